Source: an optimization exercise on an open RTL-to-GDS flow (aim: a short achievable clock period and few clock cycles). Production flows keep margins and buffers that such runs may drop.
Function was checked by simulation only, so behaviour that the tests miss may differ from the original.
Order is by start time. A run may have started before the one above it ended, and the first run may already hold edits.
Not every run is shown, and edits may drop behaviour that the tests do not exercise.
No driver is modelled on the clock port, so clocking that relies on it looks cheaper here than on a real chip.

File: design/flow/design.v
package dcache_pkg;
	typedef logic [10-1:0] addr_t;
	typedef logic [32-1:0] data_t;
	typedef logic [3-1:0] set_t;
	typedef logic [(10 - 3)-1:0] tag_t;
	typedef logic [2-1:0] way_t;
	typedef logic [4-2:0] tree_t;
	typedef logic [2:0] lat_cnt_t;
	typedef enum logic [2:0] {
		IDLE,
		LOOKUP,
		EVICT,
		REFILL,
		FILL_WRITE,
		RESPOND
	} ctrl_state_t;
endpackage
module line_store (
	input logic clk,
	input logic rst,
	input dcache_pkg::set_t set,
	input dcache_pkg::tag_t tag,
	input dcache_pkg::way_t sel_way,
	input logic wr_line,
	input dcache_pkg::way_t wr_way,
	input dcache_pkg::tag_t wr_tag,
	input dcache_pkg::data_t wr_data,
	input logic wr_dirty,
	input logic clr_dirty,
	output logic hit,
	output dcache_pkg::way_t hit_way,
	output logic free_found,
	output dcache_pkg::way_t free_way,
	output dcache_pkg::data_t line_data,
	output dcache_pkg::tag_t line_tag,
	output logic line_dirty
);
	logic [(1 << 3) * 4 - 1:0] valid_q;
	logic [(1 << 3) * 4 - 1:0] dirty_mem;
	dcache_pkg::tag_t tag_mem [(1 << 3) * 4];
	dcache_pkg::data_t data_mem [(1 << 3) * 4];
	logic [4-1:0] set_valid;
	logic [4-1:0] set_dirty;
	assign set_valid = valid_q[set * 4 +: 4];
	assign set_dirty = dirty_mem[set * 4 +: 4];
	always_comb begin
		hit = 1'b0;
		hit_way = '0;
		for (int w = 0; w < 4; w++) begin
			if (set_valid[w] && (tag_mem[{set, dcache_pkg::way_t'(w)}] == tag)) begin
				hit = 1'b1;
				hit_way = dcache_pkg::way_t'(w);
			end
		end
	end
	always_comb begin
		free_found = 1'b0;
		free_way = '0;
		for (int w = 4 - 1; w >= 0; w--) begin
			if (!set_valid[w]) begin
				free_found = 1'b1;
				free_way = dcache_pkg::way_t'(w);
			end
		end
	end
	assign line_data = data_mem[{set, sel_way}];
	assign line_tag = tag_mem[{set, sel_way}];
	assign line_dirty = set_valid[sel_way] & set_dirty[sel_way];
	always_ff @(posedge clk) begin
		if (!rst) begin
			valid_q <= '0;
		end else if (wr_line) begin
			valid_q[{set, wr_way}] <= 1'b1;
		end
	end
	always_ff @(posedge clk) begin
		if (wr_line) begin
			tag_mem[{set, wr_way}] <= wr_tag;
			data_mem[{set, wr_way}] <= wr_data;
		end
	end
	always_ff @(posedge clk) begin
		if (clr_dirty) begin
			dirty_mem[{set, sel_way}] <= 1'b0;
		end
		if (wr_line) begin
			dirty_mem[{set, wr_way}] <= wr_dirty;
		end
	end
endmodule
module plru_tree (
	input logic clk,
	input logic rst,
	input dcache_pkg::set_t set,
	input logic touch,
	input dcache_pkg::way_t touch_way,
	output dcache_pkg::way_t victim
);
	dcache_pkg::tree_t tree_q [(1 << 3)];
	dcache_pkg::tree_t cur_tree;
	dcache_pkg::tree_t next_tree;
	assign cur_tree = tree_q[set];
	always_comb begin
		if (!cur_tree[0]) begin
			victim = {1'b0, cur_tree[1]};
		end else begin
			victim = {1'b1, cur_tree[2]};
		end
	end
	always_comb begin
		next_tree = cur_tree;
		if (!touch_way[1]) begin
			next_tree[0] = 1'b1;
			next_tree[1] = ~touch_way[0];
		end else begin
			next_tree[0] = 1'b0;
			next_tree[2] = ~touch_way[0];
		end
	end
	always_ff @(posedge clk) begin
		if (!rst) begin
			for (int s = 0; s < (1 << 3); s++) begin
				tree_q[s] <= '0;
			end
		end else if (touch) begin
			tree_q[set] <= next_tree;
		end
	end
endmodule
module dcache_ctrl (
	input logic clk,
	input logic rst,
	input logic rd_en,
	input logic wr_en,
	input dcache_pkg::addr_t addr,
	input dcache_pkg::data_t wr_data,
	output dcache_pkg::data_t rd_data,
	output logic busy,
	output logic valid,
	output logic mem_rd_en,
	output logic mem_wr_en,
	output dcache_pkg::addr_t mem_addr,
	output dcache_pkg::data_t mem_wr_data,
	input dcache_pkg::data_t mem_rd_data,
	output dcache_pkg::set_t lk_set,
	output dcache_pkg::tag_t lk_tag,
	output dcache_pkg::way_t lk_sel_way,
	output logic lk_wr_line,
	output dcache_pkg::way_t lk_wr_way,
	output dcache_pkg::tag_t lk_wr_tag,
	output dcache_pkg::data_t lk_wr_data,
	output logic lk_wr_dirty,
	output logic lk_clr_dirty,
	input logic lk_hit,
	input dcache_pkg::way_t lk_hit_way,
	input logic lk_free_found,
	input dcache_pkg::way_t lk_free_way,
	input dcache_pkg::data_t lk_line_data,
	input dcache_pkg::tag_t lk_line_tag,
	input logic lk_line_dirty,
	output dcache_pkg::set_t lru_set,
	output logic lru_touch,
	output dcache_pkg::way_t lru_touch_way,
	input dcache_pkg::way_t lru_victim
);
	dcache_pkg::ctrl_state_t state_q;
	dcache_pkg::lat_cnt_t cnt_q;
	logic is_wr_q;
	logic accept;
	logic victim_dirty;
	logic mem_last;
	dcache_pkg::addr_t addr_q;
	dcache_pkg::data_t wdata_q;
	dcache_pkg::set_t req_set;
	dcache_pkg::tag_t req_tag;
	dcache_pkg::way_t pick_way;
	dcache_pkg::way_t way_q;
	dcache_pkg::data_t rd_q;
	assign accept = (state_q == dcache_pkg::IDLE) && (rd_en ^ wr_en);
	assign req_set = addr_q[3-1:0];
	assign req_tag = addr_q[10-1:3];
	always_comb begin
		if (lk_hit) begin
			pick_way = lk_hit_way;
		end else if (lk_free_found) begin
			pick_way = lk_free_way;
		end else begin
			pick_way = lru_victim;
		end
	end
	assign victim_dirty = !lk_hit && !lk_free_found && lk_line_dirty;
	assign mem_last = (cnt_q == '0);
	always_comb begin
		lk_set = req_set;
		lk_tag = req_tag;
		lk_sel_way = (state_q == dcache_pkg::LOOKUP) ? pick_way : way_q;
		lk_wr_way = (state_q == dcache_pkg::LOOKUP) ? pick_way : way_q;
		lk_wr_tag = req_tag;
		lk_wr_data = (state_q == dcache_pkg::REFILL) ? mem_rd_data : wdata_q;
		lk_wr_dirty = is_wr_q;
		lk_wr_line = ((state_q == dcache_pkg::LOOKUP) && is_wr_q && (lk_hit || lk_free_found)) ||
			((state_q == dcache_pkg::REFILL) && mem_last) ||
			(state_q == dcache_pkg::FILL_WRITE);
		lk_clr_dirty = (state_q == dcache_pkg::EVICT) && mem_last;
		lru_set = req_set;
		lru_touch = (state_q == dcache_pkg::LOOKUP);
		lru_touch_way = pick_way;
	end
	always_ff @(posedge clk) begin
		if (!rst) begin
			state_q <= dcache_pkg::IDLE;
			cnt_q <= '0;
			is_wr_q <= 1'b0;
		end else begin
			case (state_q)
				dcache_pkg::IDLE: begin
					if (accept) begin
						is_wr_q <= wr_en;
						state_q <= dcache_pkg::LOOKUP;
					end
				end
				dcache_pkg::LOOKUP: begin
					if (lk_hit || (is_wr_q && lk_free_found)) begin
						state_q <= dcache_pkg::RESPOND;
					end else if (victim_dirty) begin
						cnt_q <= dcache_pkg::lat_cnt_t'(5 - 1);
						state_q <= dcache_pkg::EVICT;
					end else if (is_wr_q) begin
						state_q <= dcache_pkg::FILL_WRITE;
					end else begin
						cnt_q <= dcache_pkg::lat_cnt_t'(5 - 1);
						state_q <= dcache_pkg::REFILL;
					end
				end
				dcache_pkg::EVICT: begin
					if (!mem_last) begin
						cnt_q <= cnt_q - 1'b1;
					end else if (is_wr_q) begin
						state_q <= dcache_pkg::FILL_WRITE;
					end else begin
						cnt_q <= dcache_pkg::lat_cnt_t'(5 - 1);
						state_q <= dcache_pkg::REFILL;
					end
				end
				dcache_pkg::REFILL: begin
					if (mem_last) begin
						state_q <= dcache_pkg::RESPOND;
					end else begin
						cnt_q <= cnt_q - 1'b1;
					end
				end
				dcache_pkg::FILL_WRITE: state_q <= dcache_pkg::RESPOND;
				dcache_pkg::RESPOND: state_q <= dcache_pkg::IDLE;
				default: state_q <= dcache_pkg::IDLE;
			endcase
		end
	end
	always_ff @(posedge clk) begin
		if (accept) begin
			addr_q <= addr;
			wdata_q <= wr_data;
		end
		if (state_q == dcache_pkg::LOOKUP) begin
			way_q <= pick_way;
		end
		if ((state_q == dcache_pkg::LOOKUP) && lk_hit) begin
			rd_q <= lk_line_data;
		end else if ((state_q == dcache_pkg::REFILL) && mem_last) begin
			rd_q <= mem_rd_data;
		end
	end
	assign busy = (state_q != dcache_pkg::IDLE);
	assign valid = (state_q == dcache_pkg::RESPOND);
	assign rd_data = rd_q;
	assign mem_rd_en = (state_q == dcache_pkg::REFILL);
	assign mem_wr_en = (state_q == dcache_pkg::EVICT);
	assign mem_addr = (state_q == dcache_pkg::EVICT) ? {lk_line_tag, req_set} : addr_q;
	assign mem_wr_data = lk_line_data;
endmodule
module dcache_top (
	input logic clk,
	input logic rst,
	input logic rd_en,
	input logic wr_en,
	input dcache_pkg::addr_t addr,
	input dcache_pkg::data_t wr_data,
	output dcache_pkg::data_t rd_data,
	output logic busy,
	output logic valid,
	output logic mem_rd_en,
	output logic mem_wr_en,
	output dcache_pkg::addr_t mem_addr,
	output dcache_pkg::data_t mem_wr_data,
	input dcache_pkg::data_t mem_rd_data
);
	dcache_pkg::set_t lk_set;
	dcache_pkg::tag_t lk_tag;
	dcache_pkg::way_t lk_sel_way;
	logic lk_wr_line;
	dcache_pkg::way_t lk_wr_way;
	dcache_pkg::tag_t lk_wr_tag;
	dcache_pkg::data_t lk_wr_data;
	logic lk_wr_dirty;
	logic lk_clr_dirty;
	logic lk_hit;
	dcache_pkg::way_t lk_hit_way;
	logic lk_free_found;
	dcache_pkg::way_t lk_free_way;
	dcache_pkg::data_t lk_line_data;
	dcache_pkg::tag_t lk_line_tag;
	logic lk_line_dirty;
	dcache_pkg::set_t lru_set;
	logic lru_touch;
	dcache_pkg::way_t lru_touch_way;
	dcache_pkg::way_t lru_victim;
	dcache_ctrl u_ctrl (
		.clk (clk),
		.rst (rst),
		.rd_en (rd_en),
		.wr_en (wr_en),
		.addr (addr),
		.wr_data (wr_data),
		.rd_data (rd_data),
		.busy (busy),
		.valid (valid),
		.mem_rd_en (mem_rd_en),
		.mem_wr_en (mem_wr_en),
		.mem_addr (mem_addr),
		.mem_wr_data (mem_wr_data),
		.mem_rd_data (mem_rd_data),
		.lk_set (lk_set),
		.lk_tag (lk_tag),
		.lk_sel_way (lk_sel_way),
		.lk_wr_line (lk_wr_line),
		.lk_wr_way (lk_wr_way),
		.lk_wr_tag (lk_wr_tag),
		.lk_wr_data (lk_wr_data),
		.lk_wr_dirty (lk_wr_dirty),
		.lk_clr_dirty (lk_clr_dirty),
		.lk_hit (lk_hit),
		.lk_hit_way (lk_hit_way),
		.lk_free_found (lk_free_found),
		.lk_free_way (lk_free_way),
		.lk_line_data (lk_line_data),
		.lk_line_tag (lk_line_tag),
		.lk_line_dirty (lk_line_dirty),
		.lru_set (lru_set),
		.lru_touch (lru_touch),
		.lru_touch_way (lru_touch_way),
		.lru_victim (lru_victim)
	);
	line_store u_store (
		.clk (clk),
		.rst (rst),
		.set (lk_set),
		.tag (lk_tag),
		.sel_way (lk_sel_way),
		.wr_line (lk_wr_line),
		.wr_way (lk_wr_way),
		.wr_tag (lk_wr_tag),
		.wr_data (lk_wr_data),
		.wr_dirty (lk_wr_dirty),
		.clr_dirty (lk_clr_dirty),
		.hit (lk_hit),
		.hit_way (lk_hit_way),
		.free_found (lk_free_found),
		.free_way (lk_free_way),
		.line_data (lk_line_data),
		.line_tag (lk_line_tag),
		.line_dirty (lk_line_dirty)
	);
	plru_tree u_plru (
		.clk (clk),
		.rst (rst),
		.set (lru_set),
		.touch (lru_touch),
		.touch_way (lru_touch_way),
		.victim (lru_victim)
	);
endmodule
File: design/flow/constraint.sdc
create_clock -name core_clock -period 7.5 [get_ports {clk}]
set_input_delay 1.5000 -clock core_clock [delete_from_list [all_inputs] [get_ports {clk}]]
set_output_delay 1.5000 -clock core_clock [all_outputs]
set_load 0.01 [all_outputs]
File: design/flow/run.sh
#!/bin/bash
# synth_recipe.tcl (not shown) runs the flow's synth.tcl, then flattens the netlist and writes it again
# the make line also repeats each setting of config.mk as NAME=value (left out here)
make -C /OpenROAD-flow-scripts/flow DESIGN_CONFIG=/design/flow/config.mk WORK_HOME=/design/flow/orfs CLKGATE_MAP_FILE= SYNTH_SCRIPT=/design/flow/synth_recipe.tcl finish
File: design/flow/config.mk
export PLATFORM = sky130hd
export DESIGN_NAME = dcache_top
export DESIGN_NICKNAME = dcache_top
export VERILOG_FILES = /design/flow/design.v
export SDC_FILE = /design/flow/constraint.sdc
export NUM_CORES = 4
export LEC_CHECK = 0
export CAP_MARGIN = 20
export CORE_MARGIN = 2
export CORE_UTILIZATION = 40
export SLEW_MARGIN = 20
==> summary.txt, run 1 <==
Synthesis
  • Top cell type's share of synthesized area: 70.9%
  • Area leader, netlist: edfxtp_1
  • Mapped Nets: 3518
  • Mux contribution to synthesized area: 15.5%
  • Yosys warns: 3
  • Main combinational cell family by area after synthesis: multiplexers
  • Dominant cells by area after synthesis: edfxtp_1, mux2i_1, o22ai_1
  • Number of synthesized flops with an enable pin: around 1400
  • Post-Syn Area: roughly 0.058 sq mm
  • Netlist cell types: 76
  • Synthesized instance count: 3434
  • Complex-gate fraction of the synthesized area: under 10%
  • Synthesized flop and latch total: 1422
  • Xor and xnor area share after synthesis: 0.463%
  • Sequential share of the synthesized area: 72.4%
  • Post-synthesis simple-gate area fraction: 3.39%
  • Top FF cell, synth: edfxtp_1
  • Syn Area/Cell: 17.0 sq um
  • Asr flop ratio synth: 0%
  • Adder-cell share of the synthesized area: less than 1%

Placement
  • RD Place Congestion: 0.901
  • HPWL Detailed: 93000 um
  • Port Buffers: approximately 160

Worst setup path
  • Critical Path Max Stage Delay: between 0.6 and 0.7 ns
  • R2R setup slack: 1.20 ns
  • WP data arrival: 5.87 ns
  • Worst Setup Start Kind: flip-flop
  • Worst setup path category: reg -> out
  • Critical Path, Cell by Cell: buf_12 -> mux4_2 -> mux2i_1 -> xor2_1 -> nand4_1 -> or4_4 -> nand3_2 -> a31o_4 -> buf_12 -> mux2i_1 -> o21ai_0 -> o21a_1 -> a21oi_1 -> a31oi_1 -> clkdlybuf4s50_1
  • Max FO, Critical Path: 62
  • Slowest CP cell: clkdlybuf4s50_1
  • R2R depth: 16
  • Critical Path RT: 6.00 ns
  • CP delay by family, top: compound AO/OA/AOI/OAI gates
  • Crit path buffers/inverters: 3
  • WP depth: 15
  • Setup crit end kind: output pin
  • Reg2reg end: u_store.data_mem[7][20]

Die
  • Starting Density: approximately 40%
  • Row cnt: 140
  • Die Width: 386 um
  • Num ports: 156
  • Core ar.: approximately 0.15 sq mm
  • Die Area: approximately 0.15 sq mm
  • Die height: 386 um

Routing
  • Routed WL: 169000 um
  • Drt via density: a little under 6
  • Routed wire per std cell: 29.5 um
  • DRT iter0 DRCs: 3705
  • Via count: 33700
  • First-pass DRT Iterations: 6
  • Routed Antenna Nets: 0
  • DRC viols: 0

Clock tree
  • Root Driver: clkbuf_16
  • CTS buffer count: roughly 150
  • CTS Sinks: roughly 1400
  • CTS tree: built
  • Longest Clk Path Bufs: 3
  • Clock transition at path regs: 0.06 ns
  • CTS HTree Levels: 4
  • Hold buffer count at cts: 0
  • Clk latency of the worst-skew pair: ~0.8 ns

Global routing
  • Largest net degree at the start of global routing: 64
  • Total gr overflow: 0
  • Initial antenna violation count: 1
  • GRT Util Overall: 22.4%
  • Vias in the first global route: ~32000
  • First-pass GRT wire length: 238000 um

Timing
  • Final Skew: between 0.04 and 0.05 ns
  • Slew HR: between 20% and 30%
  • Fin. max-slew vios: 0
  • Final setup TNS: 0 ns
  • Fin crit share: 98.2%
  • Fmax: 136 MHz
  • Fin. Hold Viols: 0
  • Worst-Margin Slew: roughly 1.1 ns
  • RSZ-0062 raised after global routing: true
  • Final setup violation count: 0
  • Minimum clock period: between 7 and 8 ns

Cells and area
  • Final Net Count: 3783
  • Util after Layout: 46.9%
  • Area Overhead vs Synth: 16.9%
  • Share of post-route cells with drive strength above 1: 14.7%

Worst hold path
  • Hold Crit Class: reg -> reg
  • Hold Path Origin: u_ctrl.cnt_q[0]
  • Min-Delay Endpoint: u_ctrl.cnt_q[0]
  • Hold path cells: 1

Status
  • Outcome: complete, no violations

Flow run
  • Max Cap Violations: 0
cell type report:
cell class | instances | area [sq um]
well taps | 1917 | 2400
multi-input cells | 1784 | 15200
inverters | 12 | 76.3
clock inverters | 84 | 802
clock buffers | 187 | 4010
repair inverters | 1 | 11.3
diodes | 1 | 2.50
fillers | 12200 | 77000
flip-flops and latches | 1422 | 42300
repair buffers | 326 | 3450
cells in the final DEF (no fill, tap or decap), types with 14 or more instances in the layout:
cell type        synthesis  layout
and2_1                  14      14
o22ai_1                308     307
mux4_2                  42      42
clkbuf_1               103      30
mux2_2                  65      65
nor4_1                  70      62
clkinv_2                 0      17
clkinv_1                 0      36
mux2_1                  31      31
nor2_1                 106      73
nor2_4                   0      32
a211oi_1                17      16
clkdlybuf4s50_1          0     155
nand2_1                 98      91
edfxtp_1              1377    1377
mux2i_1                702     700
xnor2_1                 17      17
dfxtp_1                 45      42
buf_12                   0      39
a31oi_1                 31      30
o21ai_0                 41      41
clkbuf_16                0     155
nor2b_1                 29      28
buf_4                   21     125
o21a_1                  15      15
o211ai_1                18      18
nand3_1                 15      14
worst max-delay path by stage:
stage	startpoint	end	slack (ns)
final	flip-flop	mem_addr[8]	0.13
after CTS	flip-flop	mem_wr_data[8]	0.04
after floorplan	flip-flop	u_store.data_mem[11][0]	1.52
after detailed placement	flip-flop	mem_wr_data[25]	0.50
after global placement	flip-flop	mem_wr_data[25]	0.47
after global routing	flip-flop	mem_wr_data[21]	-0.06
flip-flops by register name, indices dropped and copies added, names as in the netlist, named ones only:
signal	count
u_store.data_mem	1024
u_store.tag_mem	224
u_ctrl.rd_q	32
u_ctrl.wdata_q	32
u_store.valid_q	32
u_plru.tree_q	24
u_ctrl.addr_q	10
u_ctrl.cnt_q	3
u_ctrl.state_q	3
u_ctrl.way_q	2
u_ctrl.is_wr_q	1
u_store.dirty_mem	1
cells by family (layout without fill, tap and decap cells):
family,count (synthesis),count (layout)
buffers and inverters,228,610
multiplexers,840,840
other,0,1
AND/OR/NAND/NOR,397,397
adder cells (fa/ha/maj),6,6
XOR/XNOR,30,30
AO/OA/AOI/OAI,511,511
flip-flops,1422,1422
through the flow:
step                worst slack, ns  hold slack [ns]  area (sq um)  cells
floorplan                      1.52            0.412         58300   3434
global placement              0.466            0.426         63000   5437
detailed placement            0.504            0.440         63000   5437
CTS                          0.0433            0.454         68000   5723
global route                -0.0624            0.487         68200   5733
finish                        0.134            0.460         68200   5734
synth_stat cells (14+ instances only):
library cell and number:
buf_1 16, a31oi_1 31, xnor2_1 17, o21a_1 15
edfxtp_1 1377, nand3_1 15, nor2b_1 29, mux4_2 42
mux2_2 65, nor2_1 106, and2_1 14, o22ai_1 308
a211oi_1 17, nor4_1 70, dfxtp_1 45, o211ai_1 18
buf_6 46, mux2_1 31, mux2i_1 702, o21ai_0 41
buf_2 29, buf_4 21, clkbuf_1 103, nand2_1 98
worst register-to-register path: stages (launching register included):
cell and delay, ns:
dfxtp_4 0.36, buf_4 0.14, buf_4 0.13, buf_4 0.13
clkinv_2 0.24, mux2i_1 0.29, xnor2_1 0.09, or3b_1 0.41
or4_1 0.47, and2_1 0.22, a31o_4 0.32, clkinv_16 0.16
buf_4 0.30, ha_1 0.60, nand2_1 0.69, nor2_4 1.04
buf_12 0.34
what timing repair did:
| item | CTS | global route |
|---|---|---|
| pin swaps | 0 | 3 |
| gates cloned | 1 | 2 |
| setup endpoints to repair | 35 | 31 |
| resized for setup | 13 | 8 |
| setup buffers | 14 | 8 |
metal layers:
layer  share of wire (%)  vias to the layer above  wire length (um)  track usage, %
li1                    -                    14400                 -               -
met1                  43                    17500             72600            31.5
met2                  47                     1503             79500            35.8
met3                 7.5                      260             12800            3.87
met4                 2.7                        0              4500            5.99
met5                   0                        -                 0               0
Testbench counts, summed over its fixed seeds: cycles 14,997.
Power of run 1 is not shown: the default activity estimate is doubtful for this run.
==> run 2, diff against run 1 <==
==> design/flow/design.v (replaced) <==
package dcache_pkg;
	typedef logic [10-1:0] addr_t;
	typedef logic [32-1:0] data_t;
	typedef logic [3-1:0] set_t;
	typedef logic [(10 - 3)-1:0] tag_t;
	typedef logic [2-1:0] way_t;
	typedef logic [4-2:0] tree_t;
	typedef logic [2:0] lat_cnt_t;
	typedef enum logic [2:0] {
		IDLE,
		LOOKUP,
		EVICT,
		REFILL,
		FILL_WRITE,
		RESPOND
	} ctrl_state_t;
endpackage
module dcache_top (
	input logic clk,
	input logic rst,
	input logic rd_en,
	input logic wr_en,
	input dcache_pkg::addr_t addr,
	input dcache_pkg::data_t wr_data,
	output dcache_pkg::data_t rd_data,
	output logic busy,
	output logic valid,
	output logic mem_rd_en,
	output logic mem_wr_en,
	output dcache_pkg::addr_t mem_addr,
	output dcache_pkg::data_t mem_wr_data,
	input dcache_pkg::data_t mem_rd_data
);
	localparam int NL = 32;    
	localparam int TW = 7;
	localparam int DW = 32;
	localparam int QD = 8;     
	localparam int QPW = 3;
	localparam int RD = 32;    
	localparam int RPW = 5;
	localparam int IW = 5;     
	logic [NL*TW-1:0] ltag;
	logic [NL-1:0] lval;
	logic [NL-1:0] ldirty;
	logic [NL-1:0] lpend;
	logic [NL*IW-1:0] lpid;
	logic [NL*DW-1:0] ldata;
	logic [8*3-1:0] tree;
	logic b_v;
	logic b_wr;
	logic [9:0] b_addr;
	logic [DW-1:0] b_wdata;
	logic [3:0] b_m4;      
	logic [3:0] b_sval;    
	logic [2:0] b_tree;
	logic [2:0] b_set;
	logic [TW-1:0] b_tag;
	assign b_set = b_addr[2:0];
	assign b_tag = b_addr[9:3];
	logic dist_v;
	logic dist_vd;
	logic dist_act;
	logic [IW-1:0] dist_id;
	logic [DW-1:0] dist_data;
	assign dist_act = dist_v || dist_vd;
	logic [IW-1:0] rid_tail;
	logic [IW-1:0] rid_done;
	logic busy_q;
	logic hit;
	logic [1:0] hway;
	logic free;
	logic [1:0] fway;
	logic [1:0] vway;
	logic [1:0] nway;
	logic [1:0] pick;
	logic [3:0] ndec;
	logic [3:0] wsel;
	logic [7:0] bsdec;
	logic [NL-1:0] sel;
	logic [2:0] next_tree;
	logic [4:0] vl;
	logic wb_cand;
	logic vic_dirty;
	logic miss_rd;
	logic [4*DW-1:0] set_data;
	logic [4*IW-1:0] set_pid;
	logic [3:0] set_pend;
	logic [DW-1:0] hdata;
	logic hpend;
	logic [IW-1:0] hpid;
	logic [DW-1:0] push_data;
	assign hit = |b_m4;
	assign hway = {b_m4[2] | b_m4[3], b_m4[1] | b_m4[3]};
	assign free = ~&b_sval;
	assign fway = !b_sval[0] ? 2'd0 : !b_sval[1] ? 2'd1 : !b_sval[2] ? 2'd2 : 2'd3;
	assign vway = b_tree[0] ? {1'b1, b_tree[2]} : {1'b0, b_tree[1]};
	assign nway = free ? fway : vway;
	assign pick = hit ? hway : nway;
	always_comb begin
		for (int w = 0; w < 4; w++) begin
			ndec[w] = (nway == 2'(w));
			wsel[w] = b_v && (hit ? b_m4[w] : ndec[w]);
		end
		for (int s = 0; s < 8; s++) begin
			bsdec[s] = (b_set == 3'(s));
		end
		for (int i = 0; i < NL; i++) begin
			sel[i] = bsdec[i >> 2] && wsel[i % 4];
		end
	end
	always_comb begin
		next_tree = b_tree;
		if (!pick[1]) begin
			next_tree[0] = 1'b1;
			next_tree[1] = ~pick[0];
		end else begin
			next_tree[0] = 1'b0;
			next_tree[2] = ~pick[0];
		end
	end
	assign vl = {b_set, vway};
	assign wb_cand = !free && ldirty[vl];
	assign vic_dirty = b_v && !hit && wb_cand;
	assign miss_rd = b_v && !b_wr && !hit;
	assign set_data = ldata[b_set*4*DW +: 4*DW];
	assign set_pid = lpid[b_set*4*IW +: 4*IW];
	assign set_pend = lpend[b_set*4 +: 4];
	always_comb begin
		hdata = '0;
		hpid = '0;
		for (int w = 0; w < 4; w++) begin
			if (b_m4[w]) begin
				hdata = hdata | set_data[w*DW +: DW];
				hpid = hpid | set_pid[w*IW +: IW];
			end
		end
		hpend = |(b_m4 & set_pend);
	end
	logic acc;
	logic i_v;
	logic i_wr;
	logic [9:0] i_addr;
	logic [DW-1:0] i_wdata;
	logic [2:0] a_set;
	logic [TW-1:0] a_tag;
	logic [NL-1:0] lm;
	logic [3:0] cur_a;
	logic [3:0] sval_a;
	logic [2:0] tree_a;
	logic same;
	logic tag_ab;
	logic [3:0] fwd;
	logic [3:0] m4_next;
	logic [3:0] sval_next;
	logic [2:0] tree_next;
	assign acc = rst && !busy_q && (rd_en ^ wr_en);
	assign a_set = i_addr[2:0];
	assign a_tag = i_addr[9:3];
	always_comb begin
		for (int i = 0; i < NL; i++) begin
			lm[i] = lval[i] && (ltag[i*TW +: TW] == a_tag);
		end
		for (int w = 0; w < 4; w++) begin
			cur_a[w] = lm[{a_set, 2'(w)}];
			sval_a[w] = lval[{a_set, 2'(w)}];
		end
		tree_a = tree[a_set*3 +: 3];
	end
	assign same = b_v && (b_set == a_set);
	assign tag_ab = (b_tag == a_tag);
	always_comb begin
		for (int w = 0; w < 4; w++) begin
			fwd[w] = same && wsel[w];
			m4_next[w] = fwd[w] ? tag_ab : cur_a[w];
			sval_next[w] = sval_a[w] | fwd[w];
		end
		tree_next = same ? next_tree : tree_a;
	end
	always_ff @(posedge clk) begin
		if (!rst) begin
			i_v <= 1'b0;
			b_v <= 1'b0;
		end else begin
			i_v <= acc;
			b_v <= i_v;
		end
		i_wr <= wr_en;
		i_addr <= addr;
		i_wdata <= wr_data;
		b_wr <= i_wr;
		b_addr <= i_addr;
		b_wdata <= i_wdata;
		b_m4 <= m4_next;
		b_sval <= sval_next;
		b_tree <= tree_next;
	end
	logic c_wr;
	logic [2:0] c_set;
	logic [3:0] c_way;
	logic [DW-1:0] c_wdata;
	logic c_fwd;
	always_ff @(posedge clk) begin
		if (!rst) begin
			c_wr <= 1'b0;
		end else begin
			c_wr <= b_v && b_wr;
		end
		c_set <= b_set;
		c_way <= wsel;
		c_wdata <= b_wdata;
	end
	assign c_fwd = c_wr && (c_set == b_set) && |(c_way & b_m4);
	genvar gi;
	generate
		for (gi = 0; gi < NL; gi++) begin : g_line
			logic wr_i;
			logic alloc_i;
			logic fill_i;
			logic cw_i;
			assign wr_i = sel[gi] && b_wr;
			assign cw_i = c_wr && (c_set == 3'(gi >> 2)) && c_way[gi % 4];
			assign alloc_i = sel[gi] && !b_wr && !hit;
			assign fill_i = dist_act && lpend[gi] && (lpid[gi*IW +: IW] == dist_id);
			always_ff @(posedge clk) begin
				if (!rst) begin
					lval[gi] <= 1'b0;
					lpend[gi] <= 1'b0;
				end else begin
					if (sel[gi]) begin
						lval[gi] <= 1'b1;
					end
					if (wr_i) begin
						lpend[gi] <= 1'b0;
					end else if (alloc_i) begin
						lpend[gi] <= 1'b1;
					end else if (fill_i) begin
						lpend[gi] <= 1'b0;
					end
				end
			end
			always_ff @(posedge clk) begin
				if (sel[gi]) begin
					ltag[gi*TW +: TW] <= b_tag;
				end
				if (wr_i) begin
					ldirty[gi] <= 1'b1;
				end else if (alloc_i) begin
					ldirty[gi] <= 1'b0;
				end
				if (alloc_i) begin
					lpid[gi*IW +: IW] <= rid_tail;
				end
				if (cw_i) begin
					ldata[gi*DW +: DW] <= c_wdata;
				end else if (fill_i) begin
					ldata[gi*DW +: DW] <= dist_data;
				end
			end
		end
	endgenerate
	always_ff @(posedge clk) begin
		if (!rst) begin
			tree <= '0;
		end else if (b_v) begin
			tree[b_set*3 +: 3] <= next_tree;
		end
	end
	logic [QD-1:0] mq_hwb;
	logic [QD-1:0] mq_hrd;
	logic [QD*10-1:0] mq_wbaddr;
	logic [QD*DW-1:0] mq_wbdata;
	logic [QD*10-1:0] mq_rdaddr;
	logic [QPW-1:0] mq_hp;
	logic [QPW-1:0] mq_tp;
	logic [QPW:0] mq_cnt;
	logic m_rd;
	logic m_wr;
	logic [2:0] m_cnt;
	logic [9:0] m_addr;
	logic [DW-1:0] m_wdata;
	logic rdp;
	logic [9:0] rdp_addr;
	logic m_free;
	logic from_q;
	logic bypass;
	logic need;
	logic push;
	logic pop_q;
	logic [9:0] wb_addr;
	logic [DW-1:0] wb_data;
	logic h_wb;
	logic h_rd;
	logic [9:0] h_wbaddr;
	logic [DW-1:0] h_wbdata;
	logic [9:0] h_rdaddr;
	assign wb_addr = {ltag[vl*TW +: TW], b_set};
	assign wb_data = ldata[vl*DW +: DW];
	assign h_wb = mq_hwb[mq_hp];
	assign h_rd = mq_hrd[mq_hp];
	assign h_wbaddr = mq_wbaddr[mq_hp*10 +: 10];
	assign h_wbdata = mq_wbdata[mq_hp*DW +: DW];
	assign h_rdaddr = mq_rdaddr[mq_hp*10 +: 10];
	assign m_free = !(m_rd || m_wr) || (m_cnt == 3'd4);
	assign from_q = (mq_cnt != 0);
	assign need = vic_dirty || miss_rd;
	assign bypass = m_free && !rdp && !from_q;
	assign push = need && !bypass;
	assign pop_q = m_free && !rdp && from_q;
	always_ff @(posedge clk) begin
		if (!rst) begin
			m_rd <= 1'b0;
			m_wr <= 1'b0;
			m_cnt <= '0;
			rdp <= 1'b0;
		end else if (m_free) begin
			m_cnt <= '0;
			if (rdp) begin
				m_rd <= 1'b1;
				m_wr <= 1'b0;
				rdp <= 1'b0;
			end else if (from_q) begin
				m_rd <= !h_wb;
				m_wr <= h_wb;
				rdp <= h_wb && h_rd;
			end else begin
				m_rd <= miss_rd && !vic_dirty;
				m_wr <= vic_dirty;
				rdp <= vic_dirty && miss_rd;
			end
		end else begin
			m_cnt <= m_cnt + 3'd1;
		end
	end
	always_ff @(posedge clk) begin
		if (m_free) begin
			if (rdp) begin
				m_addr <= rdp_addr;
			end else if (from_q) begin
				m_addr <= h_wb ? h_wbaddr : h_rdaddr;
				m_wdata <= h_wbdata;
				rdp_addr <= h_rdaddr;
			end else begin
				m_addr <= wb_cand ? wb_addr : b_addr;
				m_wdata <= wb_data;
				rdp_addr <= b_addr;
			end
		end
	end
	always_ff @(posedge clk) begin
		if (!rst) begin
			mq_hp <= '0;
			mq_tp <= '0;
			mq_cnt <= '0;
		end else begin
			mq_hp <= mq_hp + QPW'(pop_q);
			mq_tp <= mq_tp + QPW'(push);
			mq_cnt <= mq_cnt + (QPW+1)'(push) - (QPW+1)'(pop_q);
		end
	end
	generate
		for (gi = 0; gi < QD; gi++) begin : g_mq
			always_ff @(posedge clk) begin
				if ((mq_tp == QPW'(gi)) && (mq_cnt != (QPW+1)'(QD))) begin
					mq_hwb[gi] <= vic_dirty;
					mq_hrd[gi] <= miss_rd;
					mq_wbaddr[gi*10 +: 10] <= wb_addr;
					mq_wbdata[gi*DW +: DW] <= wb_data;
					mq_rdaddr[gi*10 +: 10] <= b_addr;
				end
			end
		end
	endgenerate
	always_ff @(posedge clk) begin
		if (!rst) begin
			dist_v <= 1'b0;
			dist_vd <= 1'b0;
			rid_done <= '0;
			rid_tail <= '0;
		end else begin
			dist_v <= m_rd && (m_cnt == 3'd4);
			dist_vd <= dist_v;
			if (m_rd && (m_cnt == 3'd4)) begin
				rid_done <= rid_done + 1'b1;
			end
			if (miss_rd) begin
				rid_tail <= rid_tail + 1'b1;
			end
		end
		if (m_rd && (m_cnt == 3'd4)) begin
			dist_id <= rid_done;
			dist_data <= mem_rd_data;
		end
	end
	logic [RD-1:0] rq_val;
	logic [RD-1:0] rq_rdy;
	logic [RD*DW-1:0] rq_data;
	logic [RD*IW-1:0] rq_id;
	logic [RD-1:0] rq_hp;
	logic [RPW-1:0] rq_tp;
	logic [RPW:0] rq_cnt;
	logic pop;
	logic push_rdy;
	logic [IW-1:0] push_id;
	logic valid_q;
	logic [DW-1:0] rdata_q;
	logic [DW-1:0] head_data;
	assign push_rdy = b_wr || (hit && !hpend);
	assign push_id = hit ? hpid : rid_tail;
	assign push_data = c_fwd ? c_wdata : hdata;
	assign pop = |(rq_rdy & rq_hp);
	always_comb begin
		head_data = '0;
		for (int j = 0; j < RD; j++) begin
			if (rq_hp[j]) begin
				head_data = head_data | rq_data[j*DW +: DW];
			end
		end
	end
	generate
		for (gi = 0; gi < RD; gi++) begin : g_resp
			logic push_j;
			logic pop_j;
			logic fill_j;
			assign push_j = b_v && (rq_tp == RPW'(gi));
			assign pop_j = rq_hp[gi] && rq_rdy[gi];
			assign fill_j = dist_act && rq_val[gi] && !rq_rdy[gi] && (rq_id[gi*IW +: IW] == dist_id);
			always_ff @(posedge clk) begin
				if (!rst) begin
					rq_val[gi] <= 1'b0;
					rq_rdy[gi] <= 1'b0;
				end else if (push_j) begin
					rq_val[gi] <= 1'b1;
					rq_rdy[gi] <= push_rdy;
				end else if (pop_j) begin
					rq_val[gi] <= 1'b0;
					rq_rdy[gi] <= 1'b0;
				end else if (fill_j) begin
					rq_rdy[gi] <= 1'b1;
				end
			end
			always_ff @(posedge clk) begin
				if (push_j) begin
					rq_data[gi*DW +: DW] <= push_data;
					rq_id[gi*IW +: IW] <= push_id;
				end else if (fill_j) begin
					rq_data[gi*DW +: DW] <= dist_data;
				end
			end
		end
	endgenerate
	always_ff @(posedge clk) begin
		if (!rst) begin
			rq_hp <= RD'(1);
			rq_tp <= '0;
			rq_cnt <= '0;
			valid_q <= 1'b0;
			busy_q <= 1'b0;
		end else begin
			if (pop) begin
				rq_hp <= {rq_hp[RD-2:0], rq_hp[RD-1]};
			end
			rq_tp <= rq_tp + RPW'(b_v);
			rq_cnt <= rq_cnt + (RPW+1)'(b_v) - (RPW+1)'(pop);
			valid_q <= pop;
			busy_q <= ((32'(rq_cnt) + 32'(b_v) + 32'(i_v) + 2) > RD) ||
				((32'(mq_cnt) + 32'(b_v) + 32'(i_v) + 2) > QD);
		end
		rdata_q <= head_data;
	end
	assign busy = busy_q;
	assign valid = valid_q;
	assign rd_data = rdata_q;
	assign mem_rd_en = m_rd;
	assign mem_wr_en = m_wr;
	assign mem_addr = m_addr;
	assign mem_wr_data = m_wdata;
endmodule
--- a/design/flow/config.mk
+++ b/design/flow/config.mk
@@ -5,7 +5,10 @@
 export SDC_FILE = /design/flow/constraint.sdc
 export NUM_CORES = 4
 export LEC_CHECK = 0
+export ABC_CLOCK_PERIOD_IN_PS = 3000
 export CAP_MARGIN = 20
 export CORE_MARGIN = 2
 export CORE_UTILIZATION = 40
+export SETUP_SLACK_MARGIN = 4.5
 export SLEW_MARGIN = 20
+export TNS_END_PERCENT = 10
==> run 2 against run 1 <==
- still clean on timing, DRC and antenna
- sequential share of layout area fell by 10 points
- cell count increased to 3.1 times the previous value
- synthesized cell count grew to 3.5 times the previous value
- hold slack lost 0.14 ns
==> summary.txt, run 2 <==
Status
  • Outcome: complete, no violations

Routing
  • Highest metal used: met5
  • Routed Antenna Nets: 0
  • M1 wire length: approximately 240000 um
  • Routed wire per std cell: ~38 um
  • Met2 WL post-DR: ~290000 um
  • Drt via density: 6.64
  • Via count: between 100k and 150k
  • Routed WL: 677000 um
  • WL met3: 104000 um
  • First-pass DRT Iterations: 7
  • DRT iter0 DRCs: 21800
  • DRC viols: 0

Timing
  • Fin. max-slew vios: 0
  • Final Skew: between 0.08 and 0.09 ns
  • Worst-Margin Slew: 1.29 ns
  • Fin. Hold Viols: 0
  • Fin crit share: between 40% and 50%
  • Fmax: between 200 and 300 MHz
  • Final setup TNS: 0 ns
  • Final setup violation count: 0
  • Minimum clock period: 3.56 ns
  • Slew HR: between 10% and 20%
  • RSZ-0062 raised after global routing: true

Die
  • Starting Density: between 40% and 50%
  • Num ports: approximately 160
  • Die Width: 652 um
  • Die Area: 0.425 sq mm
  • Row cnt: 237
  • Die height: around 650 um
  • Core ar.: 0.417 sq mm

Synthesis
  • Syn Area/Cell: 13.9 sq um
  • Top FF cell, synth: edfxtp_1
  • Dominant cells by area after synthesis: edfxtp_1, mux4_2, mux2_2
  • Mapped Nets: around 12000
  • Asr flop ratio synth: 0%
  • Number of synthesized flops with an enable pin: 3089
  • Yosys warns: 1
  • Synthesized instance count: 12100
  • Area leader, netlist: edfxtp_1
  • Synthesized flop and latch total: 3517
  • Post-Syn Area: 0.168 sq mm
  • Post-synth top cells: edfxtp_1, nand2_1, mux2_2, o21ai_0, clkbuf_1
  • Netlist cell types: 71
  • Top cell type's share of synthesized area: 55.3%
  • Most common cell in the netlist: edfxtp_1
  • Sequential share of the synthesized area: 60.4%

Cells and area
  • Final Net Count: ~12000
  • Layout filler cell count: 35400
  • Area Overhead vs Synth: 16.6%
  • Largest registers: ldata (1024), rq_data (1024), mq_wbdata (256)
  • Commonest non-fill, non-tap cell in the layout: edfxtp_1
  • Most frequent cells in the layout: edfxtp_1, nand2_1, mux2_2, o21ai_0, mux4_2
  • Multi-input combinational cell area: 0.0646 sq mm
  • Share of post-route cells with drive strength above 1: 29.8%
  • Sequential Area: 0.101 sq mm

Worst setup path
  • CP delay by family, top: simple AND/OR/NAND/NOR gates
  • WP data arrival: 4.16 ns
  • Critical Path RT: 8.09 ns
  • Setup crit end kind: flip-flop
  • Most used cell, CP: nand2_4
  • Worst setup path category: reg -> reg
  • Critical Path, Cell by Cell: nand2b_1 -> nor2_1 -> nand2_4 -> nand2_4
  • Slowest CP cell: nand2_4
  • Max FO, Critical Path: 32
  • Worst Setup Start Kind: flip-flop
  • Critical Path Max Stage Delay: between 0.9 and 1 ns
  • Crit path buffers/inverters: 0

Clock tree
  • CTS tree: built
  • Clock transition at path regs: 0.06 ns
  • Clk latency of the worst-skew pair: 1.04 ns
  • Longest Clk Path Bufs: 4
  • CTS buffer count: 384
  • CTS HTree Levels: 5
  • Root Driver: clkbuf_16
  • CTS Sinks: about 3500
  • Hold buffer count at cts: 0

Placement
  • HPWL Detailed: ~320000 um
  • RD Place Congestion: 0.860
  • Port Buffers: 155

Global routing
  • Total gr overflow: 0
  • Initial antenna violation count: 25
  • Largest net degree at the start of global routing: roughly 150
  • Vias in the first global route: between 100k and 150k
  • GRT Util Overall: 30.3%
  • First-pass GRT wire length: 906000 um

Flow run
  • Max Cap Violations: 0

Worst hold path
  • Hold Crit Class: reg -> reg
## run 2: routing by layer
metal  vias up  GRT usage (%)
li1      46300              -
met2     10600           44.2
met1     59600           40.6
met5         -              0
met3      2211           9.19
met4        15           16.4
## run 2: path summary, 6_finish.rpt
check                                  from          end  slack (ns)  cells after the start
worst max register to register         c_wr   ldata[868]        3.94                      4
worst min register to register  b_wdata[22]  c_wdata[22]        0.32                      0
worst max-delay path                   c_wr   ldata[868]        3.94                      4
worst min-delay path            b_wdata[22]  c_wdata[22]        0.32                      0
## run 2: logic make-up (layout without fill, tap and decap cells)
group	after synthesis	after routing	share of synthesized area, %
XOR/XNOR	568	568	2.96
buffers and inverters	1367	1583	3.35
flip-flops	3517	3517	60.4
AO/OA/AOI/OAI	2119	2146	7.75
adder cells (fa/ha/maj)	43	43	0.338
AND/OR/NAND/NOR	2326	2344	6.10
multiplexers	2121	2121	19.1
other	0	32	0
## run 2: timing repair
item	CTS	global route
resized for setup	457	211
cloned	87	31
pin swaps	68	66
setup endpoints to repair	4245	4393
setup buffers	145	89
## run 2: cell type report
| type | count | share of cell area [%] |
|---|---|---|
| multi-input cells | 7222 | 33.0 |
| well taps | 5497 | 3.51 |
| clock inverters | 180 | 0.930 |
| inverters | 85 | 0.193 |
| clock buffers | 526 | 5.51 |
| diodes | 32 | 0.0409 |
| flip-flops and latches | 3517 | 51.8 |
| repair buffers | 791 | 4.96 |
| repair inverters | 1 | 0.00448 |
## run 2: through the flow
stage / hold slack [ns] / instance area, sq um / util, % / std cells / setup slack (ns)
after CTS: 0.323 / 193000 / 46.3 / 17700 / 4.03
after floorplan: 0.310 / 168000 / - / 12100 / 4.03
after global routing: 0.329 / 196000 / 46.9 / 17800 / 4.03
after detailed placement: 0.312 / 175000 / 42.0 / 16800 / 2.73
after global placement: 0.314 / 175000 / 42.0 / 16800 / 2.72
final: 0.322 / 196000 / 46.9 / 17900 / 3.94
Testbench counts for the RTL of run 2, summed over its fixed seeds: cycles 5,306.
Power of run 2 is not shown: the default activity estimate is doubtful for this run.
==> run 3, diff against run 2 <==
--- a/design/flow/design.v
+++ b/design/flow/design.v
@@ -55,6 +55,10 @@
 	logic [2:0] b_tree;
 	logic [2:0] b_set;
 	logic [TW-1:0] b_tag;
+	logic [TW-1:0] b_vtag;
+	logic b_vdirty;
+	logic [DW-1:0] b_vdata;
+	logic [DW-1:0] b_hdata;
 	assign b_set = b_addr[2:0];
 	assign b_tag = b_addr[9:3];
 	logic dist_v;
@@ -66,6 +70,12 @@
 	logic [IW-1:0] rid_tail;
 	logic [IW-1:0] rid_done;
 	logic busy_q;
+	logic c_wr;
+	logic [2:0] c_set;
+	logic [3:0] c_way;
+	logic [NL-1:0] c_line;
+	logic [DW-1:0] c_wdata;
+	logic c_fwd;
 	logic hit;
 	logic [1:0] hway;
 	logic free;
@@ -82,10 +92,8 @@
 	logic wb_cand;
 	logic vic_dirty;
 	logic miss_rd;
-	logic [4*DW-1:0] set_data;
-	logic [4*IW-1:0] set_pid;
-	logic [3:0] set_pend;
-	logic [DW-1:0] hdata;
+	logic [4*IW-1:0] b_spid;
+	logic [3:0] b_spend;
 	logic hpend;
 	logic [IW-1:0] hpid;
 	logic [DW-1:0] push_data;
@@ -119,22 +127,17 @@
 		end
 	end
 	assign vl = {b_set, vway};
-	assign wb_cand = !free && ldirty[vl];
+	assign wb_cand = !free && b_vdirty;
 	assign vic_dirty = b_v && !hit && wb_cand;
 	assign miss_rd = b_v && !b_wr && !hit;
-	assign set_data = ldata[b_set*4*DW +: 4*DW];
-	assign set_pid = lpid[b_set*4*IW +: 4*IW];
-	assign set_pend = lpend[b_set*4 +: 4];
 	always_comb begin
-		hdata = '0;
 		hpid = '0;
 		for (int w = 0; w < 4; w++) begin
 			if (b_m4[w]) begin
-				hdata = hdata | set_data[w*DW +: DW];
-				hpid = hpid | set_pid[w*IW +: IW];
+				hpid = hpid | b_spid[w*IW +: IW];
 			end
 		end
-		hpend = |(b_m4 & set_pend);
+		hpend = |(b_m4 & b_spend);
 	end
 	logic acc;
 	logic i_v;
@@ -153,6 +156,19 @@
 	logic [3:0] m4_next;
 	logic [3:0] sval_next;
 	logic [2:0] tree_next;
+	logic [1:0] vway_next;
+	logic [4*TW-1:0] set_tag_a;
+	logic [3:0] set_dirty_a;
+	logic [4*DW-1:0] set_data_a;
+	logic [3:0] set_cw_a;
+	logic [TW-1:0] vtag_next;
+	logic vdirty_next;
+	logic [DW-1:0] vdata_next;
+	logic [3:0] set_fm_a;
+	logic [4*DW-1:0] sdata_a;
+	logic [DW-1:0] hdata_next;
+	logic [3:0] spend_next;
+	logic [4*IW-1:0] spid_next;
 	assign acc = rst && !busy_q && (rd_en ^ wr_en);
 	assign a_set = i_addr[2:0];
 	assign a_tag = i_addr[9:3];
@@ -176,6 +192,37 @@
 		end
 		tree_next = same ? next_tree : tree_a;
 	end
+	assign vway_next = tree_next[0] ? {1'b1, tree_next[2]} : {1'b0, tree_next[1]};
+	assign set_tag_a = ltag[a_set*4*TW +: 4*TW];
+	assign set_dirty_a = ldirty[a_set*4 +: 4];
+	assign set_data_a = ldata[a_set*4*DW +: 4*DW];
+	assign set_cw_a = c_line[a_set*4 +: 4];
+	assign vtag_next = set_tag_a[vway_next*TW +: TW];
+	assign vdirty_next = set_dirty_a[vway_next];
+	assign vdata_next = set_cw_a[vway_next] ? c_wdata : set_data_a[vway_next*DW +: DW];
+	assign set_fm_a = lfm[a_set*4 +: 4];
+	always_comb begin
+		for (int w = 0; w < 4; w++) begin
+			spend_next[w] = lpend[{a_set, 2'(w)}] && !set_fm_a[w];
+			spid_next[w*IW +: IW] = lpid[{a_set, 2'(w)}*IW +: IW];
+			if (fwd[w] && b_wr) begin
+				spend_next[w] = 1'b0;
+			end else if (fwd[w] && !hit) begin
+				spend_next[w] = 1'b1;
+				spid_next[w*IW +: IW] = rid_tail;
+			end
+		end
+	end
+	always_comb begin
+		hdata_next = '0;
+		for (int w = 0; w < 4; w++) begin
+			sdata_a[w*DW +: DW] = set_cw_a[w] ? c_wdata :
+				set_fm_a[w] ? dist_data : set_data_a[w*DW +: DW];
+			if (cur_a[w]) begin
+				hdata_next = hdata_next | sdata_a[w*DW +: DW];
+			end
+		end
+	end
 	always_ff @(posedge clk) begin
 		if (!rst) begin
 			i_v <= 1'b0;
@@ -193,23 +240,34 @@
 		b_m4 <= m4_next;
 		b_sval <= sval_next;
 		b_tree <= tree_next;
+		b_vtag <= vtag_next;
+		b_vdirty <= vdirty_next;
+		b_vdata <= vdata_next;
+		b_hdata <= hdata_next;
+		b_spend <= spend_next;
+		b_spid <= spid_next;
 	end
-	logic c_wr;
-	logic [2:0] c_set;
-	logic [3:0] c_way;
-	logic [DW-1:0] c_wdata;
-	logic c_fwd;
 	always_ff @(posedge clk) begin
 		if (!rst) begin
 			c_wr <= 1'b0;
+			c_line <= '0;
 		end else begin
 			c_wr <= b_v && b_wr;
+			c_line <= sel & {NL{b_wr}};
 		end
 		c_set <= b_set;
 		c_way <= wsel;
 		c_wdata <= b_wdata;
 	end
 	assign c_fwd = c_wr && (c_set == b_set) && |(c_way & b_m4);
+	logic rdone;
+	logic win_next;
+	logic [IW-1:0] fid_next;
+	logic [NL-1:0] lfm;
+	logic [NL-1:0] lfm_next;
+	assign rdone = m_rd && m_free;
+	assign win_next = rdone || dist_v;
+	assign fid_next = rdone ? rid_done : dist_id;
 	genvar gi;
 	generate
 		for (gi = 0; gi < NL; gi++) begin : g_line
@@ -218,9 +276,18 @@
 			logic fill_i;
 			logic cw_i;
 			assign wr_i = sel[gi] && b_wr;
-			assign cw_i = c_wr && (c_set == 3'(gi >> 2)) && c_way[gi % 4];
+			assign cw_i = c_line[gi];
 			assign alloc_i = sel[gi] && !b_wr && !hit;
-			assign fill_i = dist_act && lpend[gi] && (lpid[gi*IW +: IW] == dist_id);
+			assign fill_i = lfm[gi];
+			assign lfm_next[gi] = win_next && lpend[gi] && !wr_i && !alloc_i &&
+				(lpid[gi*IW +: IW] == fid_next);
+			always_ff @(posedge clk) begin
+				if (!rst) begin
+					lfm[gi] <= 1'b0;
+				end else begin
+					lfm[gi] <= lfm_next[gi];
+				end
+			end
 			always_ff @(posedge clk) begin
 				if (!rst) begin
 					lval[gi] <= 1'b0;
@@ -270,17 +337,22 @@
 	logic [QD*10-1:0] mq_wbaddr;
 	logic [QD*DW-1:0] mq_wbdata;
 	logic [QD*10-1:0] mq_rdaddr;
-	logic [QPW-1:0] mq_hp;
-	logic [QPW-1:0] mq_tp;
-	logic [QPW:0] mq_cnt;
+	logic [QD-1:0] mq_val;
+	logic [QD-1:0] mq_ff;
+	logic [QD-1:0] mq_tgt;
 	logic m_rd;
 	logic m_wr;
 	logic [2:0] m_cnt;
 	logic [9:0] m_addr;
 	logic [DW-1:0] m_wdata;
+	logic [9:0] m_addr_h;
+	logic [DW-1:0] m_wdata_h;
+	logic [9:0] m_addr_n;
+	logic [DW-1:0] m_wdata_n;
 	logic rdp;
 	logic [9:0] rdp_addr;
 	logic m_free;
+	logic mf_q;
 	logic from_q;
 	logic bypass;
 	logic need;
@@ -293,21 +365,30 @@
 	logic [9:0] h_wbaddr;
 	logic [DW-1:0] h_wbdata;
 	logic [9:0] h_rdaddr;
-	assign wb_addr = {ltag[vl*TW +: TW], b_set};
-	assign wb_data = ldata[vl*DW +: DW];
-	assign h_wb = mq_hwb[mq_hp];
-	assign h_rd = mq_hrd[mq_hp];
-	assign h_wbaddr = mq_wbaddr[mq_hp*10 +: 10];
-	assign h_wbdata = mq_wbdata[mq_hp*DW +: DW];
-	assign h_rdaddr = mq_rdaddr[mq_hp*10 +: 10];
-	assign m_free = !(m_rd || m_wr) || (m_cnt == 3'd4);
-	assign from_q = (mq_cnt != 0);
+	assign wb_addr = {b_vtag, b_set};
+	assign wb_data = b_vdata;
+	assign h_wb = mq_hwb[0];
+	assign h_rd = mq_hrd[0];
+	assign h_wbaddr = mq_wbaddr[9:0];
+	assign h_wbdata = mq_wbdata[DW-1:0];
+	assign h_rdaddr = mq_rdaddr[9:0];
+	assign m_free = mf_q;
+	assign from_q = mq_val[0];
 	assign need = vic_dirty || miss_rd;
 	assign bypass = m_free && !rdp && !from_q;
 	assign push = need && !bypass;
 	assign pop_q = m_free && !rdp && from_q;
 	always_ff @(posedge clk) begin
 		if (!rst) begin
+			mf_q <= 1'b1;
+		end else if (m_free) begin
+			mf_q <= !(rdp || from_q || need);
+		end else begin
+			mf_q <= (m_cnt == 3'd3);
+		end
+	end
+	always_ff @(posedge clk) begin
+		if (!rst) begin
 			m_rd <= 1'b0;
 			m_wr <= 1'b0;
 			m_cnt <= '0;
@@ -331,41 +412,90 @@
 			m_cnt <= m_cnt + 3'd1;
 		end
 	end
-	always_ff @(posedge clk) begin
-		if (m_free) begin
-			if (rdp) begin
-				m_addr <= rdp_addr;
-			end else if (from_q) begin
-				m_addr <= h_wb ? h_wbaddr : h_rdaddr;
-				m_wdata <= h_wbdata;
-				rdp_addr <= h_rdaddr;
-			end else begin
-				m_addr <= wb_cand ? wb_addr : b_addr;
-				m_wdata <= wb_data;
-				rdp_addr <= b_addr;
-			end
+	always_comb begin
+		m_addr_n = m_addr_h;
+		m_wdata_n = m_wdata_h;
+		if (rdp) begin
+			m_addr_n = rdp_addr;
+		end else if (from_q) begin
+			m_addr_n = h_wb ? h_wbaddr : h_rdaddr;
+			m_wdata_n = h_wbdata;
+		end else begin
+			m_addr_n = wb_cand ? wb_addr : b_addr;
+			m_wdata_n = wb_data;
 		end
 	end
 	always_ff @(posedge clk) begin
-		if (!rst) begin
-			mq_hp <= '0;
-			mq_tp <= '0;
-			mq_cnt <= '0;
+		if (m_free) begin
+			m_addr <= m_addr_n;
+			m_wdata <= m_wdata_n;
+			m_addr_h <= m_addr_n;
+			m_wdata_h <= m_wdata_n;
 		end else begin
-			mq_hp <= mq_hp + QPW'(pop_q);
-			mq_tp <= mq_tp + QPW'(push);
-			mq_cnt <= mq_cnt + (QPW+1)'(push) - (QPW+1)'(pop_q);
+			m_addr <= m_addr_h;
+			m_wdata <= m_wdata_h;
+			m_addr_h <= m_addr;
+			m_wdata_h <= m_wdata;
+		end
+		if (m_free && !rdp) begin
+			rdp_addr <= from_q ? h_rdaddr : b_addr;
 		end
 	end
 	generate
 		for (gi = 0; gi < QD; gi++) begin : g_mq
+			logic up_val;
+			logic up_ff;
+			if (gi == 0) begin : g_first
+				assign mq_ff[gi] = !mq_val[gi];
+			end else begin : g_rest
+				assign mq_ff[gi] = mq_val[gi-1] && !mq_val[gi];
+			end
+			if (gi == QD - 1) begin : g_top
+				assign up_val = 1'b0;
+				assign up_ff = mq_val[gi];
+			end else begin : g_below
+				assign up_val = mq_val[gi+1];
+				assign up_ff = mq_ff[gi+1];
+			end
+			assign mq_tgt[gi] = pop_q ? up_ff : mq_ff[gi];
 			always_ff @(posedge clk) begin
-				if ((mq_tp == QPW'(gi)) && (mq_cnt != (QPW+1)'(QD))) begin
+				if (!rst) begin
+					mq_val[gi] <= 1'b0;
+				end else begin
+					mq_val[gi] <= (pop_q ? up_val : mq_val[gi]) || (mq_tgt[gi] && push);
+				end
+			end
+			logic up_hwb;
+			logic up_hrd;
+			logic [9:0] up_wbaddr;
+			logic [DW-1:0] up_wbdata;
+			logic [9:0] up_rdaddr;
+			if (gi == QD - 1) begin : g_up_top
+				assign up_hwb = 1'b0;
+				assign up_hrd = 1'b0;
+				assign up_wbaddr = '0;
+				assign up_wbdata = '0;
+				assign up_rdaddr = '0;
+			end else begin : g_up
+				assign up_hwb = mq_hwb[gi+1];
+				assign up_hrd = mq_hrd[gi+1];
+				assign up_wbaddr = mq_wbaddr[(gi+1)*10 +: 10];
+				assign up_wbdata = mq_wbdata[(gi+1)*DW +: DW];
+				assign up_rdaddr = mq_rdaddr[(gi+1)*10 +: 10];
+			end
+			always_ff @(posedge clk) begin
+				if (mq_tgt[gi]) begin
 					mq_hwb[gi] <= vic_dirty;
 					mq_hrd[gi] <= miss_rd;
 					mq_wbaddr[gi*10 +: 10] <= wb_addr;
 					mq_wbdata[gi*DW +: DW] <= wb_data;
 					mq_rdaddr[gi*10 +: 10] <= b_addr;
+				end else if (pop_q) begin
+					mq_hwb[gi] <= up_hwb;
+					mq_hrd[gi] <= up_hrd;
+					mq_wbaddr[gi*10 +: 10] <= up_wbaddr;
+					mq_wbdata[gi*DW +: DW] <= up_wbdata;
+					mq_rdaddr[gi*10 +: 10] <= up_rdaddr;
 				end
 			end
 		end
@@ -377,27 +507,29 @@
 			rid_done <= '0;
 			rid_tail <= '0;
 		end else begin
-			dist_v <= m_rd && (m_cnt == 3'd4);
+			dist_v <= rdone;
 			dist_vd <= dist_v;
-			if (m_rd && (m_cnt == 3'd4)) begin
+			if (rdone) begin
 				rid_done <= rid_done + 1'b1;
 			end
 			if (miss_rd) begin
 				rid_tail <= rid_tail + 1'b1;
 			end
 		end
-		if (m_rd && (m_cnt == 3'd4)) begin
+		if (rdone) begin
 			dist_id <= rid_done;
 			dist_data <= mem_rd_data;
 		end
 	end
 	logic [RD-1:0] rq_val;
 	logic [RD-1:0] rq_rdy;
+	logic [RD-1:0] rfm;
 	logic [RD*DW-1:0] rq_data;
 	logic [RD*IW-1:0] rq_id;
 	logic [RD-1:0] rq_hp;
 	logic [RPW-1:0] rq_tp;
-	logic [RPW:0] rq_cnt;
+	logic [RD-1:0] rq_tpo;
+	logic [RD-1:0] pj;
 	logic pop;
 	logic push_rdy;
 	logic [IW-1:0] push_id;
@@ -406,7 +538,7 @@
 	logic [DW-1:0] head_data;
 	assign push_rdy = b_wr || (hit && !hpend);
 	assign push_id = hit ? hpid : rid_tail;
-	assign push_data = c_fwd ? c_wdata : hdata;
+	assign push_data = c_fwd ? c_wdata : b_hdata;
 	assign pop = |(rq_rdy & rq_hp);
 	always_comb begin
 		head_data = '0;
@@ -421,9 +553,19 @@
 			logic push_j;
 			logic pop_j;
 			logic fill_j;
-			assign push_j = b_v && (rq_tp == RPW'(gi));
+			assign push_j = pj[gi];
 			assign pop_j = rq_hp[gi] && rq_rdy[gi];
-			assign fill_j = dist_act && rq_val[gi] && !rq_rdy[gi] && (rq_id[gi*IW +: IW] == dist_id);
+			assign fill_j = rfm[gi];
+			always_ff @(posedge clk) begin
+				if (!rst) begin
+					rfm[gi] <= 1'b0;
+				end else if (push_j) begin
+					rfm[gi] <= win_next && !push_rdy && (push_id == fid_next);
+				end else begin
+					rfm[gi] <= win_next && rq_val[gi] && !rq_rdy[gi] && !pop_j &&
+						(rq_id[gi*IW +: IW] == fid_next);
+				end
+			end
 			always_ff @(posedge clk) begin
 				if (!rst) begin
 					rq_val[gi] <= 1'b0;
@@ -452,7 +594,8 @@
 		if (!rst) begin
 			rq_hp <= RD'(1);
 			rq_tp <= '0;
-			rq_cnt <= '0;
+			rq_tpo <= RD'(1);
+			pj <= '0;
 			valid_q <= 1'b0;
 			busy_q <= 1'b0;
 		end else begin
@@ -460,10 +603,15 @@
 				rq_hp <= {rq_hp[RD-2:0], rq_hp[RD-1]};
 			end
 			rq_tp <= rq_tp + RPW'(b_v);
-			rq_cnt <= rq_cnt + (RPW+1)'(b_v) - (RPW+1)'(pop);
+			if (b_v) begin
+				rq_tpo <= {rq_tpo[RD-2:0], rq_tpo[RD-1]};
+				pj <= i_v ? {rq_tpo[RD-2:0], rq_tpo[RD-1]} : '0;
+			end else begin
+				pj <= i_v ? rq_tpo : '0;
+			end
 			valid_q <= pop;
-			busy_q <= ((32'(rq_cnt) + 32'(b_v) + 32'(i_v) + 2) > RD) ||
-				((32'(mq_cnt) + 32'(b_v) + 32'(i_v) + 2) > QD);
+			busy_q <= rq_val[RPW'(rq_tp + 3'd1 + 3'(b_v) + 3'(i_v))] ||
+				mq_val[QD - 2 - 32'(b_v) - 32'(i_v)];
 		end
 		rdata_q <= head_data;
 	end
==> design/flow/flow/run.sh (new file) <==
#!/bin/bash
# The standard layout, with these changes to how it is made:
#  - the port buffers are plain sky130_fd_sc_hd__buf_4 cells instead of the
#    delay buffers buffer_ports picks by default;
#  - timing repair may resize a cell to one of another footprint;
#  - after CTS, two more setup repair passes run (flow/post_cts.tcl);
set -euo pipefail
export POST_CTS_TCL="$PWD/flow/post_cts.tcl"
export POST_GLOBAL_ROUTE_TCL="$PWD/flow/post_grt.tcl"
bash standard.sh MATCH_CELL_FOOTPRINT=0 "BUFFER_PORTS_ARGS=-buffer_cell sky130_fd_sc_hd__buf_4" finish > flow_make.log 2>&1
==> design/flow/flow/post_cts.tcl (new file) <==
# Extra setup repair after CTS. The standard pass often stops at a path it
# cannot improve; fresh passes over all violating endpoints go further.
set_dont_use $::env(DONT_USE_CELLS)
estimate_parasitics -placement
foreach pass {1 2} {
  log_cmd repair_timing -setup -setup_margin $::env(SETUP_SLACK_MARGIN) -repair_tns 100 -verbose
}
log_cmd detailed_placement
check_placement -verbose
estimate_parasitics -placement
report_worst_slack
==> design/flow/flow/post_grt.tcl (new file) <==
# Extra setup repair with global-routing parasitics, after the standard
# global route step; the changed nets are rerouted and the guides rewritten.
estimate_parasitics -global_routing
log_cmd repair_timing -setup -setup_margin $::env(SETUP_SLACK_MARGIN) -repair_tns 100 -verbose
log_cmd repair_timing -hold -hold_margin 0 -verbose
log_cmd global_route -start_incremental
log_cmd detailed_placement
log_cmd global_route -end_incremental
check_placement -verbose
estimate_parasitics -global_routing
report_worst_slack
report_worst_slack -min
write_guides $::env(RESULTS_DIR)/route.guide
==> design/flow/standard.sh (new file) <==
#!/bin/bash
# synth_recipe.tcl (not shown) runs the flow's synth.tcl, then flattens the netlist and writes it again
# the make line also repeats each setting of config.mk as NAME=value (left out here)
make -C /OpenROAD-flow-scripts/flow DESIGN_CONFIG=/design/flow/config.mk WORK_HOME=/design/flow/orfs CLKGATE_MAP_FILE= SYNTH_SCRIPT=/design/flow/synth_recipe.tcl "${@:-finish}"
--- a/design/flow/config.mk
+++ b/design/flow/config.mk
@@ -8,7 +8,7 @@
 export ABC_CLOCK_PERIOD_IN_PS = 3000
 export CAP_MARGIN = 20
 export CORE_MARGIN = 2
-export CORE_UTILIZATION = 40
+export CORE_UTILIZATION = 35
 export SETUP_SLACK_MARGIN = 4.5
 export SLEW_MARGIN = 20
 export TNS_END_PERCENT = 10
removed: design/flow/run.sh
==> run 3 against run 2 <==
- wire length decreased by 16%
- die area increased by 18%
- cell count increased by 12%
- fmax increased by 15%
- utilization decreased by 6.9 points
- worst setup slack improved by 0.47 ns
- first-iteration DRC count decreased by 37%
- synthesized cell count increased by 11%
- non-clock buffer count decreased by 145
- clock-buffer cell count increased by 32
- critical path depth decreased by 3
- critical path type is now reg -> out
- critical endpoint is now busy
==> summary.txt, run 3 <==
Cells and area
  • Area Overhead vs Synth: 14.0%
  • Commonest non-fill, non-tap cell in the layout: edfxtp_1
  • Final Net Count: ~13000
  • Sequential Area: 0.107 sq mm
  • Multi-input combinational cell area: between 0.06 and 0.07 sq mm
  • Most frequent cells in the layout: edfxtp_1, nor2_1, mux2_2, a21oi_1, nand2_1
  • Largest registers: ldata (1024), rq_data (1024), mq_wbdata (256)
  • Layout filler cell count: 46000
  • Share of post-route cells with drive strength above 1: 26.5%

Synthesis
  • Top FF cell, synth: edfxtp_1
  • Asr flop ratio synth: 0%
  • Top cell type's share of synthesized area: around 52%
  • Yosys warns: 1
  • Post-Syn Area: 0.174 sq mm
  • Sequential share of the synthesized area: 61.3%
  • Area leader, netlist: edfxtp_1
  • Most common cell in the netlist: edfxtp_1
  • Netlist cell types: roughly 70
  • Number of synthesized flops with an enable pin: between 3000 and 4000
  • Post-synth top cells: edfxtp_1, nor2_1, mux2_2, clkbuf_1, a21oi_1
  • Dominant cells by area after synthesis: edfxtp_1, mux2_2, dfxtp_1
  • Syn Area/Cell: 13.0 sq um
  • Synthesized flop and latch total: 3807
  • Mapped Nets: ~14000
  • Synthesized instance count: approximately 13000

Worst setup path
  • Worst setup path category: reg -> out
  • Slowest CP cell: dfxtp_4
  • Critical Path Max Stage Delay: 0.43 ns
  • Setup crit end kind: output pin
  • R2R setup slack: 4.44 ns
  • Crit path buffers/inverters: 1
  • Max FO, Critical Path: 2
  • Critical Path, Cell by Cell: buf_6
  • Worst Setup Start Kind: flip-flop
  • Critical Path RT: around 6.0 ns
  • CP delay by family, top: flip-flops
  • WP data arrival: 1.59 ns

Flow run
  • Max Cap Violations: 0

Clock tree
  • CTS tree: built
  • Clock transition at path regs: about 0.060 ns
  • CTS Sinks: 3807
  • Clk latency of the worst-skew pair: roughly 1.1 ns

Placement
  • Port Buffers: between 150 and 200
  • HPWL Detailed: 327000 um
  • RD Place Congestion: between 0.8 and 0.9

Routing
  • First-pass DRT Iterations: 6
  • Drt via density: between 5 and 6
  • Routed Antenna Nets: 0
  • Routed WL: 568000 um
  • DRT iter0 DRCs: 13800
  • Via count: 113000
  • Routed wire per std cell: approximately 28 um
  • DRC viols: 0

Die
  • Core ar.: just under 0.5 sq mm
  • Die height: ~710 um
  • Die Area: 0.503 sq mm
  • Starting Density: 35.1%
  • Num ports: 156
  • Die Width: 709 um
  • Row cnt: 259

Worst hold path
  • Hold Crit Class: reg -> reg

Global routing
  • Largest net degree at the start of global routing: about 180
  • Initial antenna violation count: 27
  • Total gr overflow: 0
  • First-pass GRT wire length: 806000 um
  • GRT Util Overall: a little over a fifth
  • Vias in the first global route: 109000

Timing
  • Final setup TNS: 0 ns
  • Fin. max-slew vios: 0
  • Final Skew: about 0.13 ns
  • Fin crit share: 41.2%
  • Final setup violation count: 0
  • Fin. Hold Viols: 0
  • Worst-Margin Slew: between 1 and 1.5 ns
  • Slew HR: 13.3%
  • Fmax: 324 MHz
  • Minimum clock period: a little over 3 ns

Status
  • Outcome: complete, no violations
-- run 3: changes by cell type in the layout (fill, tap and decap cells not counted), moves of 107 or more --
cell	change
nor2_1	+1189
mux2i_1	+107
mux4_2	-341
dfxtp_2	+148
xnor2_1	+107
mux2_2	+182
dfxtp_1	+184
clkdlybuf4s50_1	-145
nand2_1	-687
o21ai_0	-561
a21oi_1	+1094
-- run 3: worst reg2reg max path, delay by kind of cell (launching register included) --
kind                   cells  cell delay [ns]
DFF                        1             0.36
buffers and inverters      3             0.62
muxes                      3             1.54
AOI/OAI and AO/OA          2             0.49
-- run 3: logic make-up after synthesis --
logic type	after synthesis	synth area share (%)
xor gates and xnor gates	574	2.89
AOI/OAI and AO/OA	2458	8.47
and+or+nand+nor	2837	7.09
adders and majority gates	19	0.141
buffers and inverters	1571	3.63
DFF	3807	61.3
muxes	2173	16.5
-- run 3: layout make-up --
type | count | area share, %
Antenna cell | 19 | 0.0240
Clock buffer | 558 | 5.68
Clock inverter | 198 | 0.943
Inverter | 100 | 0.230
Multi-Input combinational cell | 8066 | 31.5
Sequential cell | 3807 | 53.9
Tap cell | 6655 | 4.20
Timing Repair Buffer | 646 | 3.54
-- run 3: path summary, 6_finish.rpt --
check | from | end | depth (start not counted)
max | busy_q | busy | 1
min | b_wdata[27] | c_wdata[27] | 0
max reg2reg | i_addr[0] | b_vdata[6] | 8
min reg2reg | b_wdata[27] | c_wdata[27] | 0
-- run 3: per-layer routing --
metal | part of all wire, % | track usage (%) | up-vias
met5 | 0.014 | 0 | -
met4 | 4.7 | 9.15 | 12
met3 | 9.3 | 4.13 | 1171
met2 | 46 | 35.0 | 5775
met1 | 40 | 29.0 | 56900
li1 | - | - | 49300
-- run 3: per-stage QoR --
step           hold slack, ns  instance area, sq um  std cells  util (%)  worst slack (ns)
2_1_floorplan           0.310                174000      13400         -              4.35
3_3_place_gp            0.311                181000      19100      36.5              3.30
3_5_place_dp            0.312                182000      19100      36.6              3.36
6_report                0.321                198000      20000      40.0              4.41
Testbench counts for the RTL of run 3, summed over its fixed seeds: cycles 5,306.
Power of run 3 is not shown: the default activity estimate is doubtful for this run.
==> run 4, diff against run 3 <==
==> design/flow/flow/run.sh (replaced) <==
#!/bin/bash
set -euo pipefail
export POST_CTS_TCL="$PWD/flow/post_cts.tcl"
bash standard.sh MATCH_CELL_FOOTPRINT=0 "BUFFER_PORTS_ARGS=-buffer_cell sky130_fd_sc_hd__buf_4" finish > flow_make.log 2>&1
removed: design/flow/flow/post_grt.tcl
==> run 4 against run 3 <==
- design area down 0.17%
- utilization down 0.069 points
- critical endpoint unchanged
- clock-buffer cell count unchanged
- wire length down 0.27%
- still clean
- die area unchanged
- via count down 0.33%
- largest cell class unchanged
==> summary.txt, run 4 <==
Status
  • Outcome: complete, no violations

Routing
  • Routed Antenna Nets: 0
  • Via count: 113000
  • First-pass DRT Iterations: 8
  • Drt via density: between 5 and 6
  • DRC viols: 0
  • Routed wire per std cell: 28.2 um
  • Routed WL: 566000 um
  • DRT iter0 DRCs: 13700

Worst setup path
  • Crit path buffers/inverters: 1
  • WP data arrival: 1.59 ns
  • CP delay by family, top: flip-flops
  • Critical Path Max Stage Delay: 0.43 ns
  • Critical Path RT: around 6 ns
  • Setup crit end kind: output pin
  • Slowest CP cell: dfxtp_4
  • Worst Setup Start Kind: flip-flop
  • Critical Path, Cell by Cell: buf_6
  • R2R setup slack: 4.42 ns
  • Max FO, Critical Path: 2
  • Worst setup path category: reg -> out
  • FF-to-FF Start: i_addr[0]
  • R2R depth: 10
  • Reg2reg end: b_vdata[29]

Synthesis
  • Adder-cell share of the synthesized area: 0.141%
  • Post-Syn Area: 0.174 sq mm
  • Asr flop ratio synth: 0%
  • Syn Area/Cell: approximately 13 sq um
  • Main combinational cell family by area after synthesis: multiplexers
  • Dominant cells by area after synthesis: edfxtp_1, mux2_2, dfxtp_1
  • Yosys warns: 1
  • Most common cell in the netlist: edfxtp_1
  • Post-synth top cells: edfxtp_1, nor2_1, mux2_2, clkbuf_1, a21oi_1
  • Synthesized flop and latch total: 3807
  • Post-synthesis simple-gate area fraction: under 10%
  • Sequential share of the synthesized area: 61.3%
  • Top FF cell, synth: edfxtp_1
  • Number of synthesized flops with an enable pin: 3042
  • Area leader, netlist: edfxtp_1
  • Mux contribution to synthesized area: approximately 17%
  • Xor and xnor area share after synthesis: under 10%
  • Netlist cell types: 68
  • Synthesized instance count: 13400
  • Top cell type's share of synthesized area: between 50 and 60%
  • Complex-gate fraction of the synthesized area: under 10%
  • Mapped Nets: 13500

Clock tree
  • CTS tree: built
  • Clk latency of the worst-skew pair: between 1 and 1.5 ns
  • CTS Sinks: approximately 3800
  • Clock transition at path regs: 0.07 ns

Cells and area
  • Final Net Count: approximately 13000
  • Largest registers: ldata (1024), rq_data (1024), mq_wbdata (256)
  • Area Overhead vs Synth: 13.8%
  • Commonest non-fill, non-tap cell in the layout: edfxtp_1
  • Share of post-route cells with drive strength above 1: 26.2%
  • Most frequent cells in the layout: edfxtp_1, nor2_1, mux2_2, a21oi_1, nand2_1
  • Non-filler cells, final: 20000
  • Final Instance Area: slightly below 0.2 sq mm
  • Layout filler cell count: 46100

Global routing
  • Largest net degree at the start of global routing: ~180
  • GRT Util Overall: 21.8%
  • First-pass GRT wire length: 806000 um
  • Total gr overflow: 0
  • Initial antenna violation count: 27
  • Vias in the first global route: approximately 110k

Timing
  • Final setup violation count: 0
  • Final Skew: 0.126 ns
  • Minimum clock period: 3.09 ns
  • Fin crit share: 41.1%
  • Fin. Hold Viols: 0
  • Worst-Margin Slew: ~1.3 ns
  • Slew HR: 11.5%
  • Fin. max-slew vios: 0
  • Final setup TNS: 0 ns
  • Fmax: 324 MHz
  • RSZ-0062 raised after global routing: true

Placement
  • RD Place Congestion: between 0.8 and 0.9
  • Port Buffers: approximately 160
  • HPWL Detailed: 327000 um
  • Placed Area: 0.182 sq mm
  • Placed instance count: approximately 19000

Worst hold path
  • Hold path cells: 0
  • Hold Crit Class: reg -> reg
  • Hold Path Origin: b_wdata[27]
  • Min-Delay Endpoint: c_wdata[27]

Die
  • Die Width: slightly above 700 um
  • Die height: 709 um
  • Starting Density: 35.1%
  • Row cnt: 259
  • Core ar.: 0.496 sq mm
  • Num ports: about 160
  • Die Area: about 0.50 sq mm

Flow run
  • Max Cap Violations: 0
-- run 4: cell counts after synthesis --
Identical to the previous run, type by type.
-- run 4: kinds of logic after synthesis --
group / count (synthesis)
multiplexers: 2173
AND/OR/NAND/NOR: 2837
AO/OA/AOI/OAI: 2458
XOR/XNOR: 574
flip-flops: 3807
buffers and inverters: 1571
adder cells (fa/ha/maj): 19
-- run 4: per-layer routing --
metal	vias to the layer above	GRT usage, %	wire [um]
met5	-	0	67
met4	10	9.15	26900
met3	1192	4.13	51800
met2	5640	35.0	261000
met1	56700	29.0	226000
li1	49300	-	-
-- run 4: layout make-up --
type / instances / area, sq um / share of cell area [%]
diodes: 23 / 57.6 / 0.0291
repair buffers: 635 / 6820 / 3.44
clock inverters: 198 / 1870 / 0.945
multi-input cells: 8066 / 62300 / 31.5
well taps: 6655 / 8330 / 4.20
clock buffers: 558 / 11300 / 5.69
inverters: 100 / 438 / 0.221
flip-flops and latches: 3807 / 107000 / 54.0
-- run 4: worst reg2reg max path, delay by kind of cell (launching register included) --
kind | cells | cell delay [ns]
simple gates | 1 | 0.30
flops | 1 | 0.36
mux | 3 | 1.07
compound gates | 1 | 0.30
buf+inv | 5 | 0.94
-- run 4: worst max-delay path by stage --
stage,from,depth (start not counted),to
after global placement,i_addr[0],10,b_hdata[9]
after floorplan,b_v,12,busy_q
final,busy_q,1,busy
after detailed placement,i_addr[0],10,b_hdata[16]
after global routing,b_m4[3],10,lpend[17]
-- run 4: stage by stage --
stage               utilization (%)  setup slack, ns  hold slack, ns
detailed placement             36.6             3.36           0.312
floorplan                         -             4.35           0.310
global placement               36.5             3.30           0.311
global route                   39.9             4.35           0.326
finish                         39.9             4.41           0.321
Power of run 4 is not shown: the default activity estimate is doubtful for this run.
==> run 5, diff against run 4 <==
==> design/flow/run.sh (new file) <==
#!/bin/bash
# synth_recipe.tcl (not shown) runs the flow's synth.tcl, then flattens the netlist and writes it again
# the make line also repeats each setting of config.mk as NAME=value (left out here)
make -C /OpenROAD-flow-scripts/flow DESIGN_CONFIG=/design/flow/config.mk WORK_HOME=/design/flow/orfs CLKGATE_MAP_FILE= SYNTH_SCRIPT=/design/flow/synth_recipe.tcl finish
--- a/design/flow/config.mk
+++ b/design/flow/config.mk
@@ -8,7 +8,7 @@
 export ABC_CLOCK_PERIOD_IN_PS = 3000
 export CAP_MARGIN = 20
 export CORE_MARGIN = 2
-export CORE_UTILIZATION = 35
+export CORE_UTILIZATION = 40
 export SETUP_SLACK_MARGIN = 4.5
 export SLEW_MARGIN = 20
 export TNS_END_PERCENT = 10
removed: design/flow/flow/run.sh
removed: design/flow/flow/post_cts.tcl
removed: design/flow/standard.sh
==> run 5 against run 4 <==
- still clean
- hold slack about the same
- clock skew decreased by 0.043 ns
- non-clock buffer count fell by 19
- wire length rose by 7.4%
- design area fell by 0.48%
- sequential share of layout area increased by 0.22 points
- flip-flop and latch count stayed put
- global-route usage rose by 4.9 points
- die area is 12% lower
- utilization increased by 5.5 points
- clock-buffer cell count up 32
- worst setup slack got worse by 0.11 ns
- critical path type is now reg -> reg
- critical endpoint is now rq_hp[5]
==> summary.txt, run 5 <==
Cells and area
  • Area Overhead vs Synth: 13.2%
  • Commonest non-fill, non-tap cell in the layout: edfxtp_1
  • Final Net Count: 13100
  • Largest registers: ldata (1024), rq_data (1024), mq_wbdata (256)
  • Most frequent cells in the layout: edfxtp_1, nor2_1, mux2_2, a21oi_1, nand2_1
  • Layout filler cell count: 38600
  • Share of post-route cells with drive strength above 1: 24.5%

Routing
  • DRT iter0 DRCs: between 15000 and 20000
  • Routed wire per std cell: 31.8 um
  • Routed WL: 608000 um
  • DRC viols: 0
  • Drt via density: 6.05
  • Via count: 116000
  • Routed Antenna Nets: 0
  • First-pass DRT Iterations: 9

Clock tree
  • CTS buffer count: approximately 420
  • CTS HTree Levels: 5
  • Clock transition at path regs: roughly 0.060 ns
  • Root Driver: clkbuf_16
  • CTS tree: built
  • CTS Sinks: 3807
  • Longest Clk Path Bufs: 4
  • Clk latency of the worst-skew pair: 1.03 ns

Synthesis
  • Top FF cell, synth: edfxtp_1
  • Post-synth top cells: edfxtp_1, nor2_1, mux2_2, clkbuf_1, a21oi_1
  • Sequential share of the synthesized area: 61.3%
  • Area leader, netlist: edfxtp_1
  • Netlist cell types: 68
  • Yosys warns: 1
  • Post-Syn Area: 0.174 sq mm
  • Asr flop ratio synth: 0%
  • Syn Area/Cell: 13.0 sq um
  • Top cell type's share of synthesized area: 52.5%
  • Number of synthesized flops with an enable pin: 3042
  • Synthesized flop and latch total: roughly 3800
  • Mapped Nets: 13500
  • Dominant cells by area after synthesis: edfxtp_1, mux2_2, dfxtp_1
  • Synthesized instance count: roughly 13000
  • Most common cell in the netlist: edfxtp_1

Timing
  • Final setup TNS: 0 ns
  • Fmax: 313 MHz
  • Final Skew: 0.0829 ns
  • Slew HR: about a fifth
  • Worst-Margin Slew: ~1.2 ns
  • Fin crit share: 42.6%
  • RSZ-0062 raised after global routing: true
  • Fin. Hold Viols: 0
  • Minimum clock period: 3.20 ns
  • Fin. max-slew vios: 0
  • Final setup violation count: 0

Global routing
  • Total gr overflow: 0
  • Vias in the first global route: roughly 110k
  • Initial antenna violation count: 31
  • GRT Util Overall: a little over a quarter
  • First-pass GRT wire length: roughly 850000 um
  • Largest net degree at the start of global routing: 142

Placement
  • HPWL Detailed: 340000 um
  • RD Place Congestion: 0.878
  • Port Buffers: 155

Worst setup path
  • Setup crit end kind: flip-flop
  • Critical Path RT: approximately 8.4 ns
  • Critical Path Max Stage Delay: 0.84 ns
  • Crit path buffers/inverters: 2
  • Slowest CP cell: dfxtp_2
  • Most used cell, CP: buf_4
  • Max FO, Critical Path: 26
  • CP delay by family, top: buffers and inverters
  • Worst Setup Start Kind: flip-flop
  • Critical Path, Cell by Cell: buf_4 -> nand2_1 -> nand4_1 -> nor4_1 -> nand2_2 -> buf_4 -> mux2i_1 -> nor2_1
  • WP data arrival: 4.07 ns
  • Worst setup path category: reg -> reg

Worst hold path
  • Hold Crit Class: reg -> reg

Die
  • Core ar.: 0.434 sq mm
  • Die Area: 0.441 sq mm
  • Row cnt: ~240
  • Starting Density: between 40 and 50%
  • Die height: 664 um
  • Num ports: 156
  • Die Width: ~660 um

Flow run
  • Max Cap Violations: 0

Status
  • Outcome: complete, no violations
[run 5: logic make-up (layout without fill, tap and decap cells)]
group           count (synthesis)  in the layout  synth area share (%)
flops                        3807           3807                  61.3
compound gates               2458           2459                  8.47
buf+inv                      1571           1495                  3.63
other cells                     0             20                     0
simple gates                 2837           2837                  7.09
xor+xnor                      574            574                  2.89
fa+ha+maj                      19             19                 0.141
mux                          2173           2179                  16.5
[run 5: timing repair]
| item | CTS | global route |
|---|---|---|
| pin swaps | 16 | 2 |
| gates resized for setup | 293 | 72 |
| setup endpoints to repair | 2289 | 1725 |
| setup buffers | 69 | 23 |
| hold buffers | 0 | 0 |
| gates cloned | 28 | 3 |
[run 5: per-layer routing]
metal | part of all wire (%) | track usage, % | wire [um]
met1 | 39 | 35.0 | 235000
met2 | 46 | 42.5 | 279000
met3 | 10 | 5.78 | 62200
met4 | 5.3 | 12.4 | 32100
met5 | 0.0021 | 0 | 13
[run 5: cell type report]
class | instances | area [sq um] | share of cell area [%]
Antenna cell | 20 | 50.0 | 0.0254
Clock buffer | 590 | 11800 | 6.00
Clock inverter | 189 | 1730 | 0.878
Inverter | 100 | 484 | 0.246
Multi-Input combinational cell | 8068 | 62400 | 31.7
Sequential cell | 3807 | 107000 | 54.2
Tap cell | 5734 | 7170 | 3.64
Timing Repair Buffer | 616 | 6560 | 3.33
[run 5: per-stage QoR]
| step | std cells | setup WS [ns] | utilization [%] | hold WS (ns) | instance area, sq um |
|---|---|---|---|---|---|
| finish | 19100 | 4.30 | 45.4 | 0.322 | 197000 |
| floorplan | 13400 | 4.35 | - | 0.310 | 174000 |
| CTS | 19100 | 4.24 | 45.3 | 0.321 | 196000 |
| global route | 19100 | 4.28 | 45.4 | 0.329 | 197000 |
| detailed placement | 18200 | 2.74 | 41.6 | 0.312 | 181000 |
| global placement | 18200 | 2.72 | 41.6 | 0.311 | 180000 |
[run 5: final timing paths]
check / start / to / slack (ns) / cells after the start
worst min register to register: i_wdata[3] / b_wdata[3] / 0.32 / 0
worst max register to register: rq_hp[14] / rq_hp[5] / 4.30 / 8
worst min-delay path: i_wdata[3] / b_wdata[3] / 0.32 / 0
worst max-delay path: rq_hp[14] / rq_hp[5] / 4.30 / 8
[run 5: worst reg2reg max path, cell delays in order, from the launching register on]
cell,delay (ns)
dfxtp_2,0.84
buf_4,0.56
nand2_1,0.23
nand4_1,0.12
nor4_1,0.08
nand2_2,0.24
buf_4,0.58
mux2i_1,0.33
nor2_1,0.06
Power of run 5 is not shown: the default activity estimate is doubtful for this run.
==> run 6, diff against run 5 <==
==> design/flow/flow/run.sh (new file) <==
#!/bin/bash
# The standard layout, with these changes to how it is made:
#  - the port buffers are plain sky130_fd_sc_hd__buf_4 cells instead of the
#    delay buffers buffer_ports picks by default;
#  - timing repair may resize a cell to one of another footprint;
#  - after CTS, two more setup repair passes run (flow/post_cts.tcl);
set -euo pipefail
export POST_CTS_TCL="$PWD/flow/post_cts.tcl"
export POST_GLOBAL_ROUTE_TCL="$PWD/flow/post_grt.tcl"
bash standard.sh MATCH_CELL_FOOTPRINT=0 "BUFFER_PORTS_ARGS=-buffer_cell sky130_fd_sc_hd__buf_4" finish > flow_make.log 2>&1
==> design/flow/flow/post_cts.tcl (new file) <==
# Extra setup repair after CTS. The standard pass often stops at a path it
# cannot improve; fresh passes over all violating endpoints go further.
set_dont_use $::env(DONT_USE_CELLS)
estimate_parasitics -placement
foreach pass {1 2} {
  log_cmd repair_timing -setup -setup_margin $::env(SETUP_SLACK_MARGIN) -repair_tns 100 -verbose
}
log_cmd detailed_placement
check_placement -verbose
estimate_parasitics -placement
report_worst_slack
==> design/flow/flow/post_grt.tcl (new file) <==
# Extra setup repair with global-routing parasitics, after the standard
# global route step; the changed nets are rerouted and the guides rewritten.
estimate_parasitics -global_routing
log_cmd repair_timing -setup -setup_margin $::env(SETUP_SLACK_MARGIN) -repair_tns 100 -verbose
log_cmd repair_timing -hold -hold_margin 0 -verbose
log_cmd global_route -start_incremental
log_cmd detailed_placement
log_cmd global_route -end_incremental
check_placement -verbose
estimate_parasitics -global_routing
report_worst_slack
report_worst_slack -min
write_guides $::env(RESULTS_DIR)/route.guide
==> design/flow/standard.sh (new file) <==
#!/bin/bash
# synth_recipe.tcl (not shown) runs the flow's synth.tcl, then flattens the netlist and writes it again
# the make line also repeats each setting of config.mk as NAME=value (left out here)
make -C /OpenROAD-flow-scripts/flow DESIGN_CONFIG=/design/flow/config.mk WORK_HOME=/design/flow/orfs CLKGATE_MAP_FILE= SYNTH_SCRIPT=/design/flow/synth_recipe.tcl "${@:-finish}"
--- a/design/flow/config.mk
+++ b/design/flow/config.mk
@@ -8,7 +8,7 @@
 export ABC_CLOCK_PERIOD_IN_PS = 3000
 export CAP_MARGIN = 20
 export CORE_MARGIN = 2
-export CORE_UTILIZATION = 40
+export CORE_UTILIZATION = 45
 export SETUP_SLACK_MARGIN = 4.5
 export SLEW_MARGIN = 20
 export TNS_END_PERCENT = 10
removed: design/flow/run.sh
==> run 6 against run 5 <==
- design area up 0.15%
- register-to-register slack better by 0.09 ns
- clock skew down 0.0095 ns
- fmax up 3.1%
- die area down 11%
- clock-buffer cell count down 26
- cell count down 2.6%
- utilization up 5.8 points
- non-clock buffer count up 51
- wire length down 1.1%
- synthesized cell count unchanged
- global-route usage up 3.1 points
==> summary.txt, run 6 <==
Routing
  • Routed Antenna Nets: 0
  • First-pass DRT Iterations: 7
  • Drt via density: approximately 6.2
  • Routed wire per std cell: 32.3 um
  • Via count: 116000
  • Met2 WL post-DR: 282000 um
  • DRT iter0 DRCs: 15800
  • Highest metal used: met5
  • M1 wire length: 231000 um
  • Routed WL: between 600000 and 700000 um
  • WL met3: 60000 um
  • DRC viols: 0

Timing
  • Fin. Hold Viols: 0
  • Worst-Margin Slew: 1.21 ns
  • Minimum clock period: 3.10 ns
  • Final setup TNS: 0 ns
  • Final Skew: ~0.073 ns
  • Slew HR: 19.6%
  • Fmax: 322 MHz
  • Fin. max-slew vios: 0
  • Fin crit share: 41.4%
  • Final setup violation count: 0

Placement
  • Port Buffers: 155
  • Placed instance count: 17600
  • HPWL Detailed: 335000 um
  • RD Place Congestion: around 0.9

Synthesis
  • Most common cell in the netlist: edfxtp_1
  • Post-Syn Area: 0.174 sq mm
  • Synthesized flop and latch total: 3807
  • Area leader, netlist: edfxtp_1
  • Netlist cell types: 68
  • Sequential share of the synthesized area: 61.3%
  • Synthesized instance count: 13400
  • Top cell type's share of synthesized area: 52.5%
  • Top FF cell, synth: edfxtp_1
  • Number of synthesized flops with an enable pin: 3042
  • Asr flop ratio synth: 0%
  • Yosys warns: 1
  • Post-synth top cells: edfxtp_1, nor2_1, mux2_2, clkbuf_1, a21oi_1
  • Mapped Nets: 13500
  • Dominant cells by area after synthesis: edfxtp_1, mux2_2, dfxtp_1
  • Syn Area/Cell: 13.0 sq um

Global routing
  • Largest net degree at the start of global routing: 206
  • Initial antenna violation count: 29
  • First-pass GRT wire length: 842000 um
  • GRT Util Overall: 29.9%
  • Vias in the first global route: 113000
  • Total gr overflow: 0

Worst setup path
  • Worst setup path category: reg -> reg
  • Worst Setup Start Kind: flip-flop
  • Critical Path Max Stage Delay: between 0.6 and 0.7 ns
  • Critical Path, Cell by Cell: clkinvlp_4 -> ha_4 -> inv_4 -> ha_4 -> inv_2 -> fa_2 -> mux4_2 -> mux4_2 -> mux2i_4 -> a21oi_2
  • Max FO, Critical Path: 4
  • R2R depth: 10
  • Crit path launch: b_v
  • Critical Path RT: between 8 and 9 ns
  • Slowest CP cell: fa_2
  • WP data arrival: 3.89 ns
  • Setup crit end kind: flip-flop
  • FF-to-FF Start: b_v

Flow run
  • Max Cap Violations: 0

Die
  • Die height: 626 um
  • Num ports: 156
  • Core ar.: 0.385 sq mm
  • Die Area: 0.392 sq mm
  • Starting Density: 45.2%
  • Row cnt: 228
  • Die Width: 626 um

Clock tree
  • Clk latency of the worst-skew pair: 1.02 ns
  • Clock transition at path regs: 0.06 ns
  • CTS tree: built
  • CTS Sinks: 3807

Cells and area
  • Most frequent cells in the layout: edfxtp_1, nor2_1, mux2_2, a21oi_1, nand2_1
  • Commonest non-fill, non-tap cell in the layout: edfxtp_1
  • Final Net Count: 13200
  • Area Overhead vs Synth: 13.4%
  • Largest registers: ldata (1024), rq_data (1024), mq_wbdata (256)
  • Multi-input combinational cell area: between 0.06 and 0.07 sq mm
  • Share of post-route cells with drive strength above 1: 26.5%
  • Non-filler cells, final: 18600
  • Sequential Area: 0.107 sq mm
  • Layout filler cell count: 32200

Worst hold path
  • Hold path cells: 0
  • Hold Path Origin: b_wdata[10]
  • Hold Crit Class: reg -> reg

Status
  • Outcome: complete, no violations
-- run 6: cells by family after synthesis --
kind of cell             after synthesis  share of synthesized area, %
XOR/XNOR                             574                          2.89
flip-flops                          3807                          61.3
adder cells (fa/ha/maj)               19                         0.141
AO/OA/AOI/OAI                       2458                          8.47
multiplexers                        2173                          16.5
AND/OR/NAND/NOR                     2837                          7.09
buffers and inverters               1571                          3.63
-- run 6: final timing paths --
| path | endpoint | slack (ns) |
|---|---|---|
| setup / recovery | busy_q | 4.40 |
| hold / removal | c_wdata[10] | 0.33 |
| hold reg to reg | c_wdata[10] | 0.33 |
| setup reg to reg | busy_q | 4.40 |
-- run 6: per-stage QoR --
step	instance area (sq um)	setup slack (ns)	hold WS (ns)	utilization [%]
after floorplan	174000	4.35	0.310	-
after global placement	179000	2.82	0.313	46.5
after detailed placement	179000	2.80	0.312	46.5
final	197000	4.40	0.326	51.2
-- run 6: layout make-up --
type,instances,area share [%]
clock buffers,564,5.76
multi-input cells,8077,31.8
diodes,20,0.0253
clock inverters,212,1.17
inverters,100,0.250
repair buffers,667,3.54
well taps,5175,3.28
flip-flops and latches,3807,54.2
-- run 6: per-layer routing --
metal,global-route usage (%),vias to the layer above
met3,5.52,1389
li1,-,49300
met2,48.6,6684
met1,39.3,58800
met5,0,-
met4,12.5,6
-- run 6: critical path, delay by kind of cell, from the launching register on --
| kind | cells | cell delay, ns |
|---|---|---|
| multiplexers | 3 | 1.26 |
| buffers and inverters | 3 | 0.23 |
| AO/OA/AOI/OAI | 1 | 0.09 |
| flip-flops | 1 | 0.37 |
| adder cells (fa/ha/maj) | 3 | 0.98 |
Power of run 6 is not shown: the default activity estimate is doubtful for this run.

-- what the ideal ports hide --
How much do the figures lean on ideal ports? The routed layouts below were timed once more, with nothing changed but the port constraints.
Step 1, drivers: a clkbuf_16 drives clk and a buf_2 each remaining input, both assumed.
Step 2 times the ports against the registers' clock, not the clock port: input delays grow and output delays shrink by t, the midpoint of the rising clock arrivals with the driver on.
a / b / c = no drivers / after step 1 / after step 2; a / b = the first two.
| run | shift t [ns] | slack for setup (ns) | latest minus earliest clock arrival (ns) | worst slew at a driven data input, ns | cell pins on the clock port's net |
|---|---|---|---|---|---|
| run 1 | 0.860 | 0.134 / 0.057 / 0.917 | 0.042 / 0.042 | 0.07 | 1 |
| run 2 | 1.115 | 3.937 / 3.937 / 3.937 | 0.090 / 0.090 | 0.06 | 1 |
| run 3 | 1.153 | 4.411 / 4.290 / 3.630 | 0.129 / 0.129 | 0.09 | 1 |
| run 4 | 1.155 | 4.415 / 4.294 / 3.637 | 0.128 / 0.127 | 0.09 | 1 |
| run 5 | 1.097 | 4.304 / 4.218 / 4.055 | 0.085 / 0.085 | 0.08 | 1 |
| run 6 | 1.087 | 4.399 / 4.399 / 3.790 | 0.079 / 0.079 | 0.08 | 1 |
After both steps every run listed still meets setup and hold. For run 3, which loses most, drivers alone change the setup slack by -0.121 ns; drivers and shift together by -0.781 ns.
